From an optimization exercise on the open Yosys and OpenROAD flow, aimed at a short achievable clock period and few clock cycles per item; shortcuts taken in it are not production practice.
In this exercise RTL edits were held to simulation tests only and were not proved equivalent to the original.
Order is by start time. A run may have started before the one above it ended, and the first run may already hold edits.
Not every run is shown, and edits may drop behaviour that the tests do not exercise.
The clock port is modelled as an ideal driver; clocking choices that lean on that would not hold on a real chip.

<file path="config.mk">
export PLATFORM = sky130hd
export DESIGN_NAME = dcacheread_responder
export DESIGN_NICKNAME = dcacheread_responder
export VERILOG_FILES = /design/flow/design.v
export SDC_FILE = /design/flow/constraint.sdc
export NUM_CORES = 4
export LEC_CHECK = 0
export CAP_MARGIN = 20
export CORE_MARGIN = 2
export CORE_UTILIZATION = 40
export SLEW_MARGIN = 20
</file>
<file path="constraint.sdc">
create_clock -name core_clock -period 6.0 [get_ports {clk}]
set_input_delay 1.2000 -clock core_clock [delete_from_list [all_inputs] [get_ports {clk}]]
set_output_delay 1.2000 -clock core_clock [all_outputs]
set_load 0.01 [all_outputs]
</file>
<file path="design.v">
module dcacheread_responder #(
  parameter int LINES = 16
) (
  input  logic        clk,
  input  logic        rst_n,
  input  logic        dcacheread_do,
  output logic        dcacheread_done,
  input  logic [3:0]  dcacheread_length,
  input  logic        dcacheread_cache_disable,
  input  logic [31:0] dcacheread_address,
  output logic [63:0] dcacheread_data,
  input  logic        dcache_invalidate,
  output logic        readburst_do,
  output logic [31:0] readburst_address,
  input  logic        readburst_data_valid,
  input  logic [31:0] readburst_data,
  input  logic        readburst_done
);
  localparam int IW = $clog2(LINES);
  localparam int TW = 28 - IW;
  typedef enum logic [1:0] {IDLE, LOOKUP, FILL, DONE} state_e;
  state_e state_q, state_d;
  logic [31:0] addr_q, addr_d;
  logic [3:0] len_q, len_d;
  logic cd_q, cd_d;
  logic line_q, line_d;
  logic inv_q, inv_d;
  logic [1:0] beat_q, beat_d;
  logic [63:0] asm_q, asm_d;
  logic [127:0] lbuf_q, lbuf_d;
  logic [LINES-1:0] valid_q, valid_d;
  logic [TW-1:0] tag_q [LINES];
  logic [127:0] line_mem [LINES];
  logic [31:0] cur_addr;
  logic [IW-1:0] idx;
  logic [TW-1:0] tag;
  logic hit, more, fill_done, take;
  logic [127:0] fill_line, src;
  assign cur_addr = {addr_q[31:4], 4'b0} + (line_q ? 32'd16 : 32'd0);
  assign idx = cur_addr[4 +: IW];
  assign tag = cur_addr[31 -: TW];
  assign hit = valid_q[idx] && tag_q[idx] == tag && !cd_q;
  assign more = !line_q && ({1'b0, addr_q[3:0]} + {1'b0, len_q} > 5'd16);
  assign fill_done = state_q == FILL && readburst_done;
  assign take = (state_q == LOOKUP && hit) || fill_done;
  assign src = state_q == FILL ? fill_line : line_mem[idx];
  always_comb begin
    fill_line = lbuf_q;
    if (readburst_data_valid) fill_line[{beat_q, 5'b0} +: 32] = readburst_data;
  end
  always_comb begin
    state_d = state_q;
    case (state_q)
      IDLE:    state_d = dcacheread_do ? LOOKUP : IDLE;
      LOOKUP:  state_d = len_q == 4'd0 ? DONE : !hit ? FILL : more ? LOOKUP : DONE;
      FILL:    state_d = !readburst_done ? FILL : more ? LOOKUP : DONE;
      default: state_d = IDLE;
    endcase
  end
  always_comb begin
    logic [4:0] off;
    off = '0;
    addr_d = addr_q;
    len_d = len_q;
    cd_d = cd_q;
    line_d = line_q;
    asm_d = asm_q;
    beat_d = beat_q;
    lbuf_d = lbuf_q;
    inv_d = inv_q | dcache_invalidate;
    valid_d = dcache_invalidate ? '0 : valid_q;
    if (state_q == IDLE && dcacheread_do) begin
      addr_d = dcacheread_address;
      len_d = dcacheread_length > 4'd8 ? 4'd8 : dcacheread_length;
      cd_d = dcacheread_cache_disable;
      line_d = 1'b0;
      asm_d = '0;
    end
    if (state_q == LOOKUP && state_d == FILL) begin
      beat_d = '0;
      inv_d = 1'b0;
    end
    if (state_q == FILL && readburst_data_valid) begin
      lbuf_d = fill_line;
      beat_d = beat_q + 2'd1;
    end
    if (take) begin
      for (int k = 0; k < 8; k++) begin
        off = {1'b0, addr_q[3:0]} + 5'(k);
        if (4'(k) < len_q && off[4] == line_q) asm_d[8*k +: 8] = src[{off[3:0], 3'b0} +: 8];
      end
    end
    if (take && more) line_d = 1'b1;
    if (fill_done && !cd_q && !inv_q && !dcache_invalidate) valid_d[idx] = 1'b1;
  end
  always_ff @(posedge clk or negedge rst_n) begin
    if (!rst_n) begin
      state_q <= IDLE;
      addr_q <= '0;
      len_q <= '0;
      cd_q <= 1'b0;
      line_q <= 1'b0;
      inv_q <= 1'b0;
      beat_q <= '0;
      asm_q <= '0;
      lbuf_q <= '0;
      valid_q <= '0;
    end else begin
      state_q <= state_d;
      addr_q <= addr_d;
      len_q <= len_d;
      cd_q <= cd_d;
      line_q <= line_d;
      inv_q <= inv_d;
      beat_q <= beat_d;
      asm_q <= asm_d;
      lbuf_q <= lbuf_d;
      valid_q <= valid_d;
    end
  end
  always_ff @(posedge clk) begin
    if (fill_done && !cd_q) begin
      tag_q[idx] <= tag;
      line_mem[idx] <= fill_line;
    end
  end
  always_comb begin
    dcacheread_done = state_q == DONE;
    dcacheread_data = state_q == DONE ? asm_q : '0;
    readburst_do = state_q == FILL;
    readburst_address = state_q == FILL ? cur_addr : '0;
  end
endmodule
</file>
<file path="run.sh">
#!/bin/bash
# synth_recipe.tcl (not shown) runs the flow's synth.tcl, then flattens the netlist and writes it again
# the make line also repeats each setting of config.mk as NAME=value (left out here)
make -C /OpenROAD-flow-scripts/flow DESIGN_CONFIG=/design/flow/config.mk WORK_HOME=/design/flow/orfs CLKGATE_MAP_FILE= SYNTH_SCRIPT=/design/flow/synth_recipe.tcl finish
</file>
==> tab_implementation.tex, run 1 <==
\begin{tabular}{lr}
\hline
Metric & Value \\
\hline
\multicolumn{2}{l}{\textbf{Outcome}} \\
Status & timing/DRC/antenna clean \\
\multicolumn{2}{l}{\textbf{STA}} \\
Headroom to the max-slew limit & around 25\% \\
Maximum clock skew at final layout & $\sim$0.07 ns \\
Slew at the pin with the worst max-slew slack & around 1.1 ns \\
RSZ-0062 raised after global routing & false \\
Final sum of negative setup slack & 0 ns \\
Final critical-path required period & 5.48 ns \\
Number of hold violations in the final report & 0 \\
Fmax & between 150 and 200 MHz \\
Number of max-slew violations in the final report & 0 \\
Final Cycle Share & roughly 91\% \\
Final setup violation count & 0 \\
\multicolumn{2}{l}{\textbf{Placement}} \\
Port Buf Inserts & around 170 \\
Placed instance area & about 120000 sq um \\
Placed Cells incl. Taps & just over 9000 \\
HPWL reported at the end of detailed placement & between 150000 and 200000 microns \\
Final estimated routing congestion in global placement & 0.925 \\
\multicolumn{2}{l}{\textbf{Die}} \\
Die Width & between 500 and 600 microns \\
Number of placement rows & between 150 and 200 \\
Die Y-Extent & about 530 microns \\
I/O pin cnt & between 150 and 200 \\
Initial core utilization & 40.2\% \\
Core footprint & 274000 sq um \\
Overall die area & $\sim$280000 sq um \\
\multicolumn{2}{l}{\textbf{Final layout}} \\
End-of-flow core utilization & a little under half \\
Total of fill cells in the finished design & 22900 \\
Net count reported at finish & between 6000 and 7000 \\
Area used by multi-input combinational logic & just under 30000 sq um \\
Layout-stage area growth over the synthesis result & 15.1\% \\
Fraction of layout instances using a drive strength above 1 & about 25\% \\
Post-route insts no fill & 9839 \\
Reg area & just under 80000 sq um \\
Summed area of non-filler cells in the final layout & between 100000 and 150000 sq um \\
\multicolumn{2}{l}{\textbf{Routing}} \\
Per-cell via count in the routed design & 6.23 \\
Residual DRC & 0 \\
Wire length per cell & roughly 33 microns \\
DRT antenna net count & 0 \\
Number of optimization iterations in the first detailed-route pass & 8 \\
Detailed Route WL & 329000 microns \\
DR vias & roughly 61000 \\
Number of DRC violations after detailed-routing iteration 0 & just over 7000 \\
\multicolumn{2}{l}{\textbf{Yosys}} \\
Synth Flop Type & sky130\_fd\_sc\_hd\_\_edfxtp\_1 \\
Register bit count reported by yosys & between 2000 and 3000 \\
Avg Cell Area, Syn & 19.3 sq um \\
Post-synthesis sequential area ratio & between 70\% and 80\% \\
Adder and majority gate portion of the synthesized area & 0.291\% \\
Share of synthesized cell area in and, or, nand and nor gates & under 10\% \\
Post-Syn Area & 110000 sq um \\
Library cells used by synthesis & between 80 and 90 \\
Number of enable flip-flop cells after synthesis & around 2400 \\
Share of async-settable or async-resettable flops after synthesis & under 10\% \\
Dominant combinational cell family by area after synthesis & multiplexers \\
Multiplexer fraction of the synthesized cell area & roughly 16\% \\
Post-Syn Instances & approximately 5700 \\
XOR/XNOR Fraction of Synth Area & less than 1\% \\
Compound-Gate Fraction of Synth Area & under 10\% \\
Synth warn & 1 \\
\multicolumn{2}{l}{\textbf{Worst setup path}} \\
Crit start category & flop \\
Kind of cell with the highest combined delay on the critical path & simple AND/OR/NAND/NOR gates \\
CP arrival & 4.28 ns \\
Delay of the slowest critical-path stage & roughly 0.8 ns \\
Most prevalent standard cell on the critical path & sky130\_fd\_sc\_hd\_\_and2\_1 \\
CP Buf/Inv Count & 1 \\
Cell Chain, Critical Path & ha\_4 > and2\_1 > nand4\_1 > nor3\_1 > nor2b\_1 > or2\_2 > and2\_1 > clkdlybuf4s50\_1 \\
Crit. End Element & primary output \\
Cell at the slowest stage of the critical path & sky130\_fd\_sc\_hd\_\_dfrtp\_1 \\
Peak fanout along the critical path & 17 \\
Required time at the worst-slack endpoint & between 4 and 5 ns \\
Type of the worst setup path & reg -> out \\
\multicolumn{2}{l}{\textbf{Clocking}} \\
Clock network latency to the later pin of the worst-skew pair & around 0.96 ns \\
Maximum buffer depth of the clock tree & 4 \\
Maximum level of the CTS H-tree & 5 \\
Post CTS Setup Buffer Count & 0 \\
TritonCTS clock tree & done \\
Num Clock Sinks & 2683 \\
Clock slew at reported path FFs & about 0.060 ns \\
Post-cts sizing count & 0 \\
CTS Buf Count & $\sim$300 \\
Clk Tree Root Cell & sky130\_fd\_sc\_hd\_\_clkbuf\_16 \\
Hold buffer count at CTS & 0 \\
\multicolumn{2}{l}{\textbf{Worst hold path}} \\
Hold Crit Class & in -> async \\
\multicolumn{2}{l}{\textbf{Global routing}} \\
Tot GR Track Use & between 20\% and 30\% \\
Number of antenna violations at the first check in global routing & 16 \\
Maximum number of pins on one net before global-route repair & roughly 110 \\
GRT Residual Overflow & 0 \\
Via count of the first global-routing pass & about 60000 \\
Global-route wire length before repair & 462000 microns \\
\multicolumn{2}{l}{\textbf{Flow run}} \\
Max\_cap viols & 0 \\
\hline
\end{tabular}
worst paths after layout:
kind	slack, ns	cells after the start	end	startpoint
min	0.18	1	valid_q[9]	rst_n
min reg2reg	0.49	2	lbuf_q[79]	lbuf_q[79]
max reg2reg	0.67	14	asm_q[44]	line_q
min in group core_clock	0.49	2	lbuf_q[79]	lbuf_q[79]
max in group asynchronous	4.41	2	addr_q[0]	rst_n
max	0.52	8	readburst_address[23]	line_q
through the flow:
step	hold slack (ns)	setup WS, ns
2_1_floorplan	0.450	-0.939
3_3_place_gp	0.463	0.815
3_5_place_dp	0.471	0.691
4_1_cts	0.168	0.446
5_1_grt	0.191	0.250
6_report	0.177	0.517
worst reg2reg max path, delay by kind of cell, from the launching register on:
kind,cells,cell delay (ns)
DFF,1,0.65
adders and majority gates,2,0.96
muxes,4,1.20
and+or+nand+nor,1,0.26
buffers and inverters,5,1.34
AOI/OAI and AO/OA,2,0.82
final cells by class:
class                           count  area share, %
Sequential cell                  2683           62.5
Clock buffer                      379           6.29
Timing Repair Buffer              396           3.57
Antenna cell                       12         0.0237
Tap cell                         3589           3.54
Multi-Input combinational cell   2554           22.8
Clock inverter                    136           1.02
Inverter                           90          0.268
cells by family after synthesis:
logic type,after synthesis
other,1
AO/OA/AOI/OAI,875
XOR/XNOR,54
AND/OR/NAND/NOR,629
multiplexers,967
adder cells (fa/ha/maj),25
buffers and inverters,465
flip-flops,2683
state kept, by name, indices dropped and copies added, names as in the netlist:
| name | count |
|---|---|
| line_q | 1 |
| tag_q | 384 |
| lbuf_q | 128 |
| inv_q | 1 |
| valid_q | 16 |
| beat_q | 2 |
| addr_q | 32 |
| cd_q | 1 |
| line_mem | 2048 |
| asm_q | 64 |
| state_q | 2 |
| len_q | 4 |
cells in the mapped netlist, types with 4 or more instances:
master                        n  area share [%]
sky130_fd_sc_hd__o31ai_1     10           0.068
sky130_fd_sc_hd__a22oi_1    296             2.0
sky130_fd_sc_hd__nand2b_1    11           0.062
sky130_fd_sc_hd__nand2_1    162            0.55
sky130_fd_sc_hd__o21ai_0    145            0.66
sky130_fd_sc_hd__mux4_2     659              13
sky130_fd_sc_hd__clkbuf_1   184            0.63
sky130_fd_sc_hd__and4_1       6           0.048
sky130_fd_sc_hd__buf_2       83            0.38
sky130_fd_sc_hd__buf_4       56            0.38
sky130_fd_sc_hd__and3_1     163            0.93
sky130_fd_sc_hd__a211oi_1     8           0.055
sky130_fd_sc_hd__edfxtp_1  2432              66
sky130_fd_sc_hd__ha_1        24            0.27
sky130_fd_sc_hd__inv_1       88            0.30
sky130_fd_sc_hd__xnor2_1     29            0.23
sky130_fd_sc_hd__or4_1        9           0.061
sky130_fd_sc_hd__nor3_1      29            0.13
sky130_fd_sc_hd__dfrtp_1    251             5.7
sky130_fd_sc_hd__nand3_1     14           0.064
sky130_fd_sc_hd__buf_6       16            0.16
sky130_fd_sc_hd__a221oi_1    33            0.26
sky130_fd_sc_hd__o32ai_1     50            0.40
sky130_fd_sc_hd__o221ai_1    12           0.095
sky130_fd_sc_hd__nor4_1       4           0.023
sky130_fd_sc_hd__nor2b_1      6           0.034
sky130_fd_sc_hd__nand4_1     17           0.097
sky130_fd_sc_hd__xor2_1      24            0.19
sky130_fd_sc_hd__o22ai_1     40            0.23
sky130_fd_sc_hd__buf_1       28           0.095
sky130_fd_sc_hd__a21oi_4      4           0.059
sky130_fd_sc_hd__a2bb2o_1     7           0.064
sky130_fd_sc_hd__and2_1      32            0.18
sky130_fd_sc_hd__o22a_1      10           0.079
sky130_fd_sc_hd__mux2_2     171             1.7
sky130_fd_sc_hd__a21oi_1     89            0.40
sky130_fd_sc_hd__o32a_1      28            0.25
sky130_fd_sc_hd__mux2i_1    136             1.2
sky130_fd_sc_hd__a22o_1     119            0.95
sky130_fd_sc_hd__nor2_1     152            0.52
sky130_fd_sc_hd__or3_1        6           0.034
routing by layer:
metal	vias up	global-route usage [%]	routed length, microns
met1	33100	31.6	131000
met2	3109	35.7	151000
met3	672	4.69	28500
met4	4	11.7	18000
li1	24400	-	-
met5	-	0	25
placed cells by master, fill, tap and decap left out, types with 138 or more instances in the layout:
master,n
sky130_fd_sc_hd__mux2_2,171
sky130_fd_sc_hd__and3_1,163
sky130_fd_sc_hd__mux4_2,659
sky130_fd_sc_hd__dfrtp_1,247
sky130_fd_sc_hd__clkdlybuf4s50_1,167
sky130_fd_sc_hd__o21ai_0,145
sky130_fd_sc_hd__buf_4,138
sky130_fd_sc_hd__clkbuf_16,304
sky130_fd_sc_hd__a22oi_1,296
sky130_fd_sc_hd__edfxtp_1,2432
sky130_fd_sc_hd__nand2_1,157
Testbench counts, summed over its fixed seeds: cycles 27,350, items 4,800.
Power of run 1 is not shown: the default activity estimate is doubtful for this run.
==> run 2: changes to the inputs <==
==> design.v (replaced) <==
module dcacheread_responder (
  input  logic        clk,
  input  logic        rst_n,
  input  logic        dcacheread_do,
  output logic        dcacheread_done,
  input  logic [3:0]  dcacheread_length,
  input  logic        dcacheread_cache_disable,
  input  logic [31:0] dcacheread_address,
  output logic [63:0] dcacheread_data,
  input  logic        dcache_invalidate,
  output logic        readburst_do,
  output logic [31:0] readburst_address,
  input  logic        readburst_data_valid,
  input  logic [31:0] readburst_data,
  input  logic        readburst_done
);
  logic        busy_q;             
  logic        done_q;             
  logic        rdo_q;              
  logic        more_q;             
  logic        line_q;             
  logic        cd_q;
  logic [1:0]  beat_q;
  logic [27:0] baddr_q;            
  logic [3:0]  off_q;              
  logic [3:0]  n_q;                
  logic [63:0] data_q;
  logic [15:0]  valid_q;
  logic [23:0]  tag_q [16];
  logic [23:0]  tag0m1_q;          
  logic [2047:0] arr_q;            
  logic        wv_q;
  logic [5:0]  wa_q;               
  logic [31:0] wd_q;
  logic [31:0] a;
  logic [3:0]  n;
  logic        need2, hit1, hit2, miss1, miss2, start;
  logic [15:0] match, match2;
  logic [63:0] rd;
  assign a = dcacheread_address;
  assign n = dcacheread_length > 4'd8 ? 4'd8 : dcacheread_length;
  assign need2 = {1'b0, a[3:0]} + {1'b0, n} > 5'd16;
  always_comb begin
    for (int i = 0; i < 16; i++) match[i] = valid_q[i] && tag_q[i] == a[31:8];
    for (int i = 0; i < 15; i++) match2[i] = match[i+1];
    match2[15] = valid_q[0] && tag0m1_q == a[31:8];
  end
  assign hit1 = match[a[7:4]];
  assign hit2 = match2[a[7:4]];
  assign miss1 = dcacheread_cache_disable || dcache_invalidate || !hit1;
  assign miss2 = need2 && (dcacheread_cache_disable || dcache_invalidate || !hit2);
  assign start = dcacheread_do && !busy_q;
  genvar gk, gj;
  generate
    for (gk = 0; gk < 8; gk++) begin : g_byte
      logic [7:0] rot [256];
      for (gj = 0; gj < 256; gj++) begin : g_rot
        assign rot[gj] = arr_q[8*((gj + gk) % 256) +: 8];
      end
      assign rd[8*gk +: 8] = (4'(gk) < n) ? rot[a[7:0]] : 8'h00;
    end
  endgenerate
  logic       fill_done, beat;
  logic [4:0] o [8];
  assign beat = rdo_q && readburst_data_valid;
  assign fill_done = rdo_q && readburst_done;
  always_comb for (int k = 0; k < 8; k++) o[k] = {1'b0, off_q} + 5'(k);
  always_ff @(posedge clk or negedge rst_n) begin
    if (!rst_n) begin
      busy_q <= 1'b0;
      done_q <= 1'b0;
      rdo_q <= 1'b0;
      more_q <= 1'b0;
      line_q <= 1'b0;
      cd_q <= 1'b0;
      beat_q <= '0;
      valid_q <= '0;
      wv_q <= 1'b0;
    end else begin
      done_q <= 1'b0;
      wv_q <= beat && !cd_q;
      if (start) begin
        busy_q <= 1'b1;
        cd_q <= dcacheread_cache_disable;
        beat_q <= '0;
        if (n == 4'd0 || (!miss1 && !miss2)) begin
          done_q <= 1'b1;
        end else begin
          rdo_q <= 1'b1;
          line_q <= !miss1;
          more_q <= miss1 && miss2;
        end
      end else if (done_q) begin
        busy_q <= 1'b0;
      end
      if (beat) beat_q <= beat_q + 2'd1;
      if (fill_done) begin
        beat_q <= '0;
        if (more_q) begin
          more_q <= 1'b0;
          line_q <= 1'b1;
        end else begin
          rdo_q <= 1'b0;
          done_q <= 1'b1;
        end
      end
      if (dcache_invalidate) valid_q <= '0;
      if (fill_done && !cd_q) valid_q[baddr_q[3:0]] <= 1'b1;
    end
  end
  always_ff @(posedge clk) begin
    if (start) begin
      off_q <= a[3:0];
      n_q <= n;
      data_q <= rd;
      baddr_q <= miss1 ? a[31:4] : a[31:4] + 28'd1;
    end
    if (fill_done && more_q) baddr_q <= baddr_q + 28'd1;
    if (beat) begin
      for (int k = 0; k < 8; k++)
        if (4'(k) < n_q && o[k][4] == line_q && o[k][3:2] == beat_q)
          data_q[8*k +: 8] <= readburst_data[8*o[k][1:0] +: 8];
    end
    if (fill_done && !cd_q) begin
      tag_q[baddr_q[3:0]] <= baddr_q[27:4];
      if (baddr_q[3:0] == 4'd0) tag0m1_q <= baddr_q[27:4] - 24'd1;
    end
    wa_q <= {baddr_q[3:0], beat_q};
    wd_q <= readburst_data;
    if (wv_q) arr_q[32*wa_q +: 32] <= wd_q;
  end
  assign dcacheread_done = done_q;
  assign dcacheread_data = data_q;
  assign readburst_do = rdo_q;
  assign readburst_address = {baddr_q, 4'b0};
endmodule
==> tab_implementation.tex, run 2 <==
\begin{tabular}{lr}
\hline
Metric & Value \\
\hline
\multicolumn{2}{l}{\textbf{Outcome}} \\
Status & aborted with a tool error \\
Last stage the flow got to & 5\_1\_grt \\
First logged error message & [ERROR GRT-0116] Global routing finished with congestion. Check the congestion regions in the DRC Viewer. \\
\multicolumn{2}{l}{\textbf{Yosys}} \\
Synth Flop Type & sky130\_fd\_sc\_hd\_\_edfxtp\_1 \\
Most used standard cells in the synthesized netlist & sky130\_fd\_sc\_hd\_\_a22oi\_1 (5953), sky130\_fd\_sc\_hd\_\_clkbuf\_1 (2774), sky130\_fd\_sc\_hd\_\_edfxtp\_1 (2492), sky130\_fd\_sc\_hd\_\_mux2\_2 (2066), sky130\_fd\_sc\_hd\_\_nand2\_1 (1698) \\
Number of enable flip-flop cells after synthesis & around 2500 \\
Post-Syn Instances & $\sim$24000 \\
Library cells used by synthesis & 99 \\
Register bit count reported by yosys & about 2600 \\
Post-Syn Area & 217000 sq um \\
Post-synthesis sequential area ratio & around 36\% \\
Leading post-synthesis cells by cell area & sky130\_fd\_sc\_hd\_\_edfxtp\_1 (34\%), sky130\_fd\_sc\_hd\_\_a22oi\_1 (21\%), sky130\_fd\_sc\_hd\_\_mux2\_2 (11\%) \\
Most common cell in the synthesized netlist & sky130\_fd\_sc\_hd\_\_a22oi\_1 \\
Avg Cell Area, Syn & 9.13 sq um \\
Yosys top cell area share & between 30\% and 40\% \\
Synth warn & 10 \\
Share of async-settable or async-resettable flops after synthesis & 0.955\% \\
Library cell with the largest summed area after synthesis & sky130\_fd\_sc\_hd\_\_edfxtp\_1 \\
\multicolumn{2}{l}{\textbf{Global routing}} \\
Global-route wire length before repair & $\sim$4200000 microns \\
Via count of the first global-routing pass & about 360k \\
Tot GR Track Use & 113\% \\
Maximum number of pins on one net before global-route repair & roughly 190 \\
GRT Residual Overflow & approximately 65000 \\
\multicolumn{2}{l}{\textbf{Clocking}} \\
Post-cts sizing count & 0 \\
Hold buffer count at CTS & 0 \\
Maximum level of the CTS H-tree & 5 \\
Maximum buffer depth of the clock tree & 4 \\
Clk Tree Root Cell & sky130\_fd\_sc\_hd\_\_clkbuf\_16 \\
Num Clock Sinks & 2619 \\
Post CTS Setup Buffer Count & 0 \\
CTS Buf Count & 299 \\
\multicolumn{2}{l}{\textbf{Die}} \\
I/O pin cnt & between 150 and 200 \\
Number of placement rows & 270 \\
Die Width & approximately 740 microns \\
Die Y-Extent & between 700 and 800 microns \\
Initial core utilization & 40.2\% \\
\multicolumn{2}{l}{\textbf{Placement}} \\
HPWL reported at the end of detailed placement & roughly 2100000 microns \\
Port Buf Inserts & around 170 \\
Final estimated routing congestion in global placement & between 1.5 and 2 \\
\hline
\end{tabular}
[run 2: cell types whose count changed after synthesis, sizes merged, moves of 369 or more]
| cell | before | now |
|---|---|---|
| a22o | 119 | 632 |
| nand3 | 15 | 427 |
| mux4 | 660 | 32 |
| buf | 186 | 1647 |
| clkbuf | 184 | 2775 |
| a22oi | 296 | 5953 |
| nand2 | 162 | 1698 |
| a21oi | 93 | 503 |
| nor2 | 153 | 674 |
| nand4 | 18 | 792 |
| xnor2 | 30 | 399 |
| o22ai | 42 | 538 |
| nor4 | 8 | 454 |
| mux2 | 171 | 2066 |
[run 2: logic make-up after synthesis]
logic type      after synthesis  synth area share, %
compound gates             9192                 31.8
xor+xnor                    489                 1.97
fa+ha+maj                    28                0.165
buf+inv                    4482                 8.13
flops                      2619                 35.7
mux                        2132                 11.2
other cells                   1              0.00173
simple gates               4842                 11.0
[run 2: metrics by stage]
| step | std cells | area [sq um] | worst slack (ns) | TNS [ns] | utilization (%) |
|---|---|---|---|---|---|
| 2_1_floorplan | 23800 | 217000 | -8.52 | - | - |
| 3_3_place_gp | 31500 | 261000 | -2.11 | -21.27 | 48.2 |
| 3_5_place_dp | 31500 | 261000 | -0.992 | -15.59 | 48.3 |
| 4_1_cts | 32100 | 271000 | 0.0501 | 0 | 50.1 |
[run 2: layer usage]
layer	GRT usage (%)	overflow
met3	107	10200
met1	107	12400
met4	113	10100
met2	125	30800
met5	101	1394
[run 2: worst min path at each step]
stage / startpoint / endpoint / slack [ns] / cells past startpoint
CTS: done_q / busy_q / 0.48 / 1
detailed placement: baddr_q[5] / tag_q[4][1] / 0.46 / 0
floorplan: beat_q[0] / wa_q[0] / 0.35 / 0
global placement: done_q / busy_q / 0.44 / 1
Testbench counts for the RTL of run 2, summed over its fixed seeds: cycles 22,347, items 4,800.
==> run 3: changes to the inputs <==
--- a/design.v
+++ b/design.v
@@ -52,2 +52,11 @@
   assign start = dcacheread_do && !busy_q;
+  logic [127:0] lines [16];
+  logic [55:0]  nexts [16];
+  logic [183:0] win;
+  always_comb
+    for (int i = 0; i < 16; i++) begin
+      lines[i] = arr_q[128*i +: 128];
+      nexts[i] = arr_q[128*((i+1)%16) +: 56];
+    end
+  assign win = {nexts[a[7:4]], lines[a[7:4]]};
   genvar gk, gj;
@@ -55,7 +64,7 @@
     for (gk = 0; gk < 8; gk++) begin : g_byte
-      logic [7:0] rot [256];
-      for (gj = 0; gj < 256; gj++) begin : g_rot
-        assign rot[gj] = arr_q[8*((gj + gk) % 256) +: 8];
+      logic [7:0] sel [16];
+      for (gj = 0; gj < 16; gj++) begin : g_sel
+        assign sel[gj] = win[8*(gj + gk) +: 8];
       end
-      assign rd[8*gk +: 8] = (4'(gk) < n) ? rot[a[7:0]] : 8'h00;
+      assign rd[8*gk +: 8] = (4'(gk) < n) ? sel[a[3:0]] : 8'h00;
     end
--- a/config.mk
+++ b/config.mk
@@ -9,3 +9,3 @@
 export CORE_MARGIN = 2
-export CORE_UTILIZATION = 40
+export CORE_UTILIZATION = 25
 export SLEW_MARGIN = 20
==> tab_implementation.tex, run 3 <==
\begin{tabular}{lr}
\hline
Metric & Value \\
\hline
\multicolumn{2}{l}{\textbf{STA}} \\
Final setup violation count & 0 \\
Final worst setup slack & between 0.2 and 0.25 ns \\
Final critical-path required period & roughly 5.8 ns \\
Final Hold Slack & around 0.48 ns \\
Maximum clock skew at final layout & a little over 0.1 ns \\
Headroom to the max-slew limit & 13.0\% \\
Slew at the pin with the worst max-slew slack & around 1.3 ns \\
RSZ-0062 raised after global routing & false \\
Final Cycle Share & a little over nine tenths \\
Number of max-slew violations in the final report & 0 \\
Number of hold violations in the final report & 0 \\
Fmax & between 150 and 200 MHz \\
\multicolumn{2}{l}{\textbf{Yosys}} \\
Library cell with the largest summed area after synthesis & sky130\_fd\_sc\_hd\_\_edfxtp\_1 \\
Leading post-synthesis cells by cell area & sky130\_fd\_sc\_hd\_\_edfxtp\_1 (54\%), sky130\_fd\_sc\_hd\_\_mux2\_2 (17\%), sky130\_fd\_sc\_hd\_\_a22oi\_1 (2.6\%) \\
Synth warn & 12 \\
Post-Syn Instances & $\sim$11000 \\
Register bit count reported by yosys & roughly 2600 \\
Most used standard cells in the synthesized netlist & sky130\_fd\_sc\_hd\_\_edfxtp\_1 (2492), sky130\_fd\_sc\_hd\_\_mux2\_2 (2076), sky130\_fd\_sc\_hd\_\_nand2\_1 (561), sky130\_fd\_sc\_hd\_\_a22oi\_1 (483), sky130\_fd\_sc\_hd\_\_clkbuf\_1 (475) \\
Avg Cell Area, Syn & 13.0 sq um \\
Number of enable flip-flop cells after synthesis & 2492 \\
Yosys top cell area share & between 50\% and 60\% \\
Post-synthesis sequential area ratio & 55.5\% \\
Library cells used by synthesis & between 90 and 100 \\
Post-Syn Area & 140000 sq um \\
Share of async-settable or async-resettable flops after synthesis & less than 1\% \\
Synth Flop Type & sky130\_fd\_sc\_hd\_\_edfxtp\_1 \\
Most common cell in the synthesized netlist & sky130\_fd\_sc\_hd\_\_edfxtp\_1 \\
\multicolumn{2}{l}{\textbf{Final layout}} \\
Most common cell after layout, fill and taps aside & sky130\_fd\_sc\_hd\_\_edfxtp\_1 \\
Fraction of layout instances using a drive strength above 1 & a little under a third \\
Register name with the most flops & arr\_q \\
Layout-stage area growth over the synthesis result & 16.8\% \\
Commonest non-fill, non-tap cells in the layout & sky130\_fd\_sc\_hd\_\_edfxtp\_1 (2492), sky130\_fd\_sc\_hd\_\_mux2\_2 (2076), sky130\_fd\_sc\_hd\_\_buf\_4 (668) \\
Net count reported at finish & about 11000 \\
Largest register FFs & between 2000 and 2500 \\
\multicolumn{2}{l}{\textbf{Global routing}} \\
GRT Residual Overflow & 0 \\
Number of antenna violations at the first check in global routing & 40 \\
Global-route wire length before repair & $\sim$810000 microns \\
Tot GR Track Use & roughly 20\% \\
Via count of the first global-routing pass & between 100k and 150k \\
Maximum number of pins on one net before global-route repair & about 180 \\
\multicolumn{2}{l}{\textbf{Clocking}} \\
Post-cts sizing count & 0 \\
Maximum buffer depth of the clock tree & 4 \\
Clock network latency to the later pin of the worst-skew pair & roughly 0.98 ns \\
Maximum level of the CTS H-tree & 5 \\
Clk Tree Root Cell & sky130\_fd\_sc\_hd\_\_clkbuf\_16 \\
Num Clock Sinks & 2619 \\
Hold buffer count at CTS & 0 \\
Post CTS Setup Buffer Count & 0 \\
TritonCTS clock tree & done \\
CTS Buf Count & 300 \\
Clock slew at reported path FFs & 0.07 ns \\
\multicolumn{2}{l}{\textbf{Die}} \\
Initial core utilization & 25.1\% \\
Core footprint & approximately 560000 sq um \\
Overall die area & about 560000 sq um \\
Die Y-Extent & 752 microns \\
Die Width & about 750 microns \\
I/O pin cnt & between 150 and 200 \\
Number of placement rows & 274 \\
\multicolumn{2}{l}{\textbf{Routing}} \\
DR vias & $\sim$110k \\
Number of DRC violations after detailed-routing iteration 0 & 19600 \\
Wire length per cell & about 32 microns \\
Per-cell via count in the routed design & just under 6 \\
DRT antenna net count & 0 \\
Detailed Route WL & roughly 590000 microns \\
Number of optimization iterations in the first detailed-route pass & 19 \\
Residual DRC & 0 \\
\multicolumn{2}{l}{\textbf{Placement}} \\
HPWL reported at the end of detailed placement & approximately 370000 microns \\
Port Buf Inserts & $\sim$170 \\
Pre-CTS WS & -0.391 ns \\
Final estimated routing congestion in global placement & between 0.9 and 1 \\
\multicolumn{2}{l}{\textbf{Worst setup path}} \\
Required time at the worst-slack endpoint & about 6.9 ns \\
Cell at the slowest stage of the critical path & sky130\_fd\_sc\_hd\_\_o32ai\_2 \\
CP arrival & roughly 6.6 ns \\
Peak fanout along the critical path & 28 \\
Delay of the slowest critical-path stage & approximately 0.87 ns \\
Crit. End Element & flop \\
Crit start category & input port \\
Type of the worst setup path & in -> reg \\
Kind of cell with the highest combined delay on the critical path & compound AO/OA/AOI/OAI gates \\
Cell Chain, Critical Path & clkdlybuf4s50\_1 > clkinv\_1 > ha\_4 > o21ai\_0 > nand2\_4 > buf\_12 > nand3\_1 > o32ai\_2 > buf\_4 > a2bb2oi\_1 > nand3\_1 > a2111oi\_0 > buf\_4 > a31oi\_1 > a211o\_1 \\
CP Buf/Inv Count & 5 \\
\multicolumn{2}{l}{\textbf{Flow run}} \\
Max\_cap viols & 0 \\
\multicolumn{2}{l}{\textbf{Outcome}} \\
Status & timing/DRC/antenna clean \\
\multicolumn{2}{l}{\textbf{Worst hold path}} \\
Hold Crit Class & reg -> reg \\
\hline
\end{tabular}
[run 3: changes by cell type after synthesis, moves of 278 or more]
cell / before / now
sky130_fd_sc_hd__nor2_1: 671 / 393
sky130_fd_sc_hd__nor4_1: 451 / 68
sky130_fd_sc_hd__buf_1: 1088 / 321
sky130_fd_sc_hd__clkbuf_1: 2774 / 475
sky130_fd_sc_hd__nand4_1: 791 / 130
sky130_fd_sc_hd__nand2_1: 1698 / 561
sky130_fd_sc_hd__a22o_1: 632 / 182
sky130_fd_sc_hd__a22oi_1: 5953 / 483
sky130_fd_sc_hd__o22ai_1: 538 / 106
[run 3: cells by family (layout without fill, tap and decap cells)]
| logic type | Yosys count | count (layout) | share of synthesized area [%] |
|---|---|---|---|
| mux | 2262 | 2262 | 18.5 |
| buf+inv | 1158 | 1500 | 3.52 |
| compound gates | 2513 | 2513 | 13.7 |
| xor+xnor | 502 | 502 | 3.15 |
| simple gates | 1639 | 1639 | 5.43 |
| flops | 2619 | 2619 | 55.5 |
| fa+ha+maj | 28 | 28 | 0.256 |
| other cells | 1 | 22 | 0.00268 |
[run 3: routing by layer]
metal / global-route usage (%) / part of all wire (%) / up-vias
met2: 29.2 / 43 / 8154
met4: 11.8 / 7.3 / 18
met3: 4.68 / 12 / 1817
met1: 26.1 / 38 / 55300
li1: - / - / 43200
met5: 0.194 / 0.051 / -
[run 3: path summary, 6_finish.rpt]
| check | start | end | slack [ns] | cells after the start |
|---|---|---|---|---|
| setup / recovery | dcacheread_address[5] | data_q[46] | 0.24 | 15 |
| min in group asynchronous | rst_n | busy_q | 0.59 | 2 |
| hold reg to reg | cd_q | wv_q | 0.48 | 1 |
| setup reg to reg | wa_q[0] | arr_q[312] | 1.40 | 7 |
| hold / removal | cd_q | wv_q | 0.48 | 1 |
| max in group asynchronous | rst_n | wv_q | 5.09 | 2 |
[run 3: worst register-to-register path, delay by kind of cell, from the launching register on]
kind	cells	cell delay, ns
adder cells (fa/ha/maj)	1	0.41
buffers and inverters	1	0.59
flip-flops	1	0.73
multiplexers	1	0.34
AND/OR/NAND/NOR	4	2.26
[run 3: area by class of cell]
class / count / area, sq um
Sequential cell: 2619 / 77500
Inverter: 43 / 176
Clock buffer: 378 / 8010
Timing Repair Buffer: 927 / 8490
Multi-Input combinational cell: 6948 / 58000
Clock inverter: 152 / 1540
Tap cell: 7452 / 9320
Antenna cell: 18 / 45.0
Fill cell: 56300 / 394000
[run 3: stage by stage]
step	cell area (sq um)	util, %	instances	setup TNS (ns)
after floorplan	140000	-	10700	-
after global placement	154000	27.6	18000	-1.82
after detailed placement	154000	27.6	18000	-1.22
after CTS	163000	29.3	18500	0
after global routing	163000	29.3	18500	0
final	163000	29.3	18500	0
Testbench counts for the RTL of run 3, summed over its fixed seeds: cycles 22,347, items 4,800.
Power of run 3 is not shown: the default activity estimate is doubtful for this run.
==> run 4: changes to the inputs <==
--- a/config.mk
+++ b/config.mk
@@ -7,5 +7,9 @@
 export LEC_CHECK = 0
+export ABC_CLOCK_PERIOD_IN_PS = 2500
 export CAP_MARGIN = 20
 export CORE_MARGIN = 2
-export CORE_UTILIZATION = 25
+export CORE_UTILIZATION = 45
+export CTS_CLUSTER_DIAMETER = 80
+export CTS_CLUSTER_SIZE = 30
+export SETUP_SLACK_MARGIN = 3.5
 export SLEW_MARGIN = 20
==> tab_implementation.tex, run 4 <==
\begin{tabular}{lr}
\hline
Metric & Value \\
\hline
\multicolumn{2}{l}{\textbf{Outcome}} \\
Status & timing/DRC/antenna clean \\
\multicolumn{2}{l}{\textbf{Final layout}} \\
Largest register FFs & approximately 2000 \\
Post-route insts no fill & between 15000 and 20000 \\
Commonest non-fill, non-tap cells in the layout & sky130\_fd\_sc\_hd\_\_edfxtp\_1 (2492), sky130\_fd\_sc\_hd\_\_mux2\_4 (1110), sky130\_fd\_sc\_hd\_\_mux2\_2 (988) \\
Summed area of non-filler cells in the final layout & 184000 sq um \\
Most common cell after layout, fill and taps aside & sky130\_fd\_sc\_hd\_\_edfxtp\_1 \\
Layout-stage area growth over the synthesis result & 31.4\% \\
Net count reported at finish & approximately 12000 \\
Total of fill cells in the finished design & roughly 23000 \\
Fraction of layout instances using a drive strength above 1 & about 44\% \\
Register name with the most flops & arr\_q \\
\multicolumn{2}{l}{\textbf{Worst setup path}} \\
Crit path from & dcacheread\_address[5] \\
Reg2reg start & off\_q[2] \\
Delay of the slowest critical-path stage & approximately 0.50 ns \\
Cell at the slowest stage of the critical path & sky130\_fd\_sc\_hd\_\_o32a\_4 \\
Cell Chain, Critical Path & buf\_12 > buf\_8 > ha\_4 > buf\_12 > buf\_16 > buf\_8 > buf\_12 > a222oi\_1 > o211ai\_1 > o32a\_4 > buf\_6 > buf\_6 > a221oi\_2 > o21ai\_1 > a221o\_1 > nor3\_2 > o221ai\_1 \\
Crit. End Element & flop \\
Crit start category & input port \\
Type of the worst setup path & in -> reg \\
Most prevalent standard cell on the critical path & sky130\_fd\_sc\_hd\_\_buf\_12 \\
Required time at the worst-slack endpoint & 6.75 ns \\
CP arrival & roughly 4.8 ns \\
Peak fanout along the critical path & 8 \\
\multicolumn{2}{l}{\textbf{Yosys}} \\
Synth warn & 12 \\
Most used standard cells in the synthesized netlist & sky130\_fd\_sc\_hd\_\_edfxtp\_1 (2492), sky130\_fd\_sc\_hd\_\_mux2\_2 (2076), sky130\_fd\_sc\_hd\_\_nand2\_1 (561), sky130\_fd\_sc\_hd\_\_a22oi\_1 (483), sky130\_fd\_sc\_hd\_\_clkbuf\_1 (475) \\
Library cell with the largest summed area after synthesis & sky130\_fd\_sc\_hd\_\_edfxtp\_1 \\
Register bit count reported by yosys & 2619 \\
Share of async-settable or async-resettable flops after synthesis & 0.955\% \\
Post-Syn Instances & about 11000 \\
Leading post-synthesis cells by cell area & sky130\_fd\_sc\_hd\_\_edfxtp\_1 (54\%), sky130\_fd\_sc\_hd\_\_mux2\_2 (17\%), sky130\_fd\_sc\_hd\_\_a22oi\_1 (2.6\%) \\
Most common cell in the synthesized netlist & sky130\_fd\_sc\_hd\_\_edfxtp\_1 \\
Post-synthesis sequential area ratio & a little under three fifths \\
Library cells used by synthesis & 93 \\
Number of enable flip-flop cells after synthesis & between 2000 and 2500 \\
Avg Cell Area, Syn & between 10 and 15 sq um \\
Yosys top cell area share & between 50\% and 60\% \\
Synth Flop Type & sky130\_fd\_sc\_hd\_\_edfxtp\_1 \\
Post-Syn Area & between 100000 and 150000 sq um \\
\multicolumn{2}{l}{\textbf{Placement}} \\
Placed Cells incl. Taps & 14700 \\
Port Buf Inserts & $\sim$170 \\
Pre-CTS WS & -0.286 ns \\
HPWL reported at the end of detailed placement & $\sim$380000 microns \\
Final estimated routing congestion in global placement & about 0.97 \\
Placed instance area & $\sim$150000 sq um \\
\multicolumn{2}{l}{\textbf{Routing}} \\
Number of DRC violations after detailed-routing iteration 0 & roughly 24000 \\
DR vias & 122000 \\
Residual DRC & 0 \\
Detailed Route WL & approximately 740000 microns \\
DRT antenna net count & 0 \\
Wire length per cell & between 40 and 50 microns \\
Per-cell via count in the routed design & 7.60 \\
Number of optimization iterations in the first detailed-route pass & 14 \\
\multicolumn{2}{l}{\textbf{Global routing}} \\
Tot GR Track Use & between 40 and 50\% \\
Met3 usage & approximately 17\% \\
GRT Residual Overflow & 0 \\
Number of antenna violations at the first check in global routing & 59 \\
Busiest grt layer & met2 \\
Global-route wire length before repair & between 900000 and 1000000 microns \\
Met2 usage & a little over three fifths \\
Via count of the first global-routing pass & around 110k \\
Maximum number of pins on one net before global-route repair & roughly 160 \\
Global routing usage on met1 & 54.2\% \\
\multicolumn{2}{l}{\textbf{Clocking}} \\
Clk Tree Root Cell & sky130\_fd\_sc\_hd\_\_clkbuf\_16 \\
Maximum buffer depth of the clock tree & 4 \\
Num Clock Sinks & between 2000 and 3000 \\
CTS Buf Count & 153 \\
Clock slew at reported path FFs & approximately 0.10 ns \\
Hold buffer count at CTS & 0 \\
Maximum level of the CTS H-tree & 4 \\
Clock network latency to the later pin of the worst-skew pair & 0.96 ns \\
TritonCTS clock tree & done \\
\multicolumn{2}{l}{\textbf{Flow run}} \\
Max\_cap viols & 0 \\
\multicolumn{2}{l}{\textbf{STA}} \\
Maximum clock skew at final layout & approximately 0.076 ns \\
Final setup violation count & 0 \\
Number of hold violations in the final report & 0 \\
Slew at the pin with the worst max-slew slack & between 1 and 1.5 ns \\
Final worst setup slack & around 2 ns \\
Final Cycle Share & roughly two thirds \\
RSZ-0062 raised after global routing & true \\
Number of max-slew violations in the final report & 0 \\
Headroom to the max-slew limit & under 10\% \\
Final critical-path required period & $\sim$4 ns \\
Fmax & $\sim$250 MHz \\
\multicolumn{2}{l}{\textbf{Die}} \\
I/O pin cnt & 173 \\
Initial core utilization & a little under half \\
Overall die area & approximately 310000 sq um \\
Die Width & 561 microns \\
Number of placement rows & between 200 and 250 \\
Core footprint & a little over 300000 sq um \\
Die Y-Extent & between 500 and 600 microns \\
\multicolumn{2}{l}{\textbf{Worst hold path}} \\
Hold\_sp & cd\_q \\
Hold Crit Class & reg -> reg \\
\hline
\end{tabular}
run 4: cell count changes in the layout (fill, tap and decap cells not counted), sizes merged, moves of 16 or more:
| cell | before | now |
|---|---|---|
| diode | 18 | 35 |
| inv | 59 | 87 |
| clkdlybuf4s50 | 158 | 38 |
| clkinv | 110 | 43 |
| nand2 | 561 | 618 |
| buf | 769 | 1888 |
| bufbuf | 0 | 27 |
| clkbuf | 378 | 185 |
| bufinv | 22 | 6 |
run 4: critical path, delay by kind of cell:
| family | cells | cell delay [ns] |
|---|---|---|
| AOI/OAI and AO/OA | 7 | 1.89 |
| buffers and inverters | 8 | 1.13 |
| adders and majority gates | 1 | 0.25 |
| and+or+nand+nor | 1 | 0.25 |
run 4: cell families (layout without fill, tap and decap cells):
| kind of cell | count (synthesis) | count (layout) | synth area share [%] |
|---|---|---|---|
| compound gates | 2513 | 2513 | 13.7 |
| xor+xnor | 502 | 502 | 3.15 |
| fa+ha+maj | 28 | 28 | 0.256 |
| buf+inv | 1158 | 2294 | 3.52 |
| flops | 2619 | 2619 | 55.5 |
| mux | 2262 | 2262 | 18.5 |
| other cells | 1 | 39 | 0.00268 |
| simple gates | 1639 | 1702 | 5.43 |
run 4: layout make-up:
type,count,area [sq um],area share (%)
diodes,35,87.6,0.0477
clock buffers,170,4010,2.18
clock inverters,106,1400,0.763
inverters,43,204,0.111
multi-input cells,7011,68300,37.2
flip-flops and latches,2619,77700,42.3
well taps,4120,5150,2.81
repair buffers,1975,26700,14.5
run 4: through the flow:
step / hold slack [ns] / TNS (ns) / utilization, %
4_1_cts: 0.491 / 0 / 56.9
6_report: 0.490 / 0 / 59.4
2_1_floorplan: 0.342 / - / -
3_5_place_dp: 0.466 / -2.12 / 48.6
3_3_place_gp: 0.449 / -5.46 / 48.6
5_1_grt: 0.516 / 0 / 59.4
run 4: per-layer routing:
metal | share of wire (%) | routed length, microns | vias up
li1 | - | - | 45200
met1 | 33 | 246000 | 61500
met2 | 41 | 301000 | 11800
met3 | 16 | 117000 | 3569
met4 | 9.8 | 72700 | 46
met5 | 0.12 | 888 | -
run 4: path summary, 6_finish.rpt:
path	cells after the start	endpoint	slack [ns]
setup reg to reg	10	data_q[54]	2.43
hold reg to reg	1	wv_q	0.49
setup / recovery	17	data_q[40]	1.99
hold / removal	1	wv_q	0.49
max in group asynchronous	2	wv_q	5.02
min in group asynchronous	2	valid_q[13]	0.65
run 4: timing repair:
item                                     CTS  global route
setup buffers                            646           182
resized for setup                       2489          1400
cloned                                   246            12
endpoints found under the setup margin  3178          2604
pin swaps                                458           357
Power of run 4 is not shown: the default activity estimate is doubtful for this run.
==> run 5: changes to the inputs <==
==> design.v (replaced) <==
module dcacheread_responder (
  input  logic        clk,
  input  logic        rst_n,
  input  logic        dcacheread_do,
  output logic        dcacheread_done,
  input  logic [3:0]  dcacheread_length,
  input  logic        dcacheread_cache_disable,
  input  logic [31:0] dcacheread_address,
  output logic [63:0] dcacheread_data,
  input  logic        dcache_invalidate,
  output logic        readburst_do,
  output logic [31:0] readburst_address,
  input  logic        readburst_data_valid,
  input  logic [31:0] readburst_data,
  input  logic        readburst_done
);
  logic        busy_q;             
  logic        done_q;             
  logic        rdo_q;              
  logic        more_q;             
  logic        line_q;             
  logic        cd_q;
  logic [1:0]  beat_q;
  logic [27:0] baddr_q;            
  logic [3:0]  off_q;              
  logic [7:0]  c_q [11];           
  logic [3:0]  sel_q [8];          
  logic [15:0]  valid_q;
  logic [23:0]  tag_q [16];
  logic [23:0]  tag0m1_q;          
  logic [2047:0] arr_q;            
  logic [63:0] we_q;               
  logic [31:0] wd_q;
  logic        inc_q;              
  logic [31:0] a;
  logic [3:0]  n;
  logic        need2, hit1, hit2, miss1, miss2, start;
  logic [15:0] match, match2, dhi;
  logic [3:0]  dmid;
  logic [7:0]  cd [11];
  assign a = dcacheread_address;
  assign n = dcacheread_length > 4'd8 ? 4'd8 : dcacheread_length;
  assign need2 = {1'b0, a[3:0]} + {1'b0, n} > 5'd16;
  always_comb begin
    for (int i = 0; i < 16; i++) begin
      match[i] = valid_q[i] && tag_q[i] == a[31:8];
      dhi[i] = a[7:4] == 4'(i);
    end
    for (int i = 0; i < 15; i++) match2[i] = match[i+1];
    match2[15] = valid_q[0] && tag0m1_q == a[31:8];
    hit1 = |(dhi & match);
    hit2 = |(dhi & match2);
  end
  assign miss1 = dcacheread_cache_disable || dcache_invalidate || !hit1;
  assign miss2 = need2 && (dcacheread_cache_disable || dcache_invalidate || !hit2);
  assign start = dcacheread_do && !busy_q;
  logic [183:0] win;
  always_comb begin
    win = '0;
    for (int i = 0; i < 16; i++)
      win = win | ({184{dhi[i]}} & {arr_q[128*((i+1)%16) +: 56], arr_q[128*i +: 128]});
    for (int m = 0; m < 4; m++) dmid[m] = a[3:2] == 2'(m);
    for (int t = 0; t < 11; t++) begin
      cd[t] = '0;
      for (int m = 0; m < 4; m++) cd[t] = cd[t] | ({8{dmid[m]}} & win[8*(4*m + t) +: 8]);
    end
  end
  logic       fill_done, beat;
  logic [4:0] o [11];
  assign beat = rdo_q && readburst_data_valid;
  assign fill_done = rdo_q && readburst_done;
  always_comb for (int t = 0; t < 11; t++) o[t] = {1'b0, off_q[3:2], 2'b00} + 5'(t);
  always_ff @(posedge clk or negedge rst_n) begin
    if (!rst_n) begin
      busy_q <= 1'b0;
      done_q <= 1'b0;
      rdo_q <= 1'b0;
      more_q <= 1'b0;
      line_q <= 1'b0;
      beat_q <= '0;
      valid_q <= '0;
      we_q <= '0;
      inc_q <= 1'b0;
      baddr_q <= '0;
      for (int t = 0; t < 11; t++) c_q[t] <= '0;
      for (int k = 0; k < 8; k++) sel_q[k] <= '0;
    end else begin
      done_q <= 1'b0;
      inc_q <= 1'b0;
      for (int w = 0; w < 64; w++) we_q[w] <= beat && !cd_q && {baddr_q[3:0], beat_q} == 6'(w);
      if (start) begin
        busy_q <= 1'b1;
        beat_q <= '0;
        if (n == 4'd0 || (!miss1 && !miss2)) begin
          done_q <= 1'b1;
        end else begin
          rdo_q <= miss1;
          inc_q <= !miss1;
          line_q <= !miss1;
          more_q <= miss1 && miss2;
        end
      end else if (done_q) begin
        busy_q <= 1'b0;
      end
      if (inc_q) rdo_q <= 1'b1;
      if (beat) beat_q <= beat_q + 2'd1;
      if (fill_done) begin
        beat_q <= '0;
        if (more_q) begin
          more_q <= 1'b0;
          line_q <= 1'b1;
        end else begin
          rdo_q <= 1'b0;
          done_q <= 1'b1;
        end
      end
      if (!busy_q) begin
        baddr_q <= a[31:4];
        for (int t = 0; t < 11; t++) c_q[t] <= cd[t];
        for (int k = 0; k < 8; k++)
          for (int m = 0; m < 4; m++) sel_q[k][m] <= a[1:0] == 2'(m) && 4'(k) < n;
      end
      if (inc_q || (fill_done && more_q)) baddr_q <= baddr_q + 28'd1;
      if (beat) begin
        for (int t = 0; t < 11; t++)
          if (o[t][4] == line_q && o[t][3:2] == beat_q) c_q[t] <= readburst_data[8*(t%4) +: 8];
      end
      if (dcache_invalidate) valid_q <= '0;
      if (fill_done && !cd_q) valid_q[baddr_q[3:0]] <= 1'b1;
    end
  end
  always_ff @(posedge clk) begin
    if (!busy_q) begin
      cd_q <= dcacheread_cache_disable;
      off_q <= a[3:0];
    end
    if (fill_done && !cd_q) begin
      tag_q[baddr_q[3:0]] <= baddr_q[27:4];
      if (baddr_q[3:0] == 4'd0) tag0m1_q <= baddr_q[27:4] - 24'd1;
    end
    wd_q <= readburst_data;
    for (int w = 0; w < 64; w++) if (we_q[w]) arr_q[32*w +: 32] <= wd_q;
  end
  assign dcacheread_done = done_q;
  always_comb
    for (int k = 0; k < 8; k++) begin
      dcacheread_data[8*k +: 8] = '0;
      for (int m = 0; m < 4; m++)
        dcacheread_data[8*k +: 8] = dcacheread_data[8*k +: 8] | ({8{sel_q[k][m]}} & c_q[k+m]);
    end
  assign readburst_do = rdo_q;
  assign readburst_address = {baddr_q, 4'b0};
endmodule
--- a/config.mk
+++ b/config.mk
@@ -11,5 +11,3 @@
 export CORE_UTILIZATION = 45
-export CTS_CLUSTER_DIAMETER = 80
-export CTS_CLUSTER_SIZE = 30
-export SETUP_SLACK_MARGIN = 3.5
+export SETUP_SLACK_MARGIN = 3.0
 export SLEW_MARGIN = 20
==> tab_implementation.tex, run 5 <==
\begin{tabular}{lr}
\hline
Metric & Value \\
\hline
\multicolumn{2}{l}{\textbf{STA}} \\
Slew at the pin with the worst max-slew slack & around 1.1 ns \\
Headroom to the max-slew limit & between 20\% and 30\% \\
Number of hold violations in the final report & 0 \\
RSZ-0062 raised after global routing & true \\
Final Cycle Share & a little under three fifths \\
Final critical-path required period & 3.30 ns \\
Final sum of negative setup slack & 0 ns \\
Maximum clock skew at final layout & around 0.098 ns \\
Number of max-slew violations in the final report & 0 \\
Final setup violation count & 0 \\
Fmax & a little over 300 MHz \\
\multicolumn{2}{l}{\textbf{Yosys}} \\
Synth Flop Type & sky130\_fd\_sc\_hd\_\_edfxtp\_1 \\
Post-Syn Area & roughly 110000 sq um \\
Library cells used by synthesis & 79 \\
Post-Syn Instances & approximately 7300 \\
Most common cell in the synthesized netlist & sky130\_fd\_sc\_hd\_\_edfxtp\_1 \\
Avg Cell Area, Syn & between 15 and 20 sq um \\
Number of enable flip-flop cells after synthesis & 2459 \\
Yosys top cell area share & 66.7\% \\
Most used standard cells in the synthesized netlist & sky130\_fd\_sc\_hd\_\_edfxtp\_1 (2459), sky130\_fd\_sc\_hd\_\_a22oi\_1 (1017), sky130\_fd\_sc\_hd\_\_xnor2\_1 (346), sky130\_fd\_sc\_hd\_\_nand2\_1 (328), sky130\_fd\_sc\_hd\_\_a22o\_1 (285) \\
Share of async-settable or async-resettable flops after synthesis & just under 9\% \\
Register bit count reported by yosys & about 2700 \\
Post-synthesis sequential area ratio & between 70\% and 80\% \\
Library cell with the largest summed area after synthesis & sky130\_fd\_sc\_hd\_\_edfxtp\_1 \\
Leading post-synthesis cells by cell area & sky130\_fd\_sc\_hd\_\_edfxtp\_1 (67\%), sky130\_fd\_sc\_hd\_\_a22oi\_1 (6.9\%), sky130\_fd\_sc\_hd\_\_dfrtp\_1 (5.3\%) \\
Synth warn & 5 \\
\multicolumn{2}{l}{\textbf{Worst setup path}} \\
Crit. End Element & primary output \\
Type of the worst setup path & reg -> out \\
Crit start category & flop \\
Setup slack, reg-to-reg & a little over 3 ns \\
Worst r2r path cells & 6 \\
Reg2reg start & baddr\_q[0] \\
CP arrival & between 2 and 2.5 ns \\
Capture point of the worst reg-to-reg path & tag0m1\_q[22] \\
Cell Chain, Critical Path & buf\_6 > a22oi\_2 > nand2\_1 > buf\_2 \\
Delay of the slowest critical-path stage & approximately 0.53 ns \\
Cell at the slowest stage of the critical path & sky130\_fd\_sc\_hd\_\_dfrtp\_2 \\
Peak fanout along the critical path & 4 \\
Required time at the worst-slack endpoint & $\sim$4.8 ns \\
\multicolumn{2}{l}{\textbf{Global routing}} \\
Maximum number of pins on one net before global-route repair & around 100 \\
Tot GR Track Use & 34.4\% \\
Global-route wire length before repair & 603000 microns \\
GRT Residual Overflow & 0 \\
Via count of the first global-routing pass & about 75000 \\
Number of antenna violations at the first check in global routing & 6 \\
\multicolumn{2}{l}{\textbf{Clocking}} \\
TritonCTS clock tree & done \\
Num Clock Sinks & approximately 2700 \\
Clock slew at reported path FFs & 0.06 ns \\
Clock network latency to the later pin of the worst-skew pair & roughly 0.98 ns \\
CTS Buf Count & 295 \\
Hold buffer count at CTS & 0 \\
Maximum buffer depth of the clock tree & 4 \\
Maximum level of the CTS H-tree & 5 \\
Clk Tree Root Cell & sky130\_fd\_sc\_hd\_\_clkbuf\_16 \\
\multicolumn{2}{l}{\textbf{Routing}} \\
Number of DRC violations after detailed-routing iteration 0 & 14400 \\
Residual DRC & 0 \\
Number of optimization iterations in the first detailed-route pass & 9 \\
Per-cell via count in the routed design & roughly 7 \\
Detailed Route WL & about 460000 microns \\
DR vias & roughly 80000 \\
Wire length per cell & slightly above 40 microns \\
DRT antenna net count & 0 \\
\multicolumn{2}{l}{\textbf{Final layout}} \\
Layout-stage area growth over the synthesis result & 23.2\% \\
Commonest non-fill, non-tap cells in the layout & sky130\_fd\_sc\_hd\_\_edfxtp\_1 (2459), sky130\_fd\_sc\_hd\_\_a22oi\_1 (877), sky130\_fd\_sc\_hd\_\_buf\_4 (424) \\
Most common cell after layout, fill and taps aside & sky130\_fd\_sc\_hd\_\_edfxtp\_1 \\
Largest register FFs & between 2000 and 2500 \\
End-of-flow core utilization & a little under three fifths \\
Net count reported at finish & 8055 \\
Summed area of non-filler cells in the final layout & about 140000 sq um \\
Post-route insts no fill & between 10000 and 15000 \\
Fraction of layout instances using a drive strength above 1 & about a quarter \\
Register name with the most flops & arr\_q \\
\multicolumn{2}{l}{\textbf{Die}} \\
Overall die area & $\sim$250000 sq um \\
Die Width & about 500 microns \\
Initial core utilization & about 45\% \\
I/O pin cnt & 173 \\
Die Y-Extent & 500 microns \\
Number of placement rows & between 150 and 200 \\
Core footprint & between 200000 and 250000 sq um \\
\multicolumn{2}{l}{\textbf{Placement}} \\
Final estimated routing congestion in global placement & roughly 0.96 \\
Placed instance area & 119000 sq um \\
Placed Cells incl. Taps & 10400 \\
Port Buf Inserts & between 150 and 200 \\
HPWL reported at the end of detailed placement & 236000 microns \\
\multicolumn{2}{l}{\textbf{Worst hold path}} \\
Hold Crit Class & in -> async \\
\multicolumn{2}{l}{\textbf{Outcome}} \\
Status & timing/DRC/antenna clean \\
\multicolumn{2}{l}{\textbf{Flow run}} \\
Max\_cap viols & 0 \\
\hline
\end{tabular}
## run 5: cell count changes after synthesis, moves of 217 or more
cell / previous run / this run
sky130_fd_sc_hd__a21oi_1: 287 / 70
sky130_fd_sc_hd__a22oi_1: 483 / 1017
sky130_fd_sc_hd__buf_1: 321 / 82
sky130_fd_sc_hd__clkbuf_1: 475 / 205
sky130_fd_sc_hd__mux2_2: 2076 / 50
sky130_fd_sc_hd__nand2_1: 561 / 328
## run 5: per-layer routing
layer  global-route usage [%]  share of wire (%)  wire, microns  up-vias
met5                        0             0.0048             22        -
met4                     22.9                8.7          40300        4
met3                     6.77                 13          58500     1595
met2                     52.8                 44         205000     7019
met1                     44.6                 34         158000    40400
li1                         -                  -              -    31100
## run 5: timing repair
item / 4_1_cts / 5_1_grt
setup buffers: 190 / 172
cloned: 43 / 47
endpoints found under the setup margin: 227 / 172
gates resized for setup: 877 / 343
pin swaps: 137 / 141
## run 5: critical path: cells and delay by family (launching register included)
kind | cells | cell delay (ns)
AOI/OAI and AO/OA | 1 | 0.15
buffers and inverters | 2 | 0.33
DFF | 1 | 0.53
and+or+nand+nor | 1 | 0.13
## run 5: cell families after synthesis
| group | Yosys count | share of synthesized area [%] |
|---|---|---|
| mux | 126 | 1.35 |
| other cells | 1 | 0.00339 |
| buf+inv | 555 | 2.18 |
| fa+ha+maj | 18 | 0.210 |
| xor+xnor | 434 | 3.43 |
| simple gates | 1397 | 6.37 |
| flops | 2727 | 72.6 |
| compound gates | 1999 | 13.8 |
## run 5: cell type report
cell class | instances | area (sq um)
diodes | 6 | 15.0
clock buffers | 378 | 8020
clock inverters | 124 | 1040
fillers | 19000 | 109000
inverters | 30 | 125
multi-input cells | 3985 | 31200
flip-flops and latches | 2727 | 80700
well taps | 3220 | 4030
repair buffers | 923 | 11300
## run 5: worst max-delay path by stage
stage               depth (start not counted)                    from  slack [ns]                   to
floorplan                                   9  dcacheread_address[10]        2.61               done_q
detailed placement                         12   dcacheread_address[6]        0.96            c_q[7][3]
global placement                           12   dcacheread_address[6]        0.99            c_q[7][3]
CTS                                         4               c_q[3][4]        2.72  dcacheread_data[20]
finish                                      4               c_q[3][1]        2.70  dcacheread_data[17]
global route                                4               c_q[3][4]        2.67  dcacheread_data[20]
## run 5: stage by stage
step                hold WS, ns  worst slack (ns)
global route              0.341              2.67
detailed placement        0.480             0.963
floorplan                 0.468              2.61
finish                    0.288              2.70
global placement          0.464             0.990
CTS                       0.319              2.72
Testbench counts for the RTL of run 5, summed over its fixed seeds: cycles 22,386, items 4,800.
Power of run 5 is not shown: the default activity estimate is doubtful for this run.
==> run 6: changes to the inputs <==
--- a/design.v
+++ b/design.v
@@ -25,4 +25,5 @@
   logic [3:0]  off_q;              
-  logic [7:0]  c_q [11];           
-  logic [3:0]  sel_q [8];          
+  logic [7:0]  cn_q [8][4];        
+  logic [3:0]  n_q;                
+  logic [27:0] raddr_q;            
   logic [15:0]  valid_q;
@@ -84,4 +85,4 @@
       baddr_q <= '0;
-      for (int t = 0; t < 11; t++) c_q[t] <= '0;
-      for (int k = 0; k < 8; k++) sel_q[k] <= '0;
+      raddr_q <= '0;
+      for (int k = 0; k < 8; k++) for (int m = 0; m < 4; m++) cn_q[k][m] <= '0;
     end else begin
@@ -117,11 +118,16 @@
       if (!busy_q) begin
-        baddr_q <= a[31:4];
-        for (int t = 0; t < 11; t++) c_q[t] <= cd[t];
+        raddr_q <= a[31:4];
         for (int k = 0; k < 8; k++)
-          for (int m = 0; m < 4; m++) sel_q[k][m] <= a[1:0] == 2'(m) && 4'(k) < n;
+          for (int m = 0; m < 4; m++) cn_q[k][m] <= a[1:0] == 2'(m) && 4'(k) < n ? ~cd[k+m] : 8'hff;
       end
-      if (inc_q || (fill_done && more_q)) baddr_q <= baddr_q + 28'd1;
+      if (start) baddr_q <= a[31:4];
+      if (inc_q || (fill_done && more_q)) begin
+        baddr_q <= baddr_q + 28'd1;
+        raddr_q <= baddr_q + 28'd1;
+      end
       if (beat) begin
-        for (int t = 0; t < 11; t++)
-          if (o[t][4] == line_q && o[t][3:2] == beat_q) c_q[t] <= readburst_data[8*(t%4) +: 8];
+        for (int k = 0; k < 8; k++)
+          for (int m = 0; m < 4; m++)
+            if (off_q[1:0] == 2'(m) && 4'(k) < n_q && o[k+m][4] == line_q && o[k+m][3:2] == beat_q)
+              cn_q[k][m] <= ~readburst_data[8*((k+m)%4) +: 8];
       end
@@ -135,2 +141,3 @@
       off_q <= a[3:0];
+      n_q <= n;
     end
@@ -146,8 +153,6 @@
     for (int k = 0; k < 8; k++) begin
-      dcacheread_data[8*k +: 8] = '0;
-      for (int m = 0; m < 4; m++)
-        dcacheread_data[8*k +: 8] = dcacheread_data[8*k +: 8] | ({8{sel_q[k][m]}} & c_q[k+m]);
+      dcacheread_data[8*k +: 8] = ~(cn_q[k][0] & cn_q[k][1] & cn_q[k][2] & cn_q[k][3]);
     end
   assign readburst_do = rdo_q;
-  assign readburst_address = {baddr_q, 4'b0};
+  assign readburst_address = {raddr_q, 4'b0};
 endmodule
==> tab_implementation.tex, run 6 <==
\begin{tabular}{lr}
\hline
Metric & Value \\
\hline
\multicolumn{2}{l}{\textbf{Outcome}} \\
Status & timing/DRC/antenna clean \\
\multicolumn{2}{l}{\textbf{Clocking}} \\
Clock network latency to the later pin of the worst-skew pair & around 0.9 ns \\
Num Clock Sinks & approximately 2900 \\
Clock slew at reported path FFs & around 0.060 ns \\
CTS Buf Count & 310 \\
Maximum level of the CTS H-tree & 5 \\
Clk Tree Root Cell & sky130\_fd\_sc\_hd\_\_clkbuf\_16 \\
Hold buffer count at CTS & 0 \\
TritonCTS clock tree & done \\
Maximum buffer depth of the clock tree & 4 \\
\multicolumn{2}{l}{\textbf{Global routing}} \\
GRT Residual Overflow & 0 \\
Global-route wire length before repair & around 650000 microns \\
Number of antenna violations at the first check in global routing & 27 \\
Via count of the first global-routing pass & roughly 80000 \\
Maximum number of pins on one net before global-route repair & around 130 \\
Tot GR Track Use & about a third \\
\multicolumn{2}{l}{\textbf{Routing}} \\
Per-cell via count in the routed design & roughly 7.0 \\
Wire length per cell & between 40 and 50 microns \\
Number of optimization iterations in the first detailed-route pass & 6 \\
Number of DRC violations after detailed-routing iteration 0 & around 15000 \\
Residual DRC & 0 \\
Detailed Route WL & slightly below 500000 microns \\
DR vias & 85200 \\
DRT antenna net count & 0 \\
\multicolumn{2}{l}{\textbf{Die}} \\
Die Width & about 520 microns \\
Initial core utilization & $\sim$45\% \\
Number of placement rows & between 150 and 200 \\
Overall die area & 266000 sq um \\
Core footprint & $\sim$260000 sq um \\
Die Y-Extent & between 500 and 600 microns \\
I/O pin cnt & $\sim$170 \\
\multicolumn{2}{l}{\textbf{Worst setup path}} \\
Crit. End Element & flop \\
Type of the worst setup path & in -> reg \\
Cell at the slowest stage of the critical path & sky130\_fd\_sc\_hd\_\_nand4\_1 \\
Kind of cell with the highest combined delay on the critical path & compound AO/OA/AOI/OAI gates \\
CP arrival & between 4 and 5 ns \\
Delay of the slowest critical-path stage & 0.58 ns \\
Peak fanout along the critical path & 10 \\
Crit start category & input port \\
Cell Chain, Critical Path & buf\_16 > buf\_16 > nor4bb\_4 > clkbuf\_16 > buf\_12 > buf\_4 > buf\_12 > a22o\_1 > a221oi\_4 > nand4\_1 > a31oi\_2 > o22ai\_1 > mux2i\_1 \\
Required time at the worst-slack endpoint & 6.76 ns \\
CP Buf/Inv Count & 6 \\
\multicolumn{2}{l}{\textbf{Yosys}} \\
Library cell with the largest summed area after synthesis & sky130\_fd\_sc\_hd\_\_edfxtp\_1 \\
Most common cell in the synthesized netlist & sky130\_fd\_sc\_hd\_\_edfxtp\_1 \\
Avg Cell Area, Syn & $\sim$15 sq um \\
Most used standard cells in the synthesized netlist & sky130\_fd\_sc\_hd\_\_edfxtp\_1 (2465), sky130\_fd\_sc\_hd\_\_a22oi\_1 (728), sky130\_fd\_sc\_hd\_\_dfrtp\_1 (400), sky130\_fd\_sc\_hd\_\_xnor2\_1 (375), sky130\_fd\_sc\_hd\_\_a22o\_1 (346) \\
Number of enable flip-flop cells after synthesis & 2465 \\
Synth Flop Type & sky130\_fd\_sc\_hd\_\_edfxtp\_1 \\
Share of async-settable or async-resettable flops after synthesis & 13.8\% \\
Yosys top cell area share & 62.8\% \\
Post-Syn Area & approximately 120000 sq um \\
Leading post-synthesis cells by cell area & sky130\_fd\_sc\_hd\_\_edfxtp\_1 (63\%), sky130\_fd\_sc\_hd\_\_dfrtp\_1 (8.5\%), sky130\_fd\_sc\_hd\_\_a22oi\_1 (4.6\%) \\
Post-synthesis sequential area ratio & between 70 and 80\% \\
Library cells used by synthesis & 94 \\
Post-Syn Instances & approximately 7600 \\
Register bit count reported by yosys & between 2000 and 3000 \\
Synth warn & 4 \\
\multicolumn{2}{l}{\textbf{Final layout}} \\
Most common cell after layout, fill and taps aside & sky130\_fd\_sc\_hd\_\_edfxtp\_1 \\
Commonest non-fill, non-tap cells in the layout & sky130\_fd\_sc\_hd\_\_edfxtp\_1 (2465), sky130\_fd\_sc\_hd\_\_a22oi\_1 (637), sky130\_fd\_sc\_hd\_\_buf\_4 (450) \\
Total of fill cells in the finished design & 20200 \\
Layout-stage area growth over the synthesis result & 24.1\% \\
Register name with the most flops & arr\_q \\
Post-route insts no fill & $\sim$12000 \\
Net count reported at finish & $\sim$8500 \\
Fraction of layout instances using a drive strength above 1 & between 20\% and 30\% \\
Largest register FFs & 2048 \\
\multicolumn{2}{l}{\textbf{Flow run}} \\
Max\_cap viols & 0 \\
\multicolumn{2}{l}{\textbf{STA}} \\
Headroom to the max-slew limit & between 10\% and 20\% \\
Number of hold violations in the final report & 0 \\
Fmax & about 300 MHz \\
Final sum of negative setup slack & 0 ns \\
Final critical-path required period & 3.36 ns \\
Slew at the pin with the worst max-slew slack & 1.34 ns \\
Number of max-slew violations in the final report & 0 \\
Final worst setup slack & $\sim$2.6 ns \\
RSZ-0062 raised after global routing & true \\
Final setup violation count & 0 \\
Final Cycle Share & between 50\% and 60\% \\
Maximum clock skew at final layout & 0.0723 ns \\
\multicolumn{2}{l}{\textbf{Placement}} \\
HPWL reported at the end of detailed placement & $\sim$270000 microns \\
Port Buf Inserts & 168 \\
Placed Cells incl. Taps & about 11000 \\
Final estimated routing congestion in global placement & 0.976 \\
Pre-CTS WS & approximately 0.75 ns \\
\multicolumn{2}{l}{\textbf{Worst hold path}} \\
Hold Crit Class & in -> async \\
\hline
\end{tabular}
==> run 6: path summary, 6_finish.rpt <==
kind                       slack, ns  cells after the start                   from           to
min in group core_clock         0.48                      0               we_q[18]   arr_q[587]
hold reg to reg                 0.48                      0               we_q[18]   arr_q[587]
setup reg to reg                3.04                      8               off_q[3]  cn_q[24][2]
max in group asynchronous       4.33                      2                  rst_n      we_q[7]
setup / recovery                2.64                     13  dcacheread_address[7]  cn_q[31][3]
hold / removal                  0.25                      1                  rst_n  cn_q[14][1]
==> run 6: stage by stage <==
step | utilization [%] | hold WS, ns | instance area [sq um]
2_1_floorplan | - | 0.471 | 120000
3_3_place_gp | 48.5 | 0.460 | 126000
3_5_place_dp | 48.5 | 0.463 | 126000
4_1_cts | 54.1 | 0.219 | 141000
5_1_grt | 56.2 | 0.256 | 146000
6_report | 56.2 | 0.249 | 146000
==> run 6: cells by family (layout without fill, tap and decap cells) <==
kind of cell             count (synthesis)  count (layout)  share of synthesized area (%)
adder cells (fa/ha/maj)                 18              18                          0.197
buffers and inverters                  576            1565                           2.36
other                                    1              11                        0.00318
AND/OR/NAND/NOR                       1372            1385                           6.27
multiplexers                           226             226                           2.29
XOR/XNOR                               457             457                           3.39
AO/OA/AOI/OAI                         2101            2101                           13.7
flip-flops                            2897            2897                           71.8
==> run 6: what timing repair did <==
item | in CTS | in global routing
resized for setup | 699 | 645
cloned | 47 | 27
setup endpoints to repair | 428 | 326
pin swaps | 101 | 201
setup buffers | 155 | 197
==> run 6: layer usage <==
metal  global-route usage (%)  routed length, microns  part of all wire (%)  vias to the layer above
met4                     20.6                   35800                   7.3                       18
li1                         -                       -                     -                    33100
met1                     46.2                  172000                    35                    43500
met2                     52.1                  212000                    44                     7116
met3                     9.83                   67100                    14                     1453
met5                        0                     129                 0.026                        -
==> run 6: layout make-up <==
cell class / count / area (sq um) / area share [%]
antenna: 7 / 17.5 / 0.0120
clock buffer: 403 / 8460 / 5.78
clock inverter: 146 / 1450 / 0.993
inverter: 42 / 183 / 0.125
multi-input combinational: 4191 / 35200 / 24.1
sequential: 2897 / 84900 / 58.0
tap: 3496 / 4370 / 2.99
timing repair buffer: 974 / 11700 / 8.02
Testbench counts for the RTL of run 6, summed over its fixed seeds: cycles 22,386, items 4,800.
Power of run 6 is not shown: the default activity estimate is doubtful for this run.
==> run 7: changes to the inputs <==
--- a/design.v
+++ b/design.v
@@ -35,2 +35,3 @@
   logic        inc_q;              
+  logic        last_q;             
   logic [31:0] a;
@@ -84,2 +85,3 @@
       inc_q <= 1'b0;
+      last_q <= 1'b0;
       baddr_q <= '0;
@@ -107,4 +109,6 @@
       if (beat) beat_q <= beat_q + 2'd1;
+      if (beat && beat_q == 2'd3 && !more_q) last_q <= 1'b1;
       if (fill_done) begin
         beat_q <= '0;
+        last_q <= 1'b0;
         if (more_q) begin
@@ -114,3 +118,4 @@
           rdo_q <= 1'b0;
-          done_q <= 1'b1;
+          if (last_q) busy_q <= 1'b0;
+          else done_q <= 1'b1;
         end
@@ -150,3 +155,3 @@
   end
-  assign dcacheread_done = done_q;
+  assign dcacheread_done = done_q || (last_q && readburst_done);
   always_comb
==> tab_implementation.tex, run 7 <==
\begin{tabular}{lr}
\hline
Metric & Value \\
\hline
\multicolumn{2}{l}{\textbf{Clocking}} \\
Maximum level of the CTS H-tree & 5 \\
Num Clock Sinks & 2898 \\
TritonCTS clock tree & done \\
Clock slew at reported path FFs & approximately 0.060 ns \\
Maximum buffer depth of the clock tree & 4 \\
CTS Buf Count & about 320 \\
Clock network latency to the later pin of the worst-skew pair & between 0.9 and 1 ns \\
Clk Tree Root Cell & sky130\_fd\_sc\_hd\_\_clkbuf\_16 \\
\multicolumn{2}{l}{\textbf{Final layout}} \\
Commonest non-fill, non-tap cells in the layout & sky130\_fd\_sc\_hd\_\_edfxtp\_1 (2465), sky130\_fd\_sc\_hd\_\_buf\_4 (560), sky130\_fd\_sc\_hd\_\_a22oi\_1 (548) \\
Fraction of layout instances using a drive strength above 1 & 28.0\% \\
Layout-stage area growth over the synthesis result & 26.7\% \\
Most common cell after layout, fill and taps aside & sky130\_fd\_sc\_hd\_\_edfxtp\_1 \\
Net count reported at finish & roughly 8700 \\
End-of-flow core utilization & around 57\% \\
Register name with the most flops & arr\_q \\
Total of fill cells in the finished design & a little under 20000 \\
Largest register FFs & just over 2000 \\
Summed area of non-filler cells in the final layout & roughly 150000 sq um \\
\multicolumn{2}{l}{\textbf{Yosys}} \\
Synth Flop Type & sky130\_fd\_sc\_hd\_\_edfxtp\_1 \\
Library cell with the largest summed area after synthesis & sky130\_fd\_sc\_hd\_\_edfxtp\_1 \\
Leading post-synthesis cells by cell area & sky130\_fd\_sc\_hd\_\_edfxtp\_1 (63\%), sky130\_fd\_sc\_hd\_\_dfrtp\_1 (8.5\%), sky130\_fd\_sc\_hd\_\_a22oi\_1 (4.2\%) \\
Number of enable flip-flop cells after synthesis & 2465 \\
Library cells used by synthesis & 86 \\
Post-Syn Instances & $\sim$7600 \\
Share of async-settable or async-resettable flops after synthesis & between 10\% and 20\% \\
Post-synthesis sequential area ratio & 72.0\% \\
Yosys top cell area share & between 60\% and 70\% \\
Register bit count reported by yosys & about 2900 \\
Avg Cell Area, Syn & 15.5 sq um \\
Post-Syn Area & between 100000 and 150000 sq um \\
Most common cell in the synthesized netlist & sky130\_fd\_sc\_hd\_\_edfxtp\_1 \\
Most used standard cells in the synthesized netlist & sky130\_fd\_sc\_hd\_\_edfxtp\_1 (2465), sky130\_fd\_sc\_hd\_\_a22oi\_1 (656), sky130\_fd\_sc\_hd\_\_xnor2\_1 (417), sky130\_fd\_sc\_hd\_\_dfrtp\_1 (401), sky130\_fd\_sc\_hd\_\_a22o\_1 (397) \\
Synth warn & 4 \\
\multicolumn{2}{l}{\textbf{STA}} \\
Slew at the pin with the worst max-slew slack & around 1.2 ns \\
Final setup violation count & 0 \\
Fmax & $\sim$300 MHz \\
Maximum clock skew at final layout & about 0.089 ns \\
Number of hold violations in the final report & 0 \\
Final critical-path required period & approximately 3.4 ns \\
Final worst setup slack & $\sim$2.6 ns \\
Number of max-slew violations in the final report & 0 \\
Final Cycle Share & between 50\% and 60\% \\
Final sum of negative setup slack & 0 ns \\
Headroom to the max-slew limit & between 15 and 20\% \\
RSZ-0062 raised after global routing & true \\
\multicolumn{2}{l}{\textbf{Worst setup path}} \\
Cell Chain, Critical Path & buf\_16 > buf\_12 > buf\_16 > and4b\_4 > buf\_12 > buf\_6 > buf\_12 > buf\_12 > a22oi\_1 > nand4\_1 > nor3\_2 > a211oi\_2 > a21oi\_4 > buf\_12 > o221ai\_1 > o21ai\_1 \\
Peak fanout along the critical path & 17 \\
Delay of the slowest critical-path stage & about 0.55 ns \\
Most prevalent standard cell on the critical path & sky130\_fd\_sc\_hd\_\_buf\_12 \\
Crit. End Element & flop \\
Crit start category & input port \\
Type of the worst setup path & in -> reg \\
Required time at the worst-slack endpoint & a little under 7 ns \\
Cell at the slowest stage of the critical path & sky130\_fd\_sc\_hd\_\_nor3\_2 \\
CP arrival & 4.22 ns \\
\multicolumn{2}{l}{\textbf{Placement}} \\
Final estimated routing congestion in global placement & slightly below 1 \\
Pre-CTS WS & a little over 0.5 ns \\
HPWL reported at the end of detailed placement & approximately 270000 microns \\
Placed instance area & 126000 sq um \\
Port Buf Inserts & between 150 and 200 \\
\multicolumn{2}{l}{\textbf{Routing}} \\
Detailed Route WL & roughly 500000 microns \\
DR vias & just under 90000 \\
Residual DRC & 0 \\
Per-cell via count in the routed design & 7.12 \\
Number of optimization iterations in the first detailed-route pass & 9 \\
DRT antenna net count & 0 \\
Wire length per cell & 40.6 microns \\
Number of DRC violations after detailed-routing iteration 0 & approximately 16000 \\
\multicolumn{2}{l}{\textbf{Die}} \\
Number of placement rows & 187 \\
Core footprint & approximately 260000 sq um \\
Die Width & slightly above 500 microns \\
Initial core utilization & approximately 45\% \\
Overall die area & 266000 sq um \\
I/O pin cnt & 173 \\
Die Y-Extent & about 520 microns \\
\multicolumn{2}{l}{\textbf{Flow run}} \\
Max\_cap viols & 0 \\
\multicolumn{2}{l}{\textbf{Global routing}} \\
Global-route wire length before repair & 658000 microns \\
Via count of the first global-routing pass & 80900 \\
Maximum number of pins on one net before global-route repair & $\sim$140 \\
GRT Residual Overflow & 0 \\
Number of antenna violations at the first check in global routing & 22 \\
Tot GR Track Use & between 30\% and 40\% \\
\multicolumn{2}{l}{\textbf{Worst hold path}} \\
Hold Crit Class & in -> async \\
\multicolumn{2}{l}{\textbf{Outcome}} \\
Status & timing/DRC/antenna clean \\
\hline
\end{tabular}
==> run 7: cell types whose count changed in the layout (fill, tap and decap cells not counted), sizes merged, moves of 38 or more <==
cell,previous run,this run
nand3,176,106
o22ai,107,42
xnor2,375,417
a221oi,340,378
a22oi,728,656
o221ai,153,215
xor2,82,43
nand4,298,343
buf,820,1045
o21ai,225,283
a22o,346,397
==> run 7: cell type report <==
class                           instances  area (sq um)  share of cell area, %
Sequential cell                      2898         84900                   56.9
Multi-Input combinational cell       4162         35600                   23.9
Timing Repair Buffer                 1181         14400                   9.66
Clock buffer                          408          8650                   5.80
Tap cell                             3402          4260                   2.85
Clock inverter                        143          1210                  0.809
Inverter                               24           103                 0.0688
Antenna cell                            6          15.0                 0.0101
==> run 7: timing repair <==
action	4_1_cts	5_1_grt
hold buffers	0	0
gates cloned	66	29
endpoints found under the setup margin	552	314
setup buffers	274	238
pin swaps	155	211
resized for setup	1033	640
==> run 7: worst max-delay path, delay by kind of cell <==
family	cells	cell delay, ns
AOI/OAI and AO/OA	5	0.84
and+or+nand+nor	3	0.99
buffers and inverters	8	1.15
==> run 7: final timing paths <==
path                            slack, ns           to  cells after the start                  start
worst max-delay path                 2.62   cn_q[6][5]                     16  dcacheread_address[4]
worst min-delay path                 0.30  raddr_q[23]                      1                  rst_n
worst max register to register       3.10  raddr_q[27]                      9             baddr_q[2]
worst min register to register       0.49  raddr_q[15]                      2            raddr_q[15]
max in group asynchronous            4.34   cn_q[4][0]                      2                  rst_n
min in group core_clock              0.49  raddr_q[15]                      2            raddr_q[15]
==> run 7: cells by family (layout without fill, tap and decap cells) <==
logic type	count (synthesis)	count (layout)	synth area share [%]
DFF	2898	2898	72.0
AOI/OAI and AO/OA	2180	2180	14.3
and+or+nand+nor	1302	1310	6.05
buffers and inverters	564	1756	2.29
xor gates and xnor gates	460	460	3.42
muxes	190	190	1.75
adders and majority gates	18	18	0.198
other	1	10	0.00319
==> run 7: per-layer routing <==
metal	GRT usage, %	share of wire [%]	vias up
met5	0	0.032	-
met4	22.7	7.7	20
met3	10.9	15	1811
met2	51.8	43	7633
met1	46.6	35	44000
li1	-	-	33600
==> run 7: per-stage QoR <==
step / std cells / hold slack, ns
6_report: 12200 / 0.301
4_1_cts: 12000 / 0.309
2_1_floorplan: 7616 / 0.460
3_3_place_gp: 11100 / 0.462
3_5_place_dp: 11100 / 0.471
5_1_grt: 12200 / 0.336
Testbench counts for the RTL of run 7, summed over its fixed seeds: cycles 21,438, items 4,800.
Power of run 7 is not shown: the default activity estimate is doubtful for this run.
==> run 8: changes to the inputs <==
--- a/design.v
+++ b/design.v
@@ -38,6 +38,4 @@
   logic [3:0]  n;
-  logic        need2, hit1, hit2, miss1, miss2, start;
+  logic        need2, hit1, hit2, cdi, start;
   logic [15:0] match, match2, dhi;
-  logic [3:0]  dmid;
-  logic [7:0]  cd [11];
   assign a = dcacheread_address;
@@ -55,4 +53,3 @@
   end
-  assign miss1 = dcacheread_cache_disable || dcache_invalidate || !hit1;
-  assign miss2 = need2 && (dcacheread_cache_disable || dcache_invalidate || !hit2);
+  assign cdi = dcacheread_cache_disable || dcache_invalidate;
   assign start = dcacheread_do && !busy_q;
@@ -63,9 +60,4 @@
       win = win | ({184{dhi[i]}} & {arr_q[128*((i+1)%16) +: 56], arr_q[128*i +: 128]});
-    for (int m = 0; m < 4; m++) dmid[m] = a[3:2] == 2'(m);
-    for (int t = 0; t < 11; t++) begin
-      cd[t] = '0;
-      for (int m = 0; m < 4; m++) cd[t] = cd[t] | ({8{dmid[m]}} & win[8*(4*m + t) +: 8]);
-    end
   end
-  logic       fill_done, beat;
+  logic       fill_done, fill_last, beat;
   logic [4:0] o [11];
@@ -73,3 +65,16 @@
   assign fill_done = rdo_q && readburst_done;
+  assign fill_last = fill_done && !more_q;
   always_comb for (int t = 0; t < 11; t++) o[t] = {1'b0, off_q[3:2], 2'b00} + 5'(t);
+  logic [7:0] cn_d [8][4];
+  always_comb
+    for (int k = 0; k < 8; k++)
+      for (int m = 0; m < 4; m++) begin
+        logic [7:0] hold, pick;
+        hold = (beat && off_q[1:0] == 2'(m) && 4'(k) < n_q && o[k+m][4] == line_q && o[k+m][3:2] == beat_q)
+               ? ~readburst_data[8*((k+m)%4) +: 8] : cn_q[k][m];
+        pick = '0;
+        for (int j = 0; j < 4; j++)
+          pick = pick | ({8{!busy_q && a[1:0] == 2'(m) && 4'(k) < n && a[3:2] == 2'(j)}} & win[8*(4*j + k + m) +: 8]);
+        cn_d[k][m] = ~pick & (hold | {8{!busy_q}});
+      end
   always_ff @(posedge clk or negedge rst_n) begin
@@ -90,39 +95,13 @@
     end else begin
-      done_q <= 1'b0;
-      inc_q <= 1'b0;
       for (int w = 0; w < 64; w++) we_q[w] <= beat && !cd_q && {baddr_q[3:0], beat_q} == 6'(w);
-      if (start) begin
-        busy_q <= 1'b1;
-        beat_q <= '0;
-        if (n == 4'd0 || (!miss1 && !miss2)) begin
-          done_q <= 1'b1;
-        end else begin
-          rdo_q <= miss1;
-          inc_q <= !miss1;
-          line_q <= !miss1;
-          more_q <= miss1 && miss2;
-        end
-      end else if (done_q) begin
-        busy_q <= 1'b0;
-      end
-      if (inc_q) rdo_q <= 1'b1;
-      if (beat) beat_q <= beat_q + 2'd1;
-      if (beat && beat_q == 2'd3 && !more_q) last_q <= 1'b1;
-      if (fill_done) begin
-        beat_q <= '0;
-        last_q <= 1'b0;
-        if (more_q) begin
-          more_q <= 1'b0;
-          line_q <= 1'b1;
-        end else begin
-          rdo_q <= 1'b0;
-          if (last_q) busy_q <= 1'b0;
-          else done_q <= 1'b1;
-        end
-      end
-      if (!busy_q) begin
-        raddr_q <= a[31:4];
-        for (int k = 0; k < 8; k++)
-          for (int m = 0; m < 4; m++) cn_q[k][m] <= a[1:0] == 2'(m) && 4'(k) < n ? ~cd[k+m] : 8'hff;
-      end
+      busy_q <= start || (busy_q && !done_q && !(fill_last && last_q));
+      done_q <= (start && (n == 4'd0 || (!cdi && hit1 && (!need2 || hit2)))) || (fill_last && !last_q);
+      rdo_q <= (start && n != 4'd0 && (cdi || !hit1)) || inc_q || (rdo_q && !fill_last);
+      inc_q <= start && n != 4'd0 && !cdi && hit1 && need2 && !hit2;
+      more_q <= start ? (n != 4'd0 && (cdi || !hit1) && need2 && (cdi || !hit2)) : (more_q && !fill_done);
+      line_q <= start ? (!cdi && hit1) : (line_q || (fill_done && more_q));
+      beat_q <= (start || fill_done) ? 2'd0 : beat ? beat_q + 2'd1 : beat_q;
+      last_q <= fill_done ? 1'b0 : (last_q || (beat && beat_q == 2'd3 && !more_q));
+      if (!busy_q) raddr_q <= a[31:4];
+      for (int k = 0; k < 8; k++) for (int m = 0; m < 4; m++) cn_q[k][m] <= cn_d[k][m];
       if (start) baddr_q <= a[31:4];
@@ -131,8 +110,2 @@
         raddr_q <= baddr_q + 28'd1;
-      end
-      if (beat) begin
-        for (int k = 0; k < 8; k++)
-          for (int m = 0; m < 4; m++)
-            if (off_q[1:0] == 2'(m) && 4'(k) < n_q && o[k+m][4] == line_q && o[k+m][3:2] == beat_q)
-              cn_q[k][m] <= ~readburst_data[8*((k+m)%4) +: 8];
       end
==> tab_implementation.tex, run 8 <==
\begin{tabular}{lr}
\hline
Metric & Value \\
\hline
\multicolumn{2}{l}{\textbf{Worst setup path}} \\
Delay of the slowest critical-path stage & between 0.4 and 0.5 ns \\
Crit. End Element & primary output \\
CP Buf/Inv Count & 1 \\
Type of the worst setup path & reg -> out \\
CP arrival & about 2.1 ns \\
Crit path from & cn\_q[28][0] \\
Kind of cell with the highest combined delay on the critical path & simple AND/OR/NAND/NOR gates \\
Setup slack, reg-to-reg & 3.05 ns \\
Peak fanout along the critical path & 2 \\
Cell Chain, Critical Path & nand4\_1 > buf\_2 \\
Cell at the slowest stage of the critical path & sky130\_fd\_sc\_hd\_\_nand4\_1 \\
Reg2reg start & busy\_q \\
Crit start category & flop \\
Required time at the worst-slack endpoint & between 4 and 5 ns \\
\multicolumn{2}{l}{\textbf{STA}} \\
Final critical-path required period & $\sim$3.3 ns \\
Number of hold violations in the final report & 0 \\
Final Cycle Share & 55.7\% \\
RSZ-0062 raised after global routing & true \\
Maximum clock skew at final layout & between 0.06 and 0.07 ns \\
Final sum of negative setup slack & 0 ns \\
Final Hold Slack & around 0.25 ns \\
Final setup violation count & 0 \\
Fmax & roughly 300 MHz \\
Headroom to the max-slew limit & between 10\% and 20\% \\
Slew at the pin with the worst max-slew slack & roughly 1.2 ns \\
Number of max-slew violations in the final report & 0 \\
\multicolumn{2}{l}{\textbf{Routing}} \\
DRT antenna net count & 0 \\
Per-cell via count in the routed design & about 6.9 \\
Detailed Route WL & roughly 520000 microns \\
DR vias & 88100 \\
Wire length per cell & between 40 and 50 microns \\
Residual DRC & 0 \\
Number of optimization iterations in the first detailed-route pass & 9 \\
Number of DRC violations after detailed-routing iteration 0 & between 10000 and 15000 \\
\multicolumn{2}{l}{\textbf{Final layout}} \\
Layout-stage area growth over the synthesis result & 19.6\% \\
Area used by multi-input combinational logic & 34300 sq um \\
Net count reported at finish & between 8000 and 9000 \\
Largest register FFs & 2048 \\
End-of-flow core utilization & 54.0\% \\
Most common cell after layout, fill and taps aside & sky130\_fd\_sc\_hd\_\_edfxtp\_1 \\
Total of fill cells in the finished design & approximately 22000 \\
Reg area & roughly 85000 sq um \\
Commonest non-fill, non-tap cells in the layout & sky130\_fd\_sc\_hd\_\_edfxtp\_1 (2465), sky130\_fd\_sc\_hd\_\_a22oi\_1 (909), sky130\_fd\_sc\_hd\_\_buf\_4 (510) \\
Fraction of layout instances using a drive strength above 1 & between 20\% and 30\% \\
Register name with the most flops & arr\_q \\
\multicolumn{2}{l}{\textbf{Global routing}} \\
GRT Residual Overflow & 0 \\
Tot GR Track Use & between 30\% and 40\% \\
Number of antenna violations at the first check in global routing & 46 \\
Maximum number of pins on one net before global-route repair & 140 \\
Global-route wire length before repair & just under 700000 microns \\
Via count of the first global-routing pass & about 80000 \\
\multicolumn{2}{l}{\textbf{Clocking}} \\
Maximum buffer depth of the clock tree & 4 \\
Num Clock Sinks & 2898 \\
Clock network latency to the later pin of the worst-skew pair & 0.94 ns \\
TritonCTS clock tree & done \\
Maximum level of the CTS H-tree & 5 \\
Clock slew at reported path FFs & about 0.06 ns \\
CTS Buf Count & $\sim$310 \\
Clk Tree Root Cell & sky130\_fd\_sc\_hd\_\_clkbuf\_16 \\
Hold buffer count at CTS & 0 \\
\multicolumn{2}{l}{\textbf{Yosys}} \\
Post-Syn Instances & a little over 8000 \\
Post-Syn Area & 120000 sq um \\
Number of enable flip-flop cells after synthesis & about 2500 \\
Yosys top cell area share & approximately three fifths \\
Synth warn & 4 \\
Post-synthesis sequential area ratio & a little over two thirds \\
Library cell with the largest summed area after synthesis & sky130\_fd\_sc\_hd\_\_edfxtp\_1 \\
Synth Flop Type & sky130\_fd\_sc\_hd\_\_edfxtp\_1 \\
Most used standard cells in the synthesized netlist & sky130\_fd\_sc\_hd\_\_edfxtp\_1 (2465), sky130\_fd\_sc\_hd\_\_a22oi\_1 (965), sky130\_fd\_sc\_hd\_\_nor2\_1 (477), sky130\_fd\_sc\_hd\_\_dfrtp\_1 (401), sky130\_fd\_sc\_hd\_\_nand2\_1 (394) \\
Leading post-synthesis cells by cell area & sky130\_fd\_sc\_hd\_\_edfxtp\_1 (62\%), sky130\_fd\_sc\_hd\_\_dfrtp\_1 (8.4\%), sky130\_fd\_sc\_hd\_\_a22oi\_1 (6.1\%) \\
Avg Cell Area, Syn & $\sim$14 sq um \\
Register bit count reported by yosys & about 2900 \\
Library cells used by synthesis & 93 \\
Share of async-settable or async-resettable flops after synthesis & approximately 14\% \\
Most common cell in the synthesized netlist & sky130\_fd\_sc\_hd\_\_edfxtp\_1 \\
\multicolumn{2}{l}{\textbf{Worst hold path}} \\
Hold Crit Class & in -> async \\
\multicolumn{2}{l}{\textbf{Die}} \\
Overall die area & $\sim$270000 sq um \\
Initial core utilization & a little under half \\
Core footprint & $\sim$260000 sq um \\
Number of placement rows & 189 \\
Die Y-Extent & $\sim$520 microns \\
Die Width & slightly above 500 microns \\
I/O pin cnt & about 170 \\
\multicolumn{2}{l}{\textbf{Placement}} \\
Port Buf Inserts & between 150 and 200 \\
Final estimated routing congestion in global placement & between 1 and 1.5 \\
HPWL reported at the end of detailed placement & 313000 microns \\
\multicolumn{2}{l}{\textbf{Flow run}} \\
Max\_cap viols & 0 \\
\multicolumn{2}{l}{\textbf{Outcome}} \\
Status & timing/DRC/antenna clean \\
\hline
\end{tabular}
==> run 8: changes by cell type after synthesis, moves of 153 or more <==
cell	delta
sky130_fd_sc_hd__a22oi_1	+309
sky130_fd_sc_hd__a221oi_1	-162
sky130_fd_sc_hd__o221ai_1	-184
sky130_fd_sc_hd__nand3_1	+153
sky130_fd_sc_hd__nor2_1	+284
sky130_fd_sc_hd__o22ai_1	+302
==> run 8: cells by family (layout without fill, tap and decap cells) <==
logic type               count (synthesis)  after routing  synth area share (%)
AND/OR/NAND/NOR                       1721           1728                  7.01
AO/OA/AOI/OAI                         2530           2531                  15.4
multiplexers                            56             56                 0.720
buffers and inverters                  606           1474                  2.56
other                                    1             15               0.00313
flip-flops                            2898           2898                  70.8
XOR/XNOR                               451            451                  3.30
adder cells (fa/ha/maj)                 17             17                 0.184
==> run 8: through the flow <==
step	setup slack (ns)	instance area, sq um	cells
floorplan	2.75	122000	8283
global placement	0.901	128000	11800
detailed placement	0.884	128000	11800
CTS	2.72	141000	12500
global route	2.70	143000	12700
finish	2.66	143000	12700
==> run 8: worst paths after layout <==
kind | end | cells after the start
max | dcacheread_data[56] | 2
min | cn_q[8][1] | 1
max reg2reg | cn_q[27][7] | 8
min reg2reg | busy_q | 1
max in group asynchronous | baddr_q[15] | 2
min in group core_clock | busy_q | 1
==> run 8: worst reg2reg max path, cell delays in order, from the launching register on <==
cell and delay (ns):
sky130_fd_sc_hd__dfrtp_4 0.67, sky130_fd_sc_hd__inv_6 0.37, sky130_fd_sc_hd__and3_1 0.39, sky130_fd_sc_hd__o21ai_1 0.26, sky130_fd_sc_hd__nor2_2 0.17, sky130_fd_sc_hd__buf_4 0.19
sky130_fd_sc_hd__nand2_1 0.31, sky130_fd_sc_hd__o22ai_1 0.32, sky130_fd_sc_hd__a211oi_1 0.08
==> run 8: area by class of cell <==
class | instances | share of cell area (%)
Inverter | 34 | 0.0927
Tap cell | 3533 | 3.09
Sequential cell | 2898 | 59.4
Antenna cell | 11 | 0.0192
Timing Repair Buffer | 872 | 6.35
Clock inverter | 161 | 1.13
Clock buffer | 407 | 5.90
Multi-Input combinational cell | 4787 | 24.0
==> run 8: what timing repair did <==
action                                  in CTS  in global routing
pin swaps                                  108                 86
endpoints found under the setup margin     507                347
setup buffers                              116                158
endpoints found under the hold margin        0                  0
gates cloned                                17                  9
resized for setup                          618                156
==> run 8: routing by layer <==
layer  share of wire [%]  track usage (%)  up-vias
met3                  13             9.84     1316
met2                  44             56.0     7031
met1                  37             50.5    45000
li1                    -                -    34800
met4                 5.9             17.5       18
met5               0.024                0        -
Testbench counts for the RTL of run 8, summed over its fixed seeds: cycles 21,438, items 4,800.
Power of run 8 is not shown: the default activity estimate is doubtful for this run.
==> run 9: changes to the inputs <==
==> flow/run.sh (new file) <==
#!/bin/bash
# The standard layout, with one extra step inside CTS (flow/post_cts.tcl): after ORFS's own timing
# repair, size up the output ports' buffers and the gates driving them. The ORFS logs stay under
# orfs/logs; make's own output goes to flow_make.log here.
set -euo pipefail
W=$(pwd)
export POST_CTS_TCL="$W/flow/post_cts.tcl"
bash standard.sh finish > "$W/flow_make.log" 2>&1
==> flow/outsize.tcl (new file) <==
# Upsize the cells that drive the output ports: each port's buffer and the gate that drives it.
proc osz_max_variant {master} {
  set name [$master getName]
  if {![regexp {^(sky130_fd_sc_hd__[a-z0-9]+)_([0-9]+)$} $name -> base drive]} { return "" }
  set best ""
  foreach d {2 4 8} {
    if {$d <= $drive} continue
    if {[[ord::get_db] findMaster ${base}_$d] != "NULL"} { set best ${base}_$d }
  }
  return $best
}
proc osz_run {} {
  set block [ord::get_db_block]
  set n 0
  foreach bterm [$block getBTerms] {
    if {[$bterm getIoType] != "OUTPUT"} continue
    set net [$bterm getNet]
    foreach iterm [$net getITerms] {
      if {![$iterm isOutputSignal]} continue
      set buf [$iterm getInst]
      # the port's buffer and the cell that drives it
      set insts [list $buf]
      foreach it2 [$buf getITerms] {
        if {[$it2 isInputSignal] && [$it2 getNet] != "NULL"} {
          foreach it3 [[$it2 getNet] getITerms] {
            if {[$it3 isOutputSignal]} { lappend insts [$it3 getInst] }
          }
        }
      }
      foreach inst $insts {
        set m [$inst getMaster]
        if {[$m isSequential]} continue
        if {[regexp {dlygate|dlymetal|clkdlybuf|clkbuf_|buf_} [$m getName]]} {
          set v sky130_fd_sc_hd__buf_8
          if {[$m getName] == $v} continue
        } else {
          set v [osz_max_variant $m]
        }
        if {$v != ""} { replace_cell [sta::find_instance [$inst getName]] $v; incr n }
      }
    }
  }
  return $n
}
==> flow/post_cts.tcl (new file) <==
# Runs inside ORFS's CTS step, after its own timing repair and detailed placement: size up each
# output port's buffer and the gate that drives it (outsize.tcl), then legalize the placement again.
source [file join [file dirname [info script]] outsize.tcl]
estimate_parasitics -placement
puts "post_cts: worst slack before [format %.4f [expr {[sta::worst_slack_cmd max]*1e9}]]"
puts "post_cts: resized [osz_run] cells"
detailed_placement
check_placement -verbose
estimate_parasitics -placement
puts "post_cts: worst slack after [format %.4f [expr {[sta::worst_slack_cmd max]*1e9}]]"
==> standard.sh (new file) <==
#!/bin/bash
# synth_recipe.tcl (not shown) runs the flow's synth.tcl, then flattens the netlist and writes it again
# the make line also repeats each setting of config.mk as NAME=value (left out here)
make -C /OpenROAD-flow-scripts/flow DESIGN_CONFIG=/design/flow/config.mk WORK_HOME=/design/flow/orfs CLKGATE_MAP_FILE= SYNTH_SCRIPT=/design/flow/synth_recipe.tcl "${@:-finish}"
removed: run.sh
==> tab_implementation.tex, run 9 <==
\begin{tabular}{lr}
\hline
Metric & Value \\
\hline
\multicolumn{2}{l}{\textbf{Final layout}} \\
Layout-stage area growth over the synthesis result & 21.0\% \\
Register name with the most flops & arr\_q \\
Largest register FFs & slightly above 2000 \\
Fraction of layout instances using a drive strength above 1 & between 20 and 25\% \\
End-of-flow core utilization & a little over half \\
Most common cell after layout, fill and taps aside & sky130\_fd\_sc\_hd\_\_edfxtp\_1 \\
Summed area of non-filler cells in the final layout & about 140000 sq um \\
Commonest non-fill, non-tap cells in the layout & sky130\_fd\_sc\_hd\_\_edfxtp\_1 (2465), sky130\_fd\_sc\_hd\_\_a22oi\_1 (909), sky130\_fd\_sc\_hd\_\_buf\_4 (504) \\
Net count reported at finish & around 9000 \\
\multicolumn{2}{l}{\textbf{Routing}} \\
Residual DRC & 0 \\
DR vias & $\sim$88000 \\
Number of optimization iterations in the first detailed-route pass & 9 \\
DRT antenna net count & 0 \\
Detailed Route WL & 519000 microns \\
Per-cell via count in the routed design & 6.92 \\
Number of DRC violations after detailed-routing iteration 0 & 14900 \\
Wire length per cell & just over 40 microns \\
\multicolumn{2}{l}{\textbf{Die}} \\
Die Y-Extent & 520 microns \\
Number of placement rows & between 150 and 200 \\
Overall die area & between 200000 and 300000 sq um \\
Initial core utilization & 45.2\% \\
Core footprint & 265000 sq um \\
Die Width & $\sim$520 microns \\
I/O pin cnt & between 150 and 200 \\
\multicolumn{2}{l}{\textbf{Placement}} \\
HPWL reported at the end of detailed placement & between 300000 and 400000 microns \\
Final estimated routing congestion in global placement & between 1 and 1.5 \\
Placed instance area & between 100000 and 150000 sq um \\
Port Buf Inserts & between 150 and 200 \\
\multicolumn{2}{l}{\textbf{Global routing}} \\
Number of antenna violations at the first check in global routing & 37 \\
Via count of the first global-routing pass & 82000 \\
Tot GR Track Use & approximately 37\% \\
Global-route wire length before repair & about 700000 microns \\
Maximum number of pins on one net before global-route repair & 140 \\
GRT Residual Overflow & 0 \\
\multicolumn{2}{l}{\textbf{Clocking}} \\
Clock slew at reported path FFs & $\sim$0.060 ns \\
Clock network latency to the later pin of the worst-skew pair & 0.93 ns \\
Num Clock Sinks & 2898 \\
TritonCTS clock tree & done \\
\multicolumn{2}{l}{\textbf{Yosys}} \\
Post-Syn Instances & $\sim$8300 \\
Most used standard cells in the synthesized netlist & sky130\_fd\_sc\_hd\_\_edfxtp\_1 (2465), sky130\_fd\_sc\_hd\_\_a22oi\_1 (965), sky130\_fd\_sc\_hd\_\_nor2\_1 (477), sky130\_fd\_sc\_hd\_\_dfrtp\_1 (401), sky130\_fd\_sc\_hd\_\_nand2\_1 (394) \\
Library cell with the largest summed area after synthesis & sky130\_fd\_sc\_hd\_\_edfxtp\_1 \\
Avg Cell Area, Syn & around 14 sq um \\
Post-Syn Area & 120000 sq um \\
Number of enable flip-flop cells after synthesis & approximately 2500 \\
Library cells used by synthesis & just over 90 \\
Synth Flop Type & sky130\_fd\_sc\_hd\_\_edfxtp\_1 \\
Share of async-settable or async-resettable flops after synthesis & roughly 14\% \\
Leading post-synthesis cells by cell area & sky130\_fd\_sc\_hd\_\_edfxtp\_1 (62\%), sky130\_fd\_sc\_hd\_\_dfrtp\_1 (8.4\%), sky130\_fd\_sc\_hd\_\_a22oi\_1 (6.1\%) \\
Yosys top cell area share & 61.9\% \\
Synth warn & 4 \\
Post-synthesis sequential area ratio & a little over two thirds \\
Register bit count reported by yosys & between 2000 and 3000 \\
Most common cell in the synthesized netlist & sky130\_fd\_sc\_hd\_\_edfxtp\_1 \\
\multicolumn{2}{l}{\textbf{Worst setup path}} \\
Crit. End Element & flop \\
Crit start category & input port \\
Required time at the worst-slack endpoint & between 6 and 7 ns \\
Peak fanout along the critical path & 16 \\
Cell Chain, Critical Path & clkdlybuf4s50\_1 > buf\_4 > and4\_1 > nand4\_1 > nor3\_2 > o21ai\_0 > o2bb2ai\_1 > nor3\_1 \\
CP arrival & between 3 and 4 ns \\
Delay of the slowest critical-path stage & between 0.9 and 1 ns \\
Cell at the slowest stage of the critical path & sky130\_fd\_sc\_hd\_\_nor3\_2 \\
Type of the worst setup path & in -> reg \\
\multicolumn{2}{l}{\textbf{STA}} \\
Fmax & about 320 MHz \\
Slew at the pin with the worst max-slew slack & 1.21 ns \\
Number of hold violations in the final report & 0 \\
Number of max-slew violations in the final report & 0 \\
Final critical-path required period & 3.16 ns \\
Final sum of negative setup slack & 0 ns \\
Maximum clock skew at final layout & approximately 0.054 ns \\
Final Hold Slack & between 0.2 and 0.25 ns \\
Final setup violation count & 0 \\
Final Cycle Share & between 50 and 60\% \\
RSZ-0062 raised after global routing & true \\
Headroom to the max-slew limit & 19.4\% \\
\multicolumn{2}{l}{\textbf{Flow run}} \\
Max\_cap viols & 0 \\
\multicolumn{2}{l}{\textbf{Worst hold path}} \\
Hold Crit Class & in -> async \\
\multicolumn{2}{l}{\textbf{Outcome}} \\
Status & timing/DRC/antenna clean \\
\hline
\end{tabular}
-- run 9: cell counts after synthesis --
No cell type changed its count.
-- run 9: layout make-up --
type / instances / area [sq um]
timing repair buffer: 866 / 9860
tap: 3533 / 4420
sequential: 2898 / 85000
clock inverter: 161 / 1620
fill: 21300 / 120000
antenna: 9 / 22.5
clock buffer: 407 / 8440
multi-input combinational: 4787 / 35200
inverter: 34 / 133
-- run 9: cell families (layout without fill, tap and decap cells) --
kind of cell    after synthesis  count (layout)  synth area share [%]
flops                      2898            2898                  70.8
compound gates             2530            2531                  15.4
simple gates               1721            1728                  7.01
buf+inv                     606            1468                  2.56
xor+xnor                    451             451                  3.30
mux                          56              56                 0.720
fa+ha+maj                    17              17                 0.184
other cells                   1              13               0.00313
-- run 9: worst max-delay path, delay by kind of cell --
kind                   cells  cell delay [ns]
AOI/OAI and AO/OA          2             0.41
and+or+nand+nor            4             1.61
buffers and inverters      2             0.74
-- run 9: path summary, 6_finish.rpt --
path | slack, ns | cells past startpoint | start | to
min reg2reg | 0.48 | 1 | done_q | busy_q
min in group core_clock | 0.48 | 1 | done_q | busy_q
max reg2reg | 2.93 | 6 | beat_q[0] | cn_q[19][3]
max in group asynchronous | 4.34 | 2 | rst_n | baddr_q[15]
max | 2.84 | 8 | readburst_data_valid | cn_q[19][3]
min | 0.24 | 1 | rst_n | cn_q[8][1]
-- run 9: routing by layer --
metal | global-route usage (%) | vias to the layer above | share of wire [%]
met5 | 0 | - | 0.022
met3 | 10.1 | 1323 | 13
li1 | - | 34800 | -
met4 | 18.3 | 16 | 6.1
met1 | 50.3 | 44900 | 37
met2 | 55.8 | 6867 | 44
-- run 9: per-stage QoR --
step | cells | setup slack (ns)
5_1_grt | 12700 | 2.77
3_3_place_gp | 11800 | 0.901
3_5_place_dp | 11800 | 0.884
6_report | 12700 | 2.84
2_1_floorplan | 8283 | 2.75
Power of run 9 is not shown: the default activity estimate is doubtful for this run.
==> run 10: changes to the inputs <==
==> flow/run.sh (replaced) <==
#!/bin/bash
# The standard layout, with one extra step inside CTS (flow/post_cts.tcl): after ORFS's own timing
# repair, size up the port buffers and the gates driving the outputs. The ORFS logs stay under
# orfs/logs; make's own output goes to flow_make.log here.
set -euo pipefail
W=$(pwd)
export POST_CTS_TCL="$W/flow/post_cts.tcl"
bash standard.sh finish > "$W/flow_make.log" 2>&1
--- a/flow/outsize.tcl
+++ b/flow/outsize.tcl
@@ -44 +44,22 @@
 }
+# Each input port's buffer (not the clock's) becomes a buf_8 at least.
+proc isz_run {} {
+  set block [ord::get_db_block]
+  set n 0
+  foreach bterm [$block getBTerms] {
+    if {[$bterm getIoType] != "INPUT"} continue
+    set net [$bterm getNet]
+    if {$net == "NULL" || [$net getSigType] == "CLOCK" || [$bterm getName] == "clk"} continue
+    foreach iterm [$net getITerms] {
+      if {![$iterm isInputSignal]} continue
+      set inst [$iterm getInst]
+      set m [$inst getMaster]
+      if {[$m isSequential]} continue
+      if {[regexp {dlygate|dlymetal|clkdlybuf|^sky130_fd_sc_hd__buf_[124]$|clkbuf_[124]$} [$m getName]]} {
+        replace_cell [sta::find_instance [$inst getName]] sky130_fd_sc_hd__buf_8
+        incr n
+      }
+    }
+  }
+  return $n
+}
==> flow/post_cts.tcl (replaced) <==
# Runs inside ORFS's CTS step, after its own timing repair and detailed placement: size up each
# output port's buffer and the gate that drives it, and make each input port's buffer at least a
# buf_8 (outsize.tcl; the port buffers ORFS inserts are small delay cells that its repair leaves
# alone), then legalize the placement again.
source [file join [file dirname [info script]] outsize.tcl]
estimate_parasitics -placement
puts "post_cts: worst slack before [format %.4f [expr {[sta::worst_slack_cmd max]*1e9}]]"
puts "post_cts: resized [osz_run] output-side cells"
puts "post_cts: resized [isz_run] input buffers"
detailed_placement
check_placement -verbose
estimate_parasitics -placement
puts "post_cts: worst slack after [format %.4f [expr {[sta::worst_slack_cmd max]*1e9}]]"
==> tab_implementation.tex, run 10 <==
\begin{tabular}{lr}
\hline
Metric & Value \\
\hline
\multicolumn{2}{l}{\textbf{Yosys}} \\
Post-synthesis sequential area ratio & around 70\% \\
Post-Syn Instances & around 8300 \\
Post-Syn Area & 120000 sq um \\
Library cells used by synthesis & 93 \\
Leading post-synthesis cells by cell area & sky130\_fd\_sc\_hd\_\_edfxtp\_1 (62\%), sky130\_fd\_sc\_hd\_\_dfrtp\_1 (8.4\%), sky130\_fd\_sc\_hd\_\_a22oi\_1 (6.1\%) \\
Multiplexer fraction of the synthesized cell area & less than 1\% \\
Share of async-settable or async-resettable flops after synthesis & 13.8\% \\
Library cell with the largest summed area after synthesis & sky130\_fd\_sc\_hd\_\_edfxtp\_1 \\
Yosys top cell area share & 61.9\% \\
Synth Flop Type & sky130\_fd\_sc\_hd\_\_edfxtp\_1 \\
Avg Cell Area, Syn & approximately 14 sq um \\
Most used standard cells in the synthesized netlist & sky130\_fd\_sc\_hd\_\_edfxtp\_1 (2465), sky130\_fd\_sc\_hd\_\_a22oi\_1 (965), sky130\_fd\_sc\_hd\_\_nor2\_1 (477), sky130\_fd\_sc\_hd\_\_dfrtp\_1 (401), sky130\_fd\_sc\_hd\_\_nand2\_1 (394) \\
Synth warn & 4 \\
Adder and majority gate portion of the synthesized area & less than 1\% \\
Most common cell in the synthesized netlist & sky130\_fd\_sc\_hd\_\_edfxtp\_1 \\
Register bit count reported by yosys & slightly below 3000 \\
Dominant combinational cell family by area after synthesis & compound AO/OA/AOI/OAI gates \\
Number of enable flip-flop cells after synthesis & approximately 2500 \\
Compound-Gate Fraction of Synth Area & 15.4\% \\
XOR/XNOR Fraction of Synth Area & approximately 3.3\% \\
Share of synthesized cell area in and, or, nand and nor gates & between 7 and 8\% \\
\multicolumn{2}{l}{\textbf{Clocking}} \\
Clock network latency to the later pin of the worst-skew pair & a little over 0.9 ns \\
TritonCTS clock tree & done \\
Num Clock Sinks & around 2900 \\
Clock slew at reported path FFs & 0.06 ns \\
\multicolumn{2}{l}{\textbf{STA}} \\
Number of max-slew violations in the final report & 0 \\
Number of hold violations in the final report & 0 \\
Final critical-path required period & between 3 and 4 ns \\
Fmax & 327 MHz \\
Slew at the pin with the worst max-slew slack & $\sim$1.2 ns \\
Final Cycle Share & between 50\% and 60\% \\
Headroom to the max-slew limit & a little under a fifth \\
Final sum of negative setup slack & 0 ns \\
Maximum clock skew at final layout & roughly 0.056 ns \\
RSZ-0062 raised after global routing & true \\
Final setup violation count & 0 \\
\multicolumn{2}{l}{\textbf{Die}} \\
Die Width & approximately 520 microns \\
I/O pin cnt & approximately 170 \\
Initial core utilization & between 40\% and 50\% \\
Core footprint & about 260000 sq um \\
Number of placement rows & about 190 \\
Overall die area & 270000 sq um \\
Die Y-Extent & just over 500 microns \\
\multicolumn{2}{l}{\textbf{Worst setup path}} \\
Peak fanout along the critical path & 22 \\
Type of the worst setup path & in -> reg \\
Setup slack, reg-to-reg & roughly 3.0 ns \\
Crit start category & input port \\
CP arrival & between 3 and 4 ns \\
Reg2reg start & busy\_q \\
Required time at the worst-slack endpoint & approximately 6.8 ns \\
Capture point of the worst reg-to-reg path & cn\_q[23][4] \\
Crit. End Element & flop \\
Worst r2r path cells & 9 \\
\multicolumn{2}{l}{\textbf{Global routing}} \\
Via count of the first global-routing pass & just over 80000 \\
GRT Residual Overflow & 0 \\
Number of antenna violations at the first check in global routing & 34 \\
Global-route wire length before repair & between 600000 and 700000 microns \\
Maximum number of pins on one net before global-route repair & between 100 and 150 \\
Tot GR Track Use & a little under two fifths \\
\multicolumn{2}{l}{\textbf{Placement}} \\
Placed Cells incl. Taps & between 10000 and 15000 \\
Port Buf Inserts & between 150 and 200 \\
HPWL reported at the end of detailed placement & 313000 microns \\
Final estimated routing congestion in global placement & 1.02 \\
\multicolumn{2}{l}{\textbf{Routing}} \\
DR vias & 87500 \\
Number of DRC violations after detailed-routing iteration 0 & 14900 \\
Wire length per cell & roughly 41 microns \\
Detailed Route WL & approximately 520000 microns \\
DRT antenna net count & 0 \\
Residual DRC & 0 \\
Number of optimization iterations in the first detailed-route pass & 7 \\
Per-cell via count in the routed design & 6.95 \\
\multicolumn{2}{l}{\textbf{Outcome}} \\
Status & timing/DRC/antenna clean \\
\multicolumn{2}{l}{\textbf{Final layout}} \\
Net count reported at finish & slightly below 9000 \\
Most common cell after layout, fill and taps aside & sky130\_fd\_sc\_hd\_\_edfxtp\_1 \\
Commonest non-fill, non-tap cells in the layout & sky130\_fd\_sc\_hd\_\_edfxtp\_1 (2465), sky130\_fd\_sc\_hd\_\_a22oi\_1 (909), sky130\_fd\_sc\_hd\_\_buf\_4 (418) \\
Fraction of layout instances using a drive strength above 1 & about 22\% \\
Largest register FFs & between 2000 and 2500 \\
Reg area & approximately 85000 sq um \\
Total of fill cells in the finished design & 21300 \\
Layout-stage area growth over the synthesis result & 20.5\% \\
Area used by multi-input combinational logic & about 35000 sq um \\
Register name with the most flops & arr\_q \\
Post-route insts no fill & 12600 \\
\multicolumn{2}{l}{\textbf{Worst hold path}} \\
Hold Crit Class & in -> async \\
\multicolumn{2}{l}{\textbf{Flow run}} \\
Max\_cap viols & 0 \\
\hline
\end{tabular}
run 10: cell counts after synthesis:
No cell type changed its count.
run 10: worst max-delay path by stage:
stage	startpoint	endpoint	slack, ns	cells after the start
2_1_floorplan	readburst_done	tag0m1_q[0]	2.75	4
5_1_grt	beat_q[0]	cn_q[19][3]	2.77	6
6_report	dcacheread_address[4]	cn_q[31][0]	2.94	10
3_3_place_gp	dcacheread_address[4]	cn_q[2][4]	0.90	9
3_5_place_dp	dcacheread_address[5]	cn_q[13][0]	0.88	10
run 10: cells by family (layout without fill, tap and decap cells):
kind of cell               after synthesis  count (layout)
other                                    1              15
and+or+nand+nor                       1721            1729
xor gates and xnor gates               451             451
adders and majority gates               17              17
AOI/OAI and AO/OA                     2530            2531
DFF                                   2898            2898
muxes                                   56              56
buffers and inverters                  606            1373
run 10: layer usage:
layer	GRT usage [%]	wire, microns	vias to the layer above	share of wire, %
met4	18.2	31700	20	6.1
met5	0	152	-	0.029
met2	55.9	228000	6974	44
met1	50.5	193000	44600	37
li1	-	-	34600	-
met3	9.87	67100	1345	13
run 10: through the flow:
stage               hold WS, ns  instance area, sq um  utilization (%)  setup slack [ns]
floorplan                 0.436                122000                -              2.75
global placement          0.448                128000             48.4             0.901
detailed placement        0.448                128000             48.4             0.884
global route              0.280                144000             54.4              2.77
finish                    0.234                144000             54.4              2.94
run 10: worst max-delay path, cell delays in order:
cell and delay [ns]:
sky130_fd_sc_hd__bufbuf_16 0.31, sky130_fd_sc_hd__and4bb_4 0.28, sky130_fd_sc_hd__buf_12 0.18, sky130_fd_sc_hd__buf_12 0.18, sky130_fd_sc_hd__buf_4 0.20, sky130_fd_sc_hd__a22oi_1 0.18
sky130_fd_sc_hd__nand4_1 0.18, sky130_fd_sc_hd__nor2_4 0.53, sky130_fd_sc_hd__o22ai_1 0.24, sky130_fd_sc_hd__a211oi_1 0.30
run 10: cell type report:
cell class / instances / share of cell area, %
Tap cell: 3533 / 3.07
Multi-Input combinational cell: 4788 / 24.4
Clock buffer: 407 / 5.86
Inverter: 34 / 0.0920
Sequential cell: 2898 / 59.0
Antenna cell: 11 / 0.0191
Timing Repair Buffer: 771 / 6.50
Clock inverter: 161 / 1.12
Power of run 10 is not shown: the default activity estimate is doubtful for this run.
==> run 11: changes to the inputs <==
--- a/design.v
+++ b/design.v
@@ -27,2 +27,3 @@
   logic [3:0]  n_q;                
+  logic [3:0]  xm_q [8];           
   logic [27:0] raddr_q;            
@@ -67,2 +68,10 @@
   always_comb for (int t = 0; t < 11; t++) o[t] = {1'b0, off_q[3:2], 2'b00} + 5'(t);
+  logic [1:0] beat_nx;
+  logic       line_nx;
+  assign beat_nx = fill_done ? 2'd0 : beat ? beat_q + 2'd1 : beat_q;
+  assign line_nx = line_q || (fill_done && more_q);
+  always_ff @(posedge clk)
+    for (int k = 0; k < 8; k++)
+      for (int m = 0; m < 4; m++)
+        xm_q[k][m] <= off_q[1:0] == 2'(m) && 4'(k) < n_q && o[k+m][4] == line_nx && o[k+m][3:2] == beat_nx;
   logic [7:0] cn_d [8][4];
@@ -72,3 +81,3 @@
         logic [7:0] hold, pick;
-        hold = (beat && off_q[1:0] == 2'(m) && 4'(k) < n_q && o[k+m][4] == line_q && o[k+m][3:2] == beat_q)
+        hold = (beat && xm_q[k][m])
                ? ~readburst_data[8*((k+m)%4) +: 8] : cn_q[k][m];
==> tab_implementation.tex, run 11 <==
\begin{tabular}{lr}
\hline
Metric & Value \\
\hline
\multicolumn{2}{l}{\textbf{Global routing}} \\
Tot GR Track Use & slightly above 40\% \\
GRT Residual Overflow & 0 \\
Global-route wire length before repair & 761000 microns \\
Via count of the first global-routing pass & around 86000 \\
Maximum number of pins on one net before global-route repair & 119 \\
Number of antenna violations at the first check in global routing & 34 \\
\multicolumn{2}{l}{\textbf{STA}} \\
Final critical-path required period & between 3 and 4 ns \\
RSZ-0062 raised after global routing & true \\
Fmax & 307 MHz \\
Final sum of negative setup slack & 0 ns \\
Slew at the pin with the worst max-slew slack & roughly 1.2 ns \\
Final Hold Slack & between 0.3 and 0.4 ns \\
Final setup violation count & 0 \\
Final Cycle Share & 54.2\% \\
Headroom to the max-slew limit & 18.5\% \\
Number of max-slew violations in the final report & 0 \\
Maximum clock skew at final layout & 0.0793 ns \\
Number of hold violations in the final report & 0 \\
\multicolumn{2}{l}{\textbf{Worst hold path}} \\
Hold Crit Class & in -> async \\
\multicolumn{2}{l}{\textbf{Yosys}} \\
Library cells used by synthesis & between 70 and 80 \\
Synth warn & 5 \\
Leading post-synthesis cells by cell area & sky130\_fd\_sc\_hd\_\_edfxtp\_1 (62\%), sky130\_fd\_sc\_hd\_\_dfrtp\_1 (8.4\%), sky130\_fd\_sc\_hd\_\_a22oi\_1 (5.0\%) \\
Synth Flop Type & sky130\_fd\_sc\_hd\_\_edfxtp\_1 \\
Most used standard cells in the synthesized netlist & sky130\_fd\_sc\_hd\_\_edfxtp\_1 (2465), sky130\_fd\_sc\_hd\_\_a22oi\_1 (793), sky130\_fd\_sc\_hd\_\_nor2\_1 (554), sky130\_fd\_sc\_hd\_\_nand2\_1 (480), sky130\_fd\_sc\_hd\_\_xnor2\_1 (407) \\
Yosys top cell area share & 61.6\% \\
Post-synthesis sequential area ratio & 71.1\% \\
Most common cell in the synthesized netlist & sky130\_fd\_sc\_hd\_\_edfxtp\_1 \\
Share of async-settable or async-resettable flops after synthesis & 13.7\% \\
Avg Cell Area, Syn & 14.3 sq um \\
Library cell with the largest summed area after synthesis & sky130\_fd\_sc\_hd\_\_edfxtp\_1 \\
Number of enable flip-flop cells after synthesis & 2465 \\
Post-Syn Area & about 120000 sq um \\
Register bit count reported by yosys & slightly below 3000 \\
Post-Syn Instances & 8402 \\
\multicolumn{2}{l}{\textbf{Final layout}} \\
Reg area & 85600 sq um \\
Commonest non-fill, non-tap cells in the layout & sky130\_fd\_sc\_hd\_\_edfxtp\_1 (2465), sky130\_fd\_sc\_hd\_\_a22oi\_1 (740), sky130\_fd\_sc\_hd\_\_buf\_4 (488) \\
Layout-stage area growth over the synthesis result & 24.3\% \\
Total of fill cells in the finished design & approximately 21000 \\
Fraction of layout instances using a drive strength above 1 & between 20\% and 30\% \\
Net count reported at finish & 9229 \\
Register name with the most flops & arr\_q \\
Area used by multi-input combinational logic & 36000 sq um \\
Most common cell after layout, fill and taps aside & sky130\_fd\_sc\_hd\_\_edfxtp\_1 \\
Largest register FFs & 2048 \\
\multicolumn{2}{l}{\textbf{Placement}} \\
Final estimated routing congestion in global placement & roughly 1.0 \\
HPWL reported at the end of detailed placement & between 300000 and 400000 microns \\
Port Buf Inserts & $\sim$170 \\
\multicolumn{2}{l}{\textbf{Routing}} \\
Residual DRC & 0 \\
Detailed Route WL & 574000 microns \\
Number of DRC violations after detailed-routing iteration 0 & between 15000 and 20000 \\
Wire length per cell & roughly 44 microns \\
Per-cell via count in the routed design & around 7.1 \\
DR vias & between 90000 and 100k \\
DRT antenna net count & 0 \\
Number of optimization iterations in the first detailed-route pass & 10 \\
\multicolumn{2}{l}{\textbf{Worst setup path}} \\
Setup slack, reg-to-reg & 2.86 ns \\
Reg2reg start & busy\_q \\
Peak fanout along the critical path & 9 \\
Kind of cell with the highest combined delay on the critical path & buffers and inverters \\
Delay of the slowest critical-path stage & about 0.55 ns \\
Required time at the worst-slack endpoint & about 6.7 ns \\
Crit start category & input port \\
Most prevalent standard cell on the critical path & sky130\_fd\_sc\_hd\_\_buf\_4 \\
Capture point of the worst reg-to-reg path & baddr\_q[22] \\
Cell at the slowest stage of the critical path & sky130\_fd\_sc\_hd\_\_nor4bb\_4 \\
CP arrival & 3.99 ns \\
Cell Chain, Critical Path & buf\_16 > buf\_16 > nor4bb\_4 > buf\_12 > buf\_12 > buf\_4 > buf\_12 > buf\_16 > buf\_4 > a22oi\_1 > nand4\_1 > buf\_4 > buf\_4 > o211ai\_1 > o21ai\_2 > a22oi\_1 \\
Type of the worst setup path & in -> reg \\
CP Buf/Inv Count & 10 \\
Worst r2r path cells & 6 \\
Crit path from & dcacheread\_address[6] \\
Crit. End Element & flop \\
\multicolumn{2}{l}{\textbf{Die}} \\
Overall die area & $\sim$270000 sq um \\
Die Width & 521 microns \\
Number of placement rows & 189 \\
I/O pin cnt & between 150 and 200 \\
Initial core utilization & between 40\% and 50\% \\
Die Y-Extent & roughly 520 microns \\
Core footprint & 265000 sq um \\
\multicolumn{2}{l}{\textbf{Outcome}} \\
Status & timing/DRC/antenna clean \\
\multicolumn{2}{l}{\textbf{Flow run}} \\
Max\_cap viols & 0 \\
\multicolumn{2}{l}{\textbf{Clocking}} \\
Num Clock Sinks & slightly below 3000 \\
TritonCTS clock tree & done \\
Clock network latency to the later pin of the worst-skew pair & slightly above 0.9 ns \\
Clock slew at reported path FFs & $\sim$0.060 ns \\
\hline
\end{tabular}
==> run 11: cell types whose count changed after synthesis, moves of 86 or more <==
cell / previous run / this run
sky130_fd_sc_hd__a211oi_1: 145 / 52
sky130_fd_sc_hd__o22ai_1: 344 / 217
sky130_fd_sc_hd__nand2_1: 394 / 480
sky130_fd_sc_hd__a22o_1: 245 / 333
sky130_fd_sc_hd__a22oi_1: 965 / 793
sky130_fd_sc_hd__nand3_1: 259 / 148
sky130_fd_sc_hd__a21oi_1: 196 / 301
sky130_fd_sc_hd__a221oi_1: 216 / 331
==> run 11: worst max-delay path by stage <==
| stage | to | slack (ns) | depth (start not counted) |
|---|---|---|---|
| floorplan | cn_q[30][4] | 2.78 | 11 |
| global route | cn_q[10][4] | 2.77 | 16 |
| detailed placement | cn_q[2][6] | 0.55 | 11 |
| global placement | cn_q[2][6] | 0.53 | 11 |
| finish | cn_q[28][1] | 2.75 | 16 |
==> run 11: per-stage QoR <==
stage,instance area (sq um),setup WS (ns),cells,utilization (%)
5_1_grt,149000,2.77,12900,56.2
3_5_place_dp,129000,0.549,12000,48.5
6_report,149000,2.75,12900,56.2
3_3_place_gp,129000,0.532,12000,48.5
2_1_floorplan,122000,2.78,8405,-
==> run 11: worst reg2reg max path, stage by stage, from the launching register on <==
cell	delay (ns)
sky130_fd_sc_hd__dfrtp_4	0.57
sky130_fd_sc_hd__inv_6	0.28
sky130_fd_sc_hd__buf_12	0.40
sky130_fd_sc_hd__nand2_1	0.78
sky130_fd_sc_hd__nor2_1	0.76
sky130_fd_sc_hd__a22oi_1	0.22
sky130_fd_sc_hd__nand2_1	0.10
==> run 11: kinds of logic after synthesis <==
group / Yosys count / synth area share (%)
fa+ha+maj: 18 / 0.194
compound gates: 2409 / 14.6
xor+xnor: 462 / 3.37
flops: 2930 / 71.1
simple gates: 1865 / 7.51
buf+inv: 612 / 2.30
mux: 105 / 0.924
other cells: 1 / 0.00312
==> run 11: layout make-up <==
type	count	share of cell area, %
Sequential cell	2930	57.4
Multi-Input combinational cell	4870	24.1
Timing Repair Buffer	981	8.70
Clock buffer	413	5.78
Tap cell	3533	2.96
Clock inverter	148	0.941
Inverter	38	0.104
Antenna cell	29	0.0486
==> run 11: metal layers <==
| metal | part of all wire (%) | GRT usage (%) | vias to the layer above | routed length (microns) |
|---|---|---|---|---|
| li1 | - | - | 35200 | - |
| met1 | 35 | 53.0 | 46600 | 198000 |
| met2 | 42 | 60.1 | 8280 | 244000 |
| met3 | 14 | 11.9 | 1896 | 80300 |
| met4 | 8.9 | 29.0 | 12 | 51300 |
| met5 | 0.014 | 0 | - | 78 |
Testbench counts for the RTL of run 11, summed over its fixed seeds: cycles 21,438, items 4,800.
Power of run 11 is not shown: the default activity estimate is doubtful for this run.

## separate check: timing with driven ports
The results above use ideal ports. As a check the final layouts listed here were re-extracted and re-timed, cells and wires unchanged. Step 1 sets driving cells, clkbuf_16 on the clock port and buf_2 on the other inputs (assumed; they add their load-dependent delay and slew). Step 2 moves the port delays by t, midway between the first and last clock arrival at a register: inputs arrive t later, outputs are due t later. That takes back most of the time a late clock gives input paths. a / b / c = no drivers / after step 1 / after step 2; a / b = the first two.
run	t (ns)	setup WS [ns]	worst setup path at the end
run 1	1.010	0.517 / 0.429 / 0.416	input to register
run 3	1.057	0.236 / 0.325 / -0.732	input to register
run 4	1.029	1.993 / 1.989 / 0.960	input to register
run 5	1.015	2.697 / 2.611 / 1.719	input to register
run 6	0.962	2.638 / 2.457 / 1.495	input to register
run 7	1.033	2.618 / 2.491 / 1.458	input to register
run 8	1.003	2.655 / 2.560 / 1.746	input to register
run 9	1.011	2.836 / 2.796 / 1.784	input to register
run 10	1.014	2.941 / 2.809 / 1.796	input to register
run 11	0.966	2.747 / 2.505 / 1.539	input to register
Met with ideal ports but missed after step 2: setup timing in run 3. For run 11, which loses most, drivers alone change the setup slack by -0.242 ns; drivers and shift together by -1.208 ns.
